From an optimization exercise on the open Yosys and OpenROAD flow, aimed at small area, a short achievable clock period and few clock cycles; shortcuts taken in it are not production practice.
In this exercise RTL edits were held to simulation tests only and were not proved equivalent to the original.
Order is by start time. A run may have started before the one above it ended, and the first run may already hold edits.
Not every run is shown, and edits may drop behaviour that the tests do not exercise.
Power figures rest on the tool's default switching activity, not on a simulated workload.

==> flow/design.v <==
package npq_pkg;
	localparam int QUEUE_DEPTH = 32;
	localparam int MAX_WINDOW  = 16;
	localparam int ID_W     = 64;
	localparam int CMD_W    = 3;
	localparam int WIN_W    = 5;
	localparam int LVL_W    = 6;
	localparam int PTR_W    = $clog2(QUEUE_DEPTH);
	localparam int STEP_W   = $clog2(MAX_WINDOW + 2);
	localparam int CFG_IDX_W  = 2;
	localparam int CFG_DATA_W = 6;
	localparam int OUT_DATA_W = 80;
	typedef logic [CMD_W-1:0] cmd_code_t;
	localparam cmd_code_t CMD_REQUEST  = 3'd0;
	localparam cmd_code_t CMD_DISPATCH = 3'd1;
	localparam cmd_code_t CMD_COMPLETE = 3'd2;
	localparam cmd_code_t CMD_CLEAR    = 3'd3;
	localparam cmd_code_t CMD_PAUSE    = 3'd4;
	localparam cmd_code_t CMD_RESUME   = 3'd5;
	typedef logic [CFG_IDX_W-1:0] cfg_idx_t;
	localparam cfg_idx_t CFG_WINDOW = 2'd0;
	localparam cfg_idx_t CFG_LIMIT  = 2'd1;
	localparam cfg_idx_t CFG_RUN    = 2'd2;
	typedef struct packed {
		logic accept;
		logic push_step;
		logic rd_issue;
		logic take_flight;
		logic complete;
		logic clear;
		logic pause;
		logic resume;
		logic load_out;
	} npq_cmd_t;
	typedef struct packed {
		cmd_code_t cmd;
		logic      req_ok;
		logic      disp_ok;
		logic      push_end;
		logic      out_free;
	} npq_sts_t;
endpackage
module npq_ctrl (
	input  logic              clk,
	input  logic              arst_n,
	input  logic              s_axis_tvalid,
	output logic              s_axis_tready,
	input  npq_pkg::npq_sts_t sts,
	output npq_pkg::npq_cmd_t ctl
);
	typedef enum logic [4:0] {
		ST_IDLE = 5'b00001,
		ST_EXEC = 5'b00010,
		ST_PUSH = 5'b00100,
		ST_READ = 5'b01000,
		ST_FIN  = 5'b10000
	} state_t;
	state_t state_q;
	state_t state_nx;
	always_ff @(posedge clk or negedge arst_n) begin
		if (!arst_n) begin
			state_q <= ST_IDLE;
		end else begin
			state_q <= state_nx;
		end
	end
	always_comb begin
		state_nx      = state_q;
		ctl           = '0;
		s_axis_tready = 1'b0;
		case (state_q)
			ST_IDLE: begin
				s_axis_tready = 1'b1;
				if (s_axis_tvalid) begin
					ctl.accept = 1'b1;
					state_nx   = ST_EXEC;
				end
			end
			ST_EXEC: begin
				state_nx = ST_FIN;
				case (sts.cmd)
					npq_pkg::CMD_REQUEST: begin
						if (sts.req_ok) begin
							state_nx = ST_PUSH;
						end
					end
					npq_pkg::CMD_DISPATCH: begin
						if (sts.disp_ok) begin
							ctl.rd_issue = 1'b1;
							state_nx     = ST_READ;
						end
					end
					npq_pkg::CMD_COMPLETE: ctl.complete = 1'b1;
					npq_pkg::CMD_CLEAR:    ctl.clear    = 1'b1;
					npq_pkg::CMD_PAUSE:    ctl.pause    = 1'b1;
					npq_pkg::CMD_RESUME:   ctl.resume   = 1'b1;
					default:      state_nx     = ST_FIN;
				endcase
			end
			ST_PUSH: begin
				if (sts.push_end) begin
					state_nx = ST_FIN;
				end else begin
					ctl.push_step = 1'b1;
				end
			end
			ST_READ: begin
				ctl.take_flight = 1'b1;
				state_nx        = ST_FIN;
			end
			ST_FIN: begin
				if (sts.out_free) begin
					ctl.load_out = 1'b1;
					state_nx     = ST_IDLE;
				end
			end
			default: state_nx = ST_IDLE;
		endcase
	end
endmodule
module npq_dp (
	input  logic                           clk,
	input  logic                           arst_n,
	input  logic [npq_pkg::ID_W-1:0]       in_base,
	input  logic [npq_pkg::CMD_W-1:0]      in_cmd,
	input  logic                           cfg_valid,
	output logic                           cfg_ready,
	input  logic [npq_pkg::CFG_IDX_W-1:0]  cfg_index,
	input  logic [npq_pkg::CFG_DATA_W-1:0] cfg_data,
	input  npq_pkg::npq_cmd_t              ctl,
	output npq_pkg::npq_sts_t              sts,
	output logic                           m_axis_tvalid,
	input  logic                           m_axis_tready,
	output logic [npq_pkg::OUT_DATA_W-1:0] m_axis_tdata,
	output logic [0:0]                     m_axis_tuser
);
	logic [npq_pkg::WIN_W-1:0]  window_q;
	logic [npq_pkg::LVL_W-1:0]  limit_q;
	logic              run_q;
	npq_pkg::cmd_code_t         cmd_q;
	logic [npq_pkg::ID_W-1:0]   nid_q;
	logic [npq_pkg::STEP_W-1:0] step_q;
	logic [npq_pkg::WIN_W-1:0]  pushed_q;
	logic [npq_pkg::PTR_W-1:0]  head_q;
	logic [npq_pkg::PTR_W-1:0]  tail_q;
	logic [npq_pkg::LVL_W-1:0]  fill_q;
	logic              flight_valid_q;
	logic [npq_pkg::ID_W-1:0]   flight_id_q;
	logic              pause_q;
	logic              fv_q;
	logic [npq_pkg::ID_W-1:0]   fid_q;
	logic [npq_pkg::ID_W-1:0]   rd_data_q;
	logic [npq_pkg::ID_W-1:0]   mem [npq_pkg::QUEUE_DEPTH];
	logic [npq_pkg::WIN_W-1:0]  win_eff;
	logic [npq_pkg::LVL_W-1:0]  lim_eff;
	logic              skip;
	logic              do_write;
	logic [npq_pkg::PTR_W-1:0]  head_nx;
	logic [npq_pkg::PTR_W-1:0]  tail_nx;
	assign cfg_ready = 1'b1;
	assign win_eff = (window_q > npq_pkg::WIN_W'(npq_pkg::MAX_WINDOW)) ? npq_pkg::WIN_W'(npq_pkg::MAX_WINDOW) : window_q;
	assign lim_eff = (limit_q > npq_pkg::LVL_W'(npq_pkg::QUEUE_DEPTH)) ? npq_pkg::LVL_W'(npq_pkg::QUEUE_DEPTH) : limit_q;
	assign skip     = flight_valid_q && (nid_q == flight_id_q);
	assign do_write = ctl.push_step && !skip;
	assign head_nx = (head_q == npq_pkg::PTR_W'(npq_pkg::QUEUE_DEPTH - 1)) ? '0 : head_q + 1'b1;
	assign tail_nx = (tail_q == npq_pkg::PTR_W'(npq_pkg::QUEUE_DEPTH - 1)) ? '0 : tail_q + 1'b1;
	assign sts.cmd      = cmd_q;
	assign sts.req_ok   = run_q && !pause_q;
	assign sts.disp_ok  = !pause_q && (fill_q != '0) && !flight_valid_q;
	assign sts.push_end = (step_q > npq_pkg::STEP_W'(win_eff)) || (!skip && (fill_q >= lim_eff));
	assign sts.out_free = !m_axis_tvalid || m_axis_tready;
	always_ff @(posedge clk or negedge arst_n) begin
		if (!arst_n) begin
			window_q <= npq_pkg::WIN_W'(5);
			limit_q  <= npq_pkg::LVL_W'(20);
			run_q    <= 1'b0;
		end else if (cfg_valid) begin
			case (cfg_index)
				npq_pkg::CFG_WINDOW: window_q <= cfg_data[npq_pkg::WIN_W-1:0];
				npq_pkg::CFG_LIMIT:  limit_q  <= cfg_data[npq_pkg::LVL_W-1:0];
				npq_pkg::CFG_RUN:    run_q    <= cfg_data[0];
				default:    ;
			endcase
		end
	end
	always_ff @(posedge clk) begin
		if (ctl.accept) begin
			cmd_q  <= in_cmd;
			nid_q  <= in_base + npq_pkg::ID_W'(1);
			step_q <= npq_pkg::STEP_W'(1);
		end else if (ctl.push_step) begin
			nid_q  <= nid_q + npq_pkg::ID_W'(1);
			step_q <= step_q + 1'b1;
		end
	end
	always_ff @(posedge clk) begin
		if (ctl.accept) begin
			pushed_q <= '0;
			fv_q     <= 1'b0;
			fid_q    <= '0;
		end else begin
			if (do_write) begin
				pushed_q <= pushed_q + 1'b1;
			end
			if (ctl.take_flight) begin
				fv_q  <= 1'b1;
				fid_q <= rd_data_q;
			end
		end
	end
	always_ff @(posedge clk or negedge arst_n) begin
		if (!arst_n) begin
			head_q         <= '0;
			tail_q         <= '0;
			fill_q         <= '0;
			flight_valid_q <= 1'b0;
			flight_id_q    <= '0;
			pause_q        <= 1'b0;
		end else begin
			if (ctl.clear) begin
				head_q <= '0;
				tail_q <= '0;
				fill_q <= '0;
			end else if (do_write) begin
				tail_q <= tail_nx;
				fill_q <= fill_q + 1'b1;
			end else if (ctl.take_flight) begin
				head_q <= head_nx;
				fill_q <= fill_q - 1'b1;
			end
			if (ctl.take_flight) begin
				flight_valid_q <= 1'b1;
				flight_id_q    <= rd_data_q;
			end else if (ctl.complete) begin
				flight_valid_q <= 1'b0;
			end
			if (ctl.pause) begin
				pause_q <= 1'b1;
			end else if (ctl.resume) begin
				pause_q <= 1'b0;
			end
		end
	end
	always_ff @(posedge clk) begin
		if (do_write) begin
			mem[tail_q] <= nid_q;
		end
		if (ctl.rd_issue) begin
			rd_data_q <= mem[head_q];
		end
	end
	always_ff @(posedge clk or negedge arst_n) begin
		if (!arst_n) begin
			m_axis_tvalid <= 1'b0;
		end else if (ctl.load_out) begin
			m_axis_tvalid <= 1'b1;
		end else if (m_axis_tready) begin
			m_axis_tvalid <= 1'b0;
		end
	end
	always_ff @(posedge clk) begin
		if (ctl.load_out) begin
			m_axis_tdata <= {3'b000, pause_q, flight_valid_q, fill_q, pushed_q, fid_q};
			m_axis_tuser <= fv_q;
		end
	end
endmodule
module next_n_prefetch_queue (
	input  logic                           clk,
	input  logic                           arst_n,
	input  logic                           s_axis_tvalid,
	output logic                           s_axis_tready,
	input  logic [npq_pkg::ID_W-1:0]       s_axis_tdata,   
	input  logic [npq_pkg::CMD_W-1:0]      s_axis_tuser,   
	output logic                           m_axis_tvalid,
	input  logic                           m_axis_tready,
	output logic [npq_pkg::OUT_DATA_W-1:0] m_axis_tdata,
	output logic [0:0]                     m_axis_tuser,   
	input  logic                           cfg_valid,
	output logic                           cfg_ready,
	input  logic [npq_pkg::CFG_IDX_W-1:0]  cfg_index,
	input  logic [npq_pkg::CFG_DATA_W-1:0] cfg_data
);
	npq_pkg::npq_cmd_t ctl;
	npq_pkg::npq_sts_t sts;
	npq_ctrl u_ctrl (
		.clk           (clk),
		.arst_n        (arst_n),
		.s_axis_tvalid (s_axis_tvalid),
		.s_axis_tready (s_axis_tready),
		.sts           (sts),
		.ctl           (ctl)
	);
	npq_dp u_dp (
		.clk           (clk),
		.arst_n        (arst_n),
		.in_base       (s_axis_tdata),
		.in_cmd        (s_axis_tuser),
		.cfg_valid     (cfg_valid),
		.cfg_ready     (cfg_ready),
		.cfg_index     (cfg_index),
		.cfg_data      (cfg_data),
		.ctl           (ctl),
		.sts           (sts),
		.m_axis_tvalid (m_axis_tvalid),
		.m_axis_tready (m_axis_tready),
		.m_axis_tdata  (m_axis_tdata),
		.m_axis_tuser  (m_axis_tuser)
	);
endmodule
==> flow/run.sh <==
#!/bin/bash
# synth_recipe.tcl (not shown) runs the flow's synth.tcl, then flattens the netlist and writes it again
# the make line also repeats each setting of config.mk as NAME=value (left out here)
make -C /OpenROAD-flow-scripts/flow DESIGN_CONFIG=/design/flow/config.mk WORK_HOME=/design/flow/orfs CLKGATE_MAP_FILE= SYNTH_SCRIPT=/design/flow/synth_recipe.tcl finish
==> flow/config.mk <==
export PLATFORM = sky130hd
export DESIGN_NAME = next_n_prefetch_queue
export DESIGN_NICKNAME = next_n_prefetch_queue
export VERILOG_FILES = /design/flow/design.v
export SDC_FILE = /design/flow/constraint.sdc
export NUM_CORES = 4
export LEC_CHECK = 0
export CAP_MARGIN = 20
export CORE_MARGIN = 2
export CORE_UTILIZATION = 40
export SLEW_MARGIN = 20
==> flow/constraint.sdc <==
create_clock -name core_clock -period 5.5 [get_ports {clk}]
set_input_delay 1.1000 -clock core_clock [delete_from_list [all_inputs] [get_ports {clk}]]
set_output_delay 1.1000 -clock core_clock [all_outputs]
set_load 0.01 [all_outputs]
==> reports/metrics.yaml, run 1 <==
outcome:
  status: "timing/DRC/antenna clean"
floorplan:
  ios: 164
  start_util_pct: 40.2
  dieArea_um2: 240000
  core_area_um2: 235000
  die_w_um: 490
  die-height_um: 490
  std_cell_rows: 178
route:
  first_iter_violations: 5550
  vias: 46811
  first_pass_iters: 6
  drc: 0
  wire_per_inst_um: 31.1
  antenna_left: 0
  drt-total-wl_um: 256000
  vias_per_cell: 5.70
clock_network:
  cts_sinks: 2432
  root_buffer: "clkbuf_16"
  worstSkewPairLatency_ns: 0.90
  cts_buffers: 238
  clk_pin_slew_ns: 0.07
  cts_tree: "built"
  htreeDepth: 4
  clockBufferDepth: 3
  post_cts_resized: 0
  hold_buffers: 0
  cts_setup_buffers: 0
cells_and_area:
  nFillCells: 19365
  areaGrowthSynthToFinish_pct: 15.7
  nets: 4954
  final_cells: 8209
  utilization_pct: 46.5
  final_layout_size_suffix_gt1_share_pct: 26.3
global_routing:
  overflow: 0
  grt_max_degree: 118
  grt_pass1_vias: 47415
  grt_util_all_layers_pct: 21.4
  grt_pass1_wl_um: 362000
  antenna_found_initial: 7
critical_path:
  crit_buf_inv: 1
  arrival_ns: 5.05
  crit_required_ns: 5.96
  crit_path_end_kind: "flop"
  startpoint_type: "flop"
  cp_max_fo: 52
  slowest_stage: "nor2_4"
  critical-path-top-delay-family: "simple AND/OR/NAND/NOR gates"
  crit_top_cell: "and3_1"
  crit_chain: "xnor2_1, nand4_1, nor4_1, and3_1, and3_1, nor3_2, nand2_1, nor2_4, buf_12"
  slowest_delay_ns: 0.76
  worst-setup-path-type: "flop to flop"
synth:
  async_flop_share_pct: 4.11
  synth_top_area_share_pct: 71.8
  ys_seq_elements: 2432
  synth_area_um2: 94400
  synth_cell_types: 75
  synth_edf_count: 2257
  synth_top_flop_cell: "edfxtp_1"
  yosysWarnings: 2
  yosysTopAreaCell: "edfxtp_1"
  yosysMostFrequentCell: "edfxtp_1"
  netlist_top_cells_count: "edfxtp_1, mux4_2, nand2_1, clkbuf_1"
  ys_seq_area_share_pct: 76.1
  synth_area_leaders: "edfxtp_1, mux4_2, dfrtp_1"
  avgSynthCellArea_um2: 21.1
  syn_inst: 4474
timing:
  slew_viol_final: 0
  skew_ns: 0.0776
  finalCriticalPeriod_ns: 4.59
  rsz0062_at_grt: "no"
  setup_viol: 0
  worst_pin_slew_ns: 1.16
  fmax_mhz: 218
  slew_headroom_pct: 22.6
  finalHoldViolCount: 0
  period_share_pct: 83.4
power:
  p_leak_nw: 33.7
  power_density_nw_per_um2: 387
  pwr-share-comb_pct: 8.9
  switchingPower_mw: 10.1
  pwr-share-clk_pct: 38.6
  p_int_mw: 32.1
  swShare_pct: 24.0
  peakVddDrop_mv: 0.314
  seqPwrFrac_pct: 52.5
placed_design:
  post-place-cells: 7758
  portBuffers: 159
  place.gp.congestion: 0.917
  hpwl_um: 147000
worst_hold_path:
  hp-class: "primary input to async pin"
run:
  cap_violations: 0
==> state kept, by name, summed over array words and instances (netlist names), 3 cells and up <==
signal	cells
u_dp.limit_q	6
u_dp.fid_q	64
u_dp.mem	2048
u_dp.m_axis_tdata	77
u_dp.window_q	5
u_dp.flight_id_q	64
u_dp.cmd_q	3
u_dp.nid_q	64
u_dp.head_q	5
u_dp.step_q	5
u_dp.rd_data_q	64
u_dp.tail_q	5
u_ctrl.state_q	5
u_dp.pushed_q	5
u_dp.fill_q	6
==> power by group through the flow <==
stage               registers (mW)  logic [mW]  clock network, mW
finish                        22.2        3.75               16.3
global route                  22.2        4.01               17.3
CTS                           22.1        3.73               16.6
detailed placement            22.5        3.73                  0
global placement              22.5        3.62                  0
floorplan                     23.1        1.23                  0
==> metal layers <==
metal / GRT usage [%] / wire length, um / share of wire (%) / vias to the layer above
li1: - / - / - / 19111
met1: 28.8 / 103000 / 40 / 25384
met2: 35.3 / 127000 / 50 / 1897
met3: 2.80 / 15400 / 6.0 / 419
met4: 8.47 / 10700 / 4.2 / 0
met5: 0 / 0 / 0 / -
==> cells in the final DEF, fill, tap and decap left out, drive strengths merged, types with 5 or more instances in the layout <==
master         instances
edfxtp              2257
mux4                 640
nand2                326
clkbuf               321
buf                  185
clkdlybuf4s50        158
a21oi                 95
dfrtp                 95
clkinv                91
nor2                  88
xnor2                 81
mux2                  77
dfxtp                 75
nand3                 67
mux2i                 62
inv                   52
xor2                  50
o21ai                 46
nand4                 32
nor3                  31
nand2b                27
ha                    25
and3                  24
bufinv                18
nand3b                11
nor2b                  9
o2111ai                8
nor4                   8
and2                   8
diode                  6
a21o                   6
clkinvlp               6
o31ai                  5
dfstp                  5
or2                    5
==> final timing paths <==
path | start | end | slack, ns | cells past startpoint
max in group asynchronous | arst_n | u_dp.head_q[1]$_DFFE_PN0P_ | 4.01 | 2
min in group core_clock | u_dp.fid_q[7]$_SDFFE_PP0P_ | u_dp.m_axis_tdata[7]$_DFFE_PP_ | 0.38 | 0
hold reg to reg | u_dp.fid_q[7]$_SDFFE_PP0P_ | u_dp.m_axis_tdata[7]$_DFFE_PP_ | 0.38 | 0
setup / recovery | u_dp.nid_q[37]$_DFFE_PP_ | u_dp.mem[10][15]$_DFFE_PP_ | 0.91 | 9
hold / removal | arst_n | u_dp.flight_id_q[26]$_DFFE_PN0P_ | 0.21 | 1
setup reg to reg | u_dp.nid_q[37]$_DFFE_PP_ | u_dp.mem[10][15]$_DFFE_PP_ | 0.91 | 9
==> area by class of cell <==
| class | count | area (um2) | share of cell area (%) |
|---|---|---|---|
| Sequential cell | 2432 | 71800 | 65.8 |
| Multi-Input combinational cell | 1790 | 21900 | 20.0 |
| Clock buffer | 321 | 6620 | 6.06 |
| Tap cell | 3150 | 3940 | 3.61 |
| Timing Repair Buffer | 343 | 3470 | 3.18 |
| Clock inverter | 124 | 1260 | 1.16 |
| Inverter | 43 | 169 | 0.155 |
| Antenna cell | 6 | 15.0 | 0.0138 |
==> kinds of logic (layout without fill, tap and decap cells) <==
| family | Yosys count | in the layout | synth area share, % |
|---|---|---|---|
| multiplexers | 779 | 779 | 16.9 |
| flip-flops | 2432 | 2432 | 76.1 |
| other | 2 | 10 | 0.00796 |
| AND/OR/NAND/NOR | 658 | 658 | 3.26 |
| XOR/XNOR | 131 | 131 | 1.22 |
| adder cells (fa/ha/maj) | 26 | 26 | 0.353 |
| AO/OA/AOI/OAI | 192 | 192 | 1.20 |
| buffers and inverters | 254 | 831 | 1.05 |
==> through the flow <==
step | setup WS (ns) | power (mW) | hold slack (ns) | TNS, ns | cell area (um2)
6_report | 0.912 | 42.2 | 0.210 | 0 | 109000
5_1_grt | 0.816 | 43.5 | 0.199 | 0 | 109000
4_1_cts | 1.03 | 42.5 | 0.187 | 0 | 109000
3_5_place_dp | 0.420 | 26.3 | 0.415 | 0 | 101000
3_3_place_gp | 0.371 | 26.2 | 0.416 | 0 | 101000
2_1_floorplan | -0.129 | 24.4 | 0.408 | -256.16 | 94400
Testbench counts, summed over its fixed seeds: cycles 53,054.
==> run 2, diff against run 1 <==
==> flow/design.v (replaced) <==
package npq_pkg;
	localparam int QUEUE_DEPTH = 32;
	localparam int MAX_WINDOW  = 16;
	localparam int ID_W     = 64;
	localparam int CMD_W    = 3;
	localparam int WIN_W    = 5;
	localparam int LVL_W    = 6;
	localparam int PTR_W    = $clog2(QUEUE_DEPTH);
	localparam int STEP_W   = $clog2(MAX_WINDOW + 2);
	localparam int CFG_IDX_W  = 2;
	localparam int CFG_DATA_W = 6;
	localparam int OUT_DATA_W = 80;
	typedef logic [CMD_W-1:0] cmd_code_t;
	localparam cmd_code_t CMD_REQUEST  = 3'd0;
	localparam cmd_code_t CMD_DISPATCH = 3'd1;
	localparam cmd_code_t CMD_COMPLETE = 3'd2;
	localparam cmd_code_t CMD_CLEAR    = 3'd3;
	localparam cmd_code_t CMD_PAUSE    = 3'd4;
	localparam cmd_code_t CMD_RESUME   = 3'd5;
	typedef logic [CFG_IDX_W-1:0] cfg_idx_t;
	localparam cfg_idx_t CFG_WINDOW = 2'd0;
	localparam cfg_idx_t CFG_LIMIT  = 2'd1;
	localparam cfg_idx_t CFG_RUN    = 2'd2;
	typedef struct packed {
		logic accept;
		logic push_step;
		logic rd_issue;
		logic take_flight;
		logic complete;
		logic clear;
		logic pause;
		logic resume;
		logic load_out;
	} npq_cmd_t;
	typedef struct packed {
		cmd_code_t cmd;
		logic      req_ok;
		logic      disp_ok;
		logic      push_end;
		logic      out_free;
	} npq_sts_t;
endpackage
module next_n_prefetch_queue (
	input  logic                           clk,
	input  logic                           arst_n,
	input  logic                           s_axis_tvalid,
	output logic                           s_axis_tready,
	input  logic [npq_pkg::ID_W-1:0]       s_axis_tdata,   
	input  logic [npq_pkg::CMD_W-1:0]      s_axis_tuser,   
	output logic                           m_axis_tvalid,
	input  logic                           m_axis_tready,
	output logic [npq_pkg::OUT_DATA_W-1:0] m_axis_tdata,
	output logic [0:0]                     m_axis_tuser,   
	input  logic                           cfg_valid,
	output logic                           cfg_ready,
	input  logic [npq_pkg::CFG_IDX_W-1:0]  cfg_index,
	input  logic [npq_pkg::CFG_DATA_W-1:0] cfg_data
);
	localparam int DEPTH = npq_pkg::QUEUE_DEPTH;
	localparam int HI_W  = npq_pkg::ID_W - 5;
	logic [4:0] win_q;
	logic [4:0] wm1_q;     
	logic [5:0] lim_q;
	logic       run_q;
	logic [4:0] cfg_win;
	logic [5:0] cfg_lim;
	assign cfg_ready = 1'b1;
	assign cfg_win   = cfg_data[4] ? 5'd16 : {1'b0, cfg_data[3:0]};
	assign cfg_lim   = cfg_data[5] ? 6'd32 : {1'b0, cfg_data[4:0]};
	always_ff @(posedge clk or negedge arst_n) begin
		if (!arst_n) begin
			win_q <= 5'd5;
			wm1_q <= 5'd4;
			lim_q <= 6'd20;
			run_q <= 1'b0;
		end else if (cfg_valid) begin
			case (cfg_index)
				npq_pkg::CFG_WINDOW: begin
					win_q <= cfg_win;
					wm1_q <= (cfg_win == '0) ? 5'd0 : cfg_win - 5'd1;
				end
				npq_pkg::CFG_LIMIT:  lim_q <= cfg_lim;
				npq_pkg::CFG_RUN:    run_q <= cfg_data[0];
				default: ;
			endcase
		end
	end
	logic             a_v;
	logic [2:0]       a_cmd;
	logic [HI_W-1:0]  a_hi;
	logic [4:0]       a_lo;
	logic             a_inwin;   
	logic [4:0]       a_d;       
	logic [5:0]       lvl_q;
	logic [4:0]       head_q;
	logic [4:0]       tail_q;
	logic [5:0]       e0_q;      
	logic [5:0]       room_q;    
	logic             fl_v_q;
	logic [HI_W-1:0]  fl_hi_q;
	logic [4:0]       fl_lo_q;
	logic             pause_q;
	logic [4:0]       push_q;
	logic             fv_q;
	logic [DEPTH-1:0] occ_q;     
	logic [DEPTH-1:0] inlim_q;   
	logic [HI_W-1:0]  hd_hi_q;   
	logic [5:0]       hd_s_q;    
	logic [HI_W-1:0]  mem_hi [DEPTH];
	logic [5:0]       mem_y  [DEPTH];
	logic out_free, go;
	assign out_free      = !m_axis_tvalid || m_axis_tready;
	assign go            = a_v && out_free;
	assign s_axis_tready = !a_v || out_free;
	logic is_req, is_disp, is_comp, is_clr, is_pau, is_res;
	assign is_req  = (a_cmd == npq_pkg::CMD_REQUEST);
	assign is_disp = (a_cmd == npq_pkg::CMD_DISPATCH);
	assign is_comp = (a_cmd == npq_pkg::CMD_COMPLETE);
	assign is_clr  = (a_cmd == npq_pkg::CMD_CLEAR);
	assign is_pau  = (a_cmd == npq_pkg::CMD_PAUSE);
	assign is_res  = (a_cmd == npq_pkg::CMD_RESUME);
	logic            disp_ok, take;
	logic [5:0]      hd_s;
	logic [HI_W-1:0] hd_id_hi;
	assign disp_ok = !pause_q && (lvl_q != '0) && !fl_v_q;
	assign take    = go && is_disp && disp_ok;
	assign hd_s    = hd_s_q;
	always_comb begin
		logic pa;
		pa = 1'b1;
		for (int i = 0; i < HI_W; i++) begin
			hd_id_hi[i] = hd_hi_q[i] ^ (hd_s[5] & pa);
			pa          = pa & hd_hi_q[i];
		end
	end
	logic [HI_W-1:0] in_hi;
	logic [4:0]      in_lo;
	logic [HI_W-1:0] in_cy;
	logic [HI_W-1:0] in_z;     
	logic [5:0]      in_lw;    
	assign in_hi = s_axis_tdata[63:5];
	assign in_lo = s_axis_tdata[4:0];
	assign in_lw = {1'b0, in_lo} + {1'b0, win_q};
	always_comb begin
		logic pa, pz;
		pa = 1'b1;
		pz = 1'b1;
		for (int i = 0; i < HI_W; i++) begin
			in_cy[i] = pa;
			in_z[i]  = pz;
			pa       = pa & in_hi[i];
			pz       = pz & !in_hi[i];
		end
	end
	function automatic logic cand_hit(input logic eq0, input logic eq1, input logic [4:0] f_lo,
	                                  input logic [4:0] b_lo, input logic [5:0] b_lw);
		logic borrow, le;
		borrow = (f_lo <= b_lo);
		le     = (f_lo <= b_lw[4:0]);
		cand_hit = borrow ? (eq1 && b_lw[5] && le) : (eq0 && (b_lw[5] || le));
	endfunction
	logic       hit_fl, hit_hd, inwin_nx;
	logic [4:0] d_fl, d_hd, d_nx;
	logic       fl_v_nx;
	logic fl_eq0, fl_eq1, hd_eq, hd_eqm1, hd_eqp1;
	assign fl_eq0  = (fl_hi_q == in_hi);
	assign fl_eq1  = ((fl_hi_q ^ in_hi ^ in_cy) == '0);
	assign hd_eq   = (hd_hi_q == in_hi);
	assign hd_eqm1 = ((hd_hi_q ^ in_hi ^ in_z) == '0);
	assign hd_eqp1 = ((hd_hi_q ^ in_hi ^ in_cy) == '0);
	assign hit_fl = cand_hit(fl_eq0, fl_eq1, fl_lo_q, in_lo, in_lw);
	assign hit_hd = cand_hit(hd_s[5] ? hd_eqm1 : hd_eq, hd_s[5] ? hd_eq : hd_eqp1,
	                         hd_s[4:0], in_lo, in_lw);
	assign d_fl   = fl_lo_q + ~in_lo;
	assign d_hd   = hd_s[4:0] + ~in_lo;
	assign fl_v_nx  = take ? 1'b1 : ((go && is_comp) ? 1'b0 : fl_v_q);
	assign inwin_nx = fl_v_nx && (take ? hit_hd : hit_fl);
	assign d_nx     = take ? d_hd : d_fl;
	always_ff @(posedge clk or negedge arst_n) begin
		if (!arst_n) begin
			a_v <= 1'b0;
		end else if (s_axis_tready) begin
			a_v <= s_axis_tvalid;
		end
	end
	always_ff @(posedge clk) begin
		if (s_axis_tready && s_axis_tvalid) begin
			a_cmd   <= s_axis_tuser;
			a_hi    <= in_hi;
			a_lo    <= in_lo;
			a_inwin <= inwin_nx;
			a_d     <= d_nx;
		end
	end
	logic [4:0] np0, np1, npush;
	logic       req_ok;
	assign req_ok = run_q && !pause_q;
	assign np0    = !req_ok ? 5'd0 : ((room_q > {1'b0, win_q})  ? win_q  : room_q[4:0]);
	assign np1    = !req_ok ? 5'd0 : ((room_q > {1'b0, wm1_q}) ? wm1_q : room_q[4:0]);
	assign npush  = a_inwin ? np1 : np0;
	logic [5:0]       s_adj;    
	logic [5:0]       y0, y1;
	logic [DEPTH-1:0] cand;
	logic [DEPTH-1:0] wen;
	logic [5:0]       wy [DEPTH];
	assign s_adj = {1'b0, tail_q} + {1'b0, a_d};
	assign y0    = {1'b0, a_lo} + 6'd1 - {1'b0, tail_q};
	assign y1    = {1'b0, a_lo} + 6'd2 - {1'b0, tail_q};
	always_comb begin
		for (int j = 0; j < DEPTH; j++)
			cand[j] = ((5'(j) >= tail_q) && (6'(j) < e0_q)) || (6'(j + 32) < e0_q);
		for (int j = 0; j < DEPTH; j++) begin
			logic ge_t, c1, adj;
			ge_t = (5'(j) >= tail_q);
			c1   = cand[j] && cand[(j + 1) % DEPTH];
			adj  = a_inwin && (ge_t ? (6'(j) >= s_adj) : (6'(j + 32) >= s_adj));
			wen[j] = go && is_req && req_ok && !occ_q[j] && inlim_q[j] && (a_inwin ? c1 : cand[j]);
			wy[j]  = (adj ? y1 : y0) ^ {!ge_t, 5'd0};
		end
	end
	always_ff @(posedge clk) begin
		for (int j = 0; j < DEPTH; j++) begin
			if (wen[j]) begin
				mem_hi[j] <= a_hi;
				mem_y[j]  <= wy[j];
			end
		end
	end
	logic fwd;
	assign fwd = go && is_req && (lvl_q == '0) && (npush != '0);
	always_ff @(posedge clk) begin
		if (fwd) begin
			hd_hi_q <= a_hi;
			hd_s_q  <= {1'b0, a_lo} + ((a_inwin && a_d == '0) ? 6'd2 : 6'd1);
		end else begin
			hd_hi_q <= mem_hi[head_q];
			hd_s_q  <= mem_y[head_q] + {1'b0, head_q};
		end
	end
	logic [5:0] e0_s0, e0_s1, t_s0, t_s1, e0_n0, e0_n1;
	assign t_s0  = {1'b0, tail_q} + {1'b0, np0};
	assign t_s1  = {1'b0, tail_q} + {1'b0, np1};
	assign e0_s0 = e0_q + {1'b0, np0};
	assign e0_s1 = e0_q + {1'b0, np1};
	assign e0_n0 = {e0_s0[5] & !t_s0[5], e0_s0[4:0]};
	assign e0_n1 = {e0_s1[5] & !t_s1[5], e0_s1[4:0]};
	logic [6:0] room_d0, room_d1;
	logic [5:0] room_n0, room_n1;
	assign room_d0 = {1'b0, room_q} - {2'b0, win_q};
	assign room_d1 = {1'b0, room_q} - {2'b0, wm1_q};
	assign room_n0 = !req_ok ? room_q : (room_d0[6] ? 6'd0 : room_d0[5:0]);
	assign room_n1 = !req_ok ? room_q : (room_d1[6] ? 6'd0 : room_d1[5:0]);
	logic [5:0] cfg_room;
	assign cfg_room = (cfg_lim > lvl_q) ? cfg_lim - lvl_q : 6'd0;
	logic [DEPTH-1:0] cfg_inlim;
	logic [DEPTH-1:0] clr_inlim;
	always_comb begin
		logic [2*DEPTH-1:0] t;
		for (int j = 0; j < DEPTH; j++) clr_inlim[j] = (6'(j) < lim_q);
		t = {2{DEPTH'(0)}};
		for (int j = 0; j < DEPTH; j++) t[j] = (6'(j) < cfg_lim);
		t = t << head_q;
		cfg_inlim = t[DEPTH-1:0] | t[2*DEPTH-1:DEPTH];
	end
	always_ff @(posedge clk or negedge arst_n) begin
		if (!arst_n) begin
			occ_q   <= '0;
			inlim_q <= DEPTH'((64'd1 << 20) - 64'd1);
			room_q  <= 6'd20;
		end else if (cfg_valid && cfg_index == npq_pkg::CFG_LIMIT) begin
			inlim_q <= cfg_inlim;
			room_q  <= cfg_room;
		end else if (go) begin
			if (is_clr) begin
				occ_q   <= '0;
				inlim_q <= clr_inlim;
				room_q  <= lim_q;
			end
			if (is_req) begin
				occ_q  <= occ_q | wen;
				room_q <= a_inwin ? room_n1 : room_n0;
			end
			if (take) begin
				occ_q   <= occ_q & ~(DEPTH'(1) << head_q);
				inlim_q <= {inlim_q[DEPTH-2:0], inlim_q[DEPTH-1]};
				room_q  <= (lvl_q <= lim_q) ? room_q + 6'd1 : 6'd0;
			end
		end
	end
	always_ff @(posedge clk or negedge arst_n) begin
		if (!arst_n) begin
			e0_q <= 6'd5;
		end else if (cfg_valid && cfg_index == npq_pkg::CFG_WINDOW) begin
			e0_q <= {1'b0, tail_q} + {1'b0, cfg_win};
		end else if (go) begin
			if (is_clr) e0_q <= {1'b0, win_q};
			if (is_req) e0_q <= a_inwin ? e0_n1 : e0_n0;
		end
	end
	always_ff @(posedge clk or negedge arst_n) begin
		if (!arst_n) begin
			lvl_q   <= '0;
			head_q  <= '0;
			tail_q  <= '0;
			fl_v_q  <= 1'b0;
			fl_hi_q <= '0;
			fl_lo_q <= '0;
			pause_q <= 1'b0;
		end else if (go) begin
			if (is_clr) begin
				lvl_q  <= '0;
				head_q <= '0;
				tail_q <= '0;
			end
			if (is_req) begin
				lvl_q  <= a_inwin ? lvl_q + {1'b0, np1} : lvl_q + {1'b0, np0};
				tail_q <= a_inwin ? t_s1[4:0] : t_s0[4:0];
			end
			if (take) begin
				lvl_q   <= lvl_q - 6'd1;
				head_q  <= head_q + 5'd1;
				fl_v_q  <= 1'b1;
				fl_hi_q <= hd_id_hi;
				fl_lo_q <= hd_s[4:0];
			end
			if (is_comp) fl_v_q <= 1'b0;
			if (is_pau) pause_q <= 1'b1;
			if (is_res) pause_q <= 1'b0;
		end
	end
	always_ff @(posedge clk or negedge arst_n) begin
		if (!arst_n) begin
			m_axis_tvalid <= 1'b0;
		end else if (go) begin
			m_axis_tvalid <= 1'b1;
		end else if (m_axis_tready) begin
			m_axis_tvalid <= 1'b0;
		end
	end
	always_ff @(posedge clk) begin
		if (go) begin
			push_q <= is_req ? npush : 5'd0;
			fv_q   <= take;
		end
	end
	assign m_axis_tdata = {3'b000, pause_q, fl_v_q, lvl_q, push_q,
	                       fv_q ? {fl_hi_q, fl_lo_q} : 64'd0};
	assign m_axis_tuser = fv_q;
endmodule
--- a/flow/config.mk
+++ b/flow/config.mk
@@ -8,4 +8,5 @@
 export CAP_MARGIN = 20
 export CORE_MARGIN = 2
 export CORE_UTILIZATION = 40
+export SETUP_SLACK_MARGIN = 2.5
 export SLEW_MARGIN = 20
==> reports/metrics.yaml, run 2 <==
floorplan:
  dieArea_um2: 265000
  ios: 164
  core_area_um2: 259000
  die_w_um: 515
  std_cell_rows: 187
  start_util_pct: 40.2
  die-height_um: 515
global_routing:
  grt_max_degree: 116
  grt_pass1_wl_um: 608000
  grt_util_all_layers_pct: 33.0
  grt_pass1_vias: 74256
  overflow: 0
  antenna_found_initial: 15
cells_and_area:
  top_regs: "mem_hi x1888, mem_y x192"
  final_common_cell: "edfxtp_1"
  areaGrowthSynthToFinish_pct: 27.9
  largest_reg_flops: 1888
  final_layout_size_suffix_gt1_share_pct: 26.3
  nets: 8554
  nFillCells: 21187
  regMostFlops: "mem_hi"
  layout_common_cells: "edfxtp_1, buf_4, a22oi_1"
  final_cell_area_um2: 133000
clock_network:
  clk_pin_slew_ns: 0.06
  root_buffer: "clkbuf_16"
  cts_buffers: 237
  hold_buffers: 0
  clockBufferDepth: 3
  worstSkewPairLatency_ns: 0.91
  cts_sinks: 2401
  htreeDepth: 4
  cts_tree: "built"
synth:
  syn_inst: 7505
  synth_area_um2: 104000
  netlist_top_cells_count: "edfxtp_1, a22oi_1, clkbuf_1, nor2_1, a21oi_1"
  avgSynthCellArea_um2: 13.9
  synth_top_area_share_pct: 62.2
  synth_edf_count: 2159
  yosysWarnings: 4
  ys_seq_elements: 2401
  async_flop_share_pct: 7.37
  ys_seq_area_share_pct: 67.7
  synth_cell_types: 92
  synth_area_leaders: "edfxtp_1, dfrtp_1, a22oi_1"
  yosysTopAreaCell: "edfxtp_1"
  synth_top_flop_cell: "edfxtp_1"
  yosysMostFrequentCell: "edfxtp_1"
route:
  dr_wl_met3_um: 64700
  antenna_left: 0
  vias: 79443
  dr_wl_met2_um: 202000
  first_iter_violations: 13479
  drt-met1-wl_um: 166000
  drt-total-wl_um: 462000
  first_pass_iters: 7
  wire_per_inst_um: 38.7
  top_layer_used: "met5"
  vias_per_cell: 6.65
  drc: 0
power:
  swShare_pct: 33.0
  seqPwrFrac_pct: 40.4
  p_leak_nw: 46.4
  peakVddDrop_mv: 0.364
  p_int_mw: 37.9
  pwr-share-comb_pct: 30.0
  pwr-share-clk_pct: 29.6
  power_density_nw_per_um2: 424
  switchingPower_mw: 18.7
timing:
  slew_viol_final: 0
  finalHoldViolCount: 0
  rsz0062_at_grt: "yes"
  fin_tns_setup_ns: 0
  finalCriticalPeriod_ns: 3.94
  setup_viol: 0
  worst_pin_slew_ns: 1.16
  period_share_pct: 71.6
  skew_ns: 0.0613
  fmax_mhz: 254
  slew_headroom_pct: 22.4
critical_path:
  r2r_slack_ns: 1.56
  cp_max_fo: 34
  timing.rr.start: "head_q[4]$_DFFE_PN0P_"
  worst-setup-path-type: "flop to flop"
  r2r-end: "hd_s_q[5]$_DFF_P_"
  crit_path_end_kind: "flop"
  startpoint_type: "flop"
  crit_required_ns: 6.28
  r2r_cells: 13
  arrival_ns: 4.71
worst_hold_path:
  hp-class: "primary input to async pin"
placed_design:
  place.gp.congestion: 0.964
  portBuffers: 159
  placed_cell_area_um2: 113000
  hpwl_um: 241000
run:
  cap_violations: 0
outcome:
  status: "timing/DRC/antenna clean"
==> run 2: cell count changes after synthesis, sizes merged, moves of 226 or more <==
cell    change
a21oi     +257
a22o      +240
a221oi    +252
clkbuf    +281
a22oi     +442
nor2      +269
o21ai     +226
mux4      -638
==> run 2: stage by stage <==
stage          setup slack, ns  utilization (%)  total power [mW]  hold slack (ns)  cells
4_1_cts                   1.67             49.6              54.2            0.220  11750
6_report                  1.56             51.4              56.5            0.242  11953
2_1_floorplan             1.07                -              29.4            0.447   7507
3_3_place_gp             0.116             43.4              34.6            0.474  10911
5_1_grt                   1.52             51.4              57.9            0.261  11947
3_5_place_dp             0.117             43.5              34.7            0.477  10915
==> run 2: cell type report <==
class,instances,area (um2),area share (%)
Antenna cell,7,17.5,0.0131
Clock buffer,290,6330,4.75
Clock inverter,152,1630,1.22
Inverter,117,488,0.366
Multi-Input combinational cell,4463,35700,26.7
Sequential cell,2401,70700,53.0
Tap cell,3402,4260,3.19
Timing Repair Buffer,1121,14300,10.7
==> run 2: worst max-delay path by stage <==
| stage | from | end | slack (ns) | depth (start not counted) |
|---|---|---|---|---|
| after detailed placement | s_axis_tdata[0] | a_inwin$_DFFE_PP_ | 0.12 | 17 |
| after CTS | win_q[0]$_DFFE_PN1P_ | a_inwin$_DFFE_PP_ | 1.67 | 16 |
| after floorplan | m_axis_tready | mem_hi[9][0]$_DFFE_PP_ | 1.07 | 6 |
| final | head_q[4]$_DFFE_PN0P_ | hd_s_q[5]$_DFF_P_ | 1.56 | 13 |
| after global routing | win_q[1]$_DFFE_PN0P_ | a_inwin$_DFFE_PP_ | 1.52 | 17 |
| after global placement | s_axis_tdata[18] | a_inwin$_DFFE_PP_ | 0.12 | 12 |
==> run 2: power groups by stage <==
stage / combinational, mW / clock (mW) / sequential, mW
after floorplan: 7.27 / 0 / 22.1
after global placement: 11.4 / 0 / 23.2
after detailed placement: 11.5 / 0 / 23.2
after CTS: 14.7 / 16.7 / 22.8
after global routing: 17.6 / 17.4 / 22.9
final: 17.0 / 16.7 / 22.8
==> run 2: layer usage <==
metal / up-vias / GRT usage (%)
li1: 31499 / -
met1: 40209 / 43.5
met2: 6379 / 50.6
met3: 1344 / 8.37
met4: 12 / 16.4
met5: - / 0
==> run 2: cell families after synthesis <==
logic type,Yosys count,share of synthesized area [%]
AOI/OAI and AO/OA,1950,13.4
xor gates and xnor gates,355,2.98
adders and majority gates,178,2.14
buffers and inverters,650,2.40
DFF,2401,67.7
muxes,320,3.24
other,2,0.00720
and+or+nand+nor,1649,8.17
==> run 2: worst max-delay path, stage by stage, from the launching register on <==
cell	delay (ns)
dfrtp_2	0.52
buf_12	0.22
nor2_2	0.69
nand3_4	0.53
nor2_1	0.31
a21oi_2	0.06
buf_6	0.18
ha_4	0.21
a21o_1	0.19
a21oi_2	0.15
o21bai_1	0.10
a21oi_1	0.20
xor2_1	0.28
mux2i_1	0.11
==> run 2: timing repair <==
item	4_1_cts	5_1_grt
cloned	65	44
gates resized for setup	1200	495
pin swaps	183	180
setup endpoints to repair	2519	1369
setup buffers	328	132
Testbench counts for the RTL of run 2, summed over its fixed seeds: cycles 14,640.
==> run 3, diff against run 2 <==
--- a/flow/design.v
+++ b/flow/design.v
@@ -93,21 +93,24 @@
 	logic [4:0]       a_d;       
 	logic [5:0]       lvl_q;
 	logic [4:0]       head_q;
+	logic [DEPTH-1:0] head_oh_q;
 	logic [4:0]       tail_q;
 	logic [5:0]       e0_q;      
 	logic [5:0]       room_q;    
 	logic             fl_v_q;
 	logic [HI_W-1:0]  fl_hi_q;
 	logic [4:0]       fl_lo_q;
+	logic [5:0]       fl_t_q;    
 	logic             pause_q;
 	logic [4:0]       push_q;
 	logic             fv_q;
 	logic [DEPTH-1:0] occ_q;     
 	logic [DEPTH-1:0] inlim_q;   
 	logic [HI_W-1:0]  hd_hi_q;   
-	logic [5:0]       hd_s_q;    
+	logic [5:0]       hd_s_q;
+	logic [5:0]       hd_t_q;    
 	logic [HI_W-1:0]  mem_hi [DEPTH];
-	logic [5:0]       mem_y  [DEPTH];
+	logic [5:0]       mem_s  [DEPTH];
 	logic out_free, go;
 	assign out_free      = !m_axis_tvalid || m_axis_tready;
 	assign go            = a_v && out_free;
@@ -120,16 +123,14 @@
 	assign is_pau  = (a_cmd == npq_pkg::CMD_PAUSE);
 	assign is_res  = (a_cmd == npq_pkg::CMD_RESUME);
 	logic            disp_ok, take;
-	logic [5:0]      hd_s;
 	logic [HI_W-1:0] hd_id_hi;
 	assign disp_ok = !pause_q && (lvl_q != '0) && !fl_v_q;
 	assign take    = go && is_disp && disp_ok;
-	assign hd_s    = hd_s_q;
 	always_comb begin
 		logic pa;
 		pa = 1'b1;
 		for (int i = 0; i < HI_W; i++) begin
-			hd_id_hi[i] = hd_hi_q[i] ^ (hd_s[5] & pa);
+			hd_id_hi[i] = hd_hi_q[i] ^ (hd_s_q[5] & pa);
 			pa          = pa & hd_hi_q[i];
 		end
 	end
@@ -137,10 +138,8 @@
 	logic [4:0]      in_lo;
 	logic [HI_W-1:0] in_cy;
 	logic [HI_W-1:0] in_z;     
-	logic [5:0]      in_lw;    
 	assign in_hi = s_axis_tdata[63:5];
 	assign in_lo = s_axis_tdata[4:0];
-	assign in_lw = {1'b0, in_lo} + {1'b0, win_q};
 	always_comb begin
 		logic pa, pz;
 		pa = 1'b1;
@@ -152,12 +151,21 @@
 			pz       = pz & !in_hi[i];
 		end
 	end
+	function automatic logic ge5(input logic [4:0] a, input logic [4:0] b);
+		logic [1023:0] tbl;
+		for (int i = 0; i < 32; i++)
+			for (int k = 0; k < 32; k++)
+				tbl[i * 32 + k] = (i >= k);
+		ge5 = tbl[{a, b}];
+	endfunction
 	function automatic logic cand_hit(input logic eq0, input logic eq1, input logic [4:0] f_lo,
-	                                  input logic [4:0] b_lo, input logic [5:0] b_lw);
-		logic borrow, le;
-		borrow = (f_lo <= b_lo);
-		le     = (f_lo <= b_lw[4:0]);
-		cand_hit = borrow ? (eq1 && b_lw[5] && le) : (eq0 && (b_lw[5] || le));
+	                                  input logic [5:0] f_t, input logic [4:0] b_lo);
+		logic borrow, ge_t, a, b;
+		borrow = ge5(b_lo, f_lo);
+		ge_t   = ge5(b_lo, f_t[4:0]);
+		b      = !f_t[5] && ge_t;
+		a      = f_t[5] ? ge_t : 1'b1;
+		cand_hit = borrow ? (eq1 && b) : (eq0 && a);
 	endfunction
 	logic       hit_fl, hit_hd, inwin_nx;
 	logic [4:0] d_fl, d_hd, d_nx;
@@ -168,11 +176,11 @@
 	assign hd_eq   = (hd_hi_q == in_hi);
 	assign hd_eqm1 = ((hd_hi_q ^ in_hi ^ in_z) == '0);
 	assign hd_eqp1 = ((hd_hi_q ^ in_hi ^ in_cy) == '0);
-	assign hit_fl = cand_hit(fl_eq0, fl_eq1, fl_lo_q, in_lo, in_lw);
-	assign hit_hd = cand_hit(hd_s[5] ? hd_eqm1 : hd_eq, hd_s[5] ? hd_eq : hd_eqp1,
-	                         hd_s[4:0], in_lo, in_lw);
+	assign hit_fl = cand_hit(fl_eq0, fl_eq1, fl_lo_q, fl_t_q, in_lo);
+	assign hit_hd = cand_hit(hd_s_q[5] ? hd_eqm1 : hd_eq, hd_s_q[5] ? hd_eq : hd_eqp1,
+	                         hd_s_q[4:0], hd_t_q, in_lo);
 	assign d_fl   = fl_lo_q + ~in_lo;
-	assign d_hd   = hd_s[4:0] + ~in_lo;
+	assign d_hd   = hd_s_q[4:0] + ~in_lo;
 	assign fl_v_nx  = take ? 1'b1 : ((go && is_comp) ? 1'b0 : fl_v_q);
 	assign inwin_nx = fl_v_nx && (take ? hit_hd : hit_fl);
 	assign d_nx     = take ? d_hd : d_fl;
@@ -192,64 +200,88 @@
 			a_d     <= d_nx;
 		end
 	end
+	logic       req_ok, gt0, gt1, rz;
 	logic [4:0] np0, np1, npush;
-	logic       req_ok;
 	assign req_ok = run_q && !pause_q;
-	assign np0    = !req_ok ? 5'd0 : ((room_q > {1'b0, win_q})  ? win_q  : room_q[4:0]);
-	assign np1    = !req_ok ? 5'd0 : ((room_q > {1'b0, wm1_q}) ? wm1_q : room_q[4:0]);
+	assign gt0    = (room_q > {1'b0, win_q});
+	assign gt1    = (room_q > {1'b0, wm1_q});
+	assign rz     = (room_q == '0);
+	assign np0    = !req_ok ? 5'd0 : (gt0 ? win_q : room_q[4:0]);
+	assign np1    = !req_ok ? 5'd0 : (gt1 ? wm1_q : room_q[4:0]);
 	assign npush  = a_inwin ? np1 : np0;
 	logic [5:0]       s_adj;    
-	logic [5:0]       y0, y1;
+	logic [4:0]       r;
+	logic [4:0]       th;
+	logic [5:0]       cp0, cp1;
+	logic [4:0]       v [DEPTH+1];
 	logic [DEPTH-1:0] cand;
 	logic [DEPTH-1:0] wen;
-	logic [5:0]       wy [DEPTH];
+	logic [5:0]       ws [DEPTH];
 	assign s_adj = {1'b0, tail_q} + {1'b0, a_d};
-	assign y0    = {1'b0, a_lo} + 6'd1 - {1'b0, tail_q};
-	assign y1    = {1'b0, a_lo} + 6'd2 - {1'b0, tail_q};
+	assign r     = a_lo + 5'd1 - tail_q;
+	assign th    = ~a_lo;
+	assign cp0   = {1'b0, tail_q} + {1'b0, th};
+	assign cp1   = cp0 - 6'd1;
 	always_comb begin
+		for (int j = 0; j <= DEPTH; j++) v[j] = r + 5'(j);
 		for (int j = 0; j < DEPTH; j++)
 			cand[j] = ((5'(j) >= tail_q) && (6'(j) < e0_q)) || (6'(j + 32) < e0_q);
 		for (int j = 0; j < DEPTH; j++) begin
-			logic ge_t, c1, adj;
+			logic ge_t, c1, adj, cy0, cy1;
 			ge_t = (5'(j) >= tail_q);
 			c1   = cand[j] && cand[(j + 1) % DEPTH];
 			adj  = a_inwin && (ge_t ? (6'(j) >= s_adj) : (6'(j + 32) >= s_adj));
+			cy0  = ge_t ? (6'(j) >= cp0) : (6'(j + 32) >= cp0);
+			cy1  = (th == '0) || (ge_t ? (6'(j) >= cp1) : (6'(j + 32) >= cp1));
 			wen[j] = go && is_req && req_ok && !occ_q[j] && inlim_q[j] && (a_inwin ? c1 : cand[j]);
-			wy[j]  = (adj ? y1 : y0) ^ {!ge_t, 5'd0};
+			ws[j]  = adj ? {cy1, v[j + 1]} : {cy0, v[j]};
 		end
 	end
 	always_ff @(posedge clk) begin
 		for (int j = 0; j < DEPTH; j++) begin
 			if (wen[j]) begin
 				mem_hi[j] <= a_hi;
-				mem_y[j]  <= wy[j];
+				mem_s[j]  <= ws[j];
 			end
 		end
 	end
-	logic fwd;
-	assign fwd = go && is_req && (lvl_q == '0) && (npush != '0);
+	logic            fwd;
+	logic [HI_W-1:0] rd_hi;
+	logic [5:0]      rd_s;
+	logic [5:0]      hd_s_nx;
+	assign fwd = is_req && (lvl_q == '0);
+	always_comb begin
+		rd_hi = '0;
+		rd_s  = '0;
+		for (int j = 0; j < DEPTH; j++) begin
+			rd_hi = rd_hi | (mem_hi[j] & {HI_W{head_oh_q[j]}});
+			rd_s  = rd_s  | (mem_s[j]  & {6{head_oh_q[j]}});
+		end
+	end
+	assign hd_s_nx = fwd ? {1'b0, a_lo} + ((a_inwin && a_d == '0) ? 6'd2 : 6'd1) : rd_s;
 	always_ff @(posedge clk) begin
-		if (fwd) begin
-			hd_hi_q <= a_hi;
-			hd_s_q  <= {1'b0, a_lo} + ((a_inwin && a_d == '0) ? 6'd2 : 6'd1);
-		end else begin
-			hd_hi_q <= mem_hi[head_q];
-			hd_s_q  <= mem_y[head_q] + {1'b0, head_q};
-		end
-	end
-	logic [5:0] e0_s0, e0_s1, t_s0, t_s1, e0_n0, e0_n1;
-	assign t_s0  = {1'b0, tail_q} + {1'b0, np0};
-	assign t_s1  = {1'b0, tail_q} + {1'b0, np1};
-	assign e0_s0 = e0_q + {1'b0, np0};
-	assign e0_s1 = e0_q + {1'b0, np1};
-	assign e0_n0 = {e0_s0[5] & !t_s0[5], e0_s0[4:0]};
-	assign e0_n1 = {e0_s1[5] & !t_s1[5], e0_s1[4:0]};
-	logic [6:0] room_d0, room_d1;
-	logic [5:0] room_n0, room_n1;
-	assign room_d0 = {1'b0, room_q} - {2'b0, win_q};
-	assign room_d1 = {1'b0, room_q} - {2'b0, wm1_q};
-	assign room_n0 = !req_ok ? room_q : (room_d0[6] ? 6'd0 : room_d0[5:0]);
-	assign room_n1 = !req_ok ? room_q : (room_d1[6] ? 6'd0 : room_d1[5:0]);
+		hd_hi_q <= fwd ? a_hi : rd_hi;
+		hd_s_q  <= hd_s_nx;
+		hd_t_q  <= {1'b0, hd_s_nx[4:0]} + 6'd32 - {1'b0, win_q};
+	end
+	logic [4:0] hl;           
+	logic [4:0] tm1;          
+	logic [5:0] e_w, e_m1, e_hl;
+	logic [5:0] lvl_n0, lvl_n1, e0_n0, e0_n1, room_n0, room_n1;
+	logic [4:0] tail_n0, tail_n1;
+	assign hl   = head_q + lim_q[4:0];
+	assign tm1  = tail_q + wm1_q;
+	assign e_w  = {1'b0, e0_q[4:0]} + {1'b0, win_q};
+	assign e_m1 = {1'b0, tm1} + {1'b0, win_q};
+	assign e_hl = {1'b0, hl} + {1'b0, win_q};
+	assign lvl_n0  = !req_ok ? lvl_q  : (gt0 ? lvl_q + {1'b0, win_q} : (rz ? lvl_q : lim_q));
+	assign lvl_n1  = !req_ok ? lvl_q  : (gt1 ? lvl_q + {1'b0, wm1_q} : (rz ? lvl_q : lim_q));
+	assign tail_n0 = !req_ok ? tail_q : (gt0 ? e0_q[4:0] : (rz ? tail_q : hl));
+	assign tail_n1 = !req_ok ? tail_q : (gt1 ? tm1 : (rz ? tail_q : hl));
+	assign e0_n0   = !req_ok ? e0_q   : (gt0 ? e_w : (rz ? e0_q : e_hl));
+	assign e0_n1   = !req_ok ? e0_q   : (gt1 ? e_m1 : (rz ? e0_q : e_hl));
+	assign room_n0 = !req_ok ? room_q : (gt0 ? room_q - {1'b0, win_q} : 6'd0);
+	assign room_n1 = !req_ok ? room_q : (gt1 ? room_q - {1'b0, wm1_q} : 6'd0);
 	logic [5:0] cfg_room;
 	assign cfg_room = (cfg_lim > lvl_q) ? cfg_lim - lvl_q : 6'd0;
 	logic [DEPTH-1:0] cfg_inlim;
@@ -281,7 +313,7 @@
 				room_q <= a_inwin ? room_n1 : room_n0;
 			end
 			if (take) begin
-				occ_q   <= occ_q & ~(DEPTH'(1) << head_q);
+				occ_q   <= occ_q & ~head_oh_q;
 				inlim_q <= {inlim_q[DEPTH-2:0], inlim_q[DEPTH-1]};
 				room_q  <= (lvl_q <= lim_q) ? room_q + 6'd1 : 6'd0;
 			end
@@ -299,29 +331,41 @@
 	end
 	always_ff @(posedge clk or negedge arst_n) begin
 		if (!arst_n) begin
-			lvl_q   <= '0;
-			head_q  <= '0;
-			tail_q  <= '0;
-			fl_v_q  <= 1'b0;
-			fl_hi_q <= '0;
-			fl_lo_q <= '0;
-			pause_q <= 1'b0;
+			fl_t_q <= 6'd27;
+		end else if (cfg_valid && cfg_index == npq_pkg::CFG_WINDOW) begin
+			fl_t_q <= {1'b0, fl_lo_q} + 6'd32 - {1'b0, cfg_win};
+		end else if (take) begin
+			fl_t_q <= hd_t_q;
+		end
+	end
+	always_ff @(posedge clk or negedge arst_n) begin
+		if (!arst_n) begin
+			lvl_q     <= '0;
+			head_q    <= '0;
+			head_oh_q <= DEPTH'(1);
+			tail_q    <= '0;
+			fl_v_q    <= 1'b0;
+			fl_hi_q   <= '0;
+			fl_lo_q   <= '0;
+			pause_q   <= 1'b0;
 		end else if (go) begin
 			if (is_clr) begin
-				lvl_q  <= '0;
-				head_q <= '0;
-				tail_q <= '0;
+				lvl_q     <= '0;
+				head_q    <= '0;
+				head_oh_q <= DEPTH'(1);
+				tail_q    <= '0;
 			end
 			if (is_req) begin
-				lvl_q  <= a_inwin ? lvl_q + {1'b0, np1} : lvl_q + {1'b0, np0};
-				tail_q <= a_inwin ? t_s1[4:0] : t_s0[4:0];
+				lvl_q  <= a_inwin ? lvl_n1 : lvl_n0;
+				tail_q <= a_inwin ? tail_n1 : tail_n0;
 			end
 			if (take) begin
-				lvl_q   <= lvl_q - 6'd1;
-				head_q  <= head_q + 5'd1;
-				fl_v_q  <= 1'b1;
-				fl_hi_q <= hd_id_hi;
-				fl_lo_q <= hd_s[4:0];
+				lvl_q     <= lvl_q - 6'd1;
+				head_q    <= head_q + 5'd1;
+				head_oh_q <= {head_oh_q[DEPTH-2:0], head_oh_q[DEPTH-1]};
+				fl_v_q    <= 1'b1;
+				fl_hi_q   <= hd_id_hi;
+				fl_lo_q   <= hd_s_q[4:0];
 			end
 			if (is_comp) fl_v_q <= 1'b0;
 			if (is_pau) pause_q <= 1'b1;
--- a/flow/config.mk
+++ b/flow/config.mk
@@ -7,6 +7,8 @@
 export LEC_CHECK = 0
 export CAP_MARGIN = 20
 export CORE_MARGIN = 2
-export CORE_UTILIZATION = 40
-export SETUP_SLACK_MARGIN = 2.5
+export CORE_UTILIZATION = 30
+export CTS_CLUSTER_DIAMETER = 80
+export CTS_CLUSTER_SIZE = 22
+export SETUP_SLACK_MARGIN = 2.0
 export SLEW_MARGIN = 20
==> reports/metrics.yaml, run 3 <==
floorplan:
  dieArea_um2: 361000
  start_util_pct: 30.1
  core_area_um2: 355000
  ios: 164
  std_cell_rows: 219
  die_w_um: 601
  die-height_um: 601
power:
  swShare_pct: 36.1
  pwr-share-clk_pct: 22.6
  total_power_mw: 51.8
  power_density_nw_per_um2: 412
  switchingPower_mw: 18.7
  p_leak_nw: 41.3
  seqPwrFrac_pct: 45.6
  p_int_mw: 33.1
  peakVddDrop_mv: 0.285
  pwr-share-comb_pct: 31.8
outcome:
  status: "timing/DRC/antenna clean"
synth:
  synth-simple-area-share_pct: 8.88
  yosysWarnings: 5
  synth_area_leaders: "edfxtp_1, a22oi_1, dfrtp_1"
  synth_cell_types: 101
  synth_area_um2: 107000
  synth_top_flop_cell: "edfxtp_1"
  synthAdderAreaFrac_pct: 2.06
  ys_seq_area_share_pct: 67.1
  avgSynthCellArea_um2: 13.4
  synth_xor_area_share_pct: 3.49
  syn_inst: 7985
  synth_edf_count: 2159
  yosysMostFrequentCell: "edfxtp_1"
  yosysTopAreaCell: "edfxtp_1"
  netlist_top_cells_count: "edfxtp_1, a22oi_1, nand2_1, clkbuf_1, nor2_1"
  muxShareOfSynthArea_pct: 1.27
  ys_seq_elements: 2445
  synth_top_area_share_pct: 60.7
  synth_compound_area_share_pct: 14.5
  synth_comb_area_leader: "compound AO/OA/AOI/OAI gates"
  async_flop_share_pct: 8.79
timing:
  finalHoldViolCount: 0
  period_share_pct: 67.2
  slew_viol_final: 0
  fin_tns_setup_ns: 0
  rsz0062_at_grt: "yes"
  skew_ns: 0.0684
  slew_headroom_pct: 23.4
  finalCriticalPeriod_ns: 3.70
  fmax_mhz: 271
  setup_ws_ns: 1.80
  setup_viol: 0
  worst_pin_slew_ns: 1.15
cells_and_area:
  nets: 8616
  final_layout_size_suffix_gt1_share_pct: 15.5
  largest_reg_flops: 1888
  areaGrowthSynthToFinish_pct: 17.7
  top_regs: "mem_hi x1888, mem_s x192"
  final_cells: 13259
  final_common_cell: "edfxtp_1"
  nFillCells: 34129
  regMostFlops: "mem_hi"
  layout_common_cells: "edfxtp_1, a22oi_1, nand2_1"
placed_design:
  hpwl_um: 268000
  place.gp.congestion: 0.932
  dp_worst_setup_slack_ns: -0.0462
  post-place-cells: 12731
  portBuffers: 159
route:
  antenna_left: 0
  wire_per_inst_um: 34.6
  drt-total-wl_um: 459000
  first_iter_violations: 12660
  vias_per_cell: 6.01
  drc: 0
  first_pass_iters: 6
  vias: 79640
global_routing:
  antenna_found_initial: 36
  grt_pass1_wl_um: 619000
  overflow: 0
  grt_util_all_layers_pct: 24.3
  grt_max_degree: 97
  grt_pass1_vias: 74141
clock_network:
  clk_pin_slew_ns: 0.09
  hold_buffers: 0
  clockBufferDepth: 4
  worstSkewPairLatency_ns: 0.88
  htreeDepth: 4
  cts_tree: "built"
  cts_buffers: 149
  cts_sinks: 2445
  root_buffer: "clkbuf_16"
critical_path:
  crit_path_end_kind: "flop"
  worst-setup-path-type: "primary input to flop"
  cp_max_fo: 7
  crit_required_ns: 6.26
  arrival_ns: 4.45
  startpoint_type: "primary input"
worst_hold_path:
  hp-class: "primary input to async pin"
run:
  cap_violations: 0
run 3: cell count changes in the layout (fill, tap and decap cells not counted), moves of 82 or more:
cell,previous run,this run
xnor2_1,180,262
nand3_1,216,110
nand4_1,163,265
nor2_1,294,393
mux2_4,84,1
o21ai_0,217,307
a22oi_1,441,666
nand2_1,278,467
buf_16,90,4
clkbuf_16,282,154
buf_6,246,60
run 3: power by group through the flow:
stage / clock network [mW] / registers [mW] / logic [mW]
after floorplan: 0 / 22.8 / 8.95
after global placement: 0 / 24.0 / 14.1
after detailed placement: 0 / 24.0 / 14.1
after CTS: 11.7 / 23.6 / 15.0
after global routing: 12.3 / 23.7 / 17.3
final: 11.7 / 23.6 / 16.5
run 3: logic make-up after synthesis:
group                      count (synthesis)
xor gates and xnor gates                 425
and+or+nand+nor                         1876
buffers and inverters                    711
muxes                                    132
DFF                                     2445
AOI/OAI and AO/OA                       2222
adders and majority gates                172
other                                      2
run 3: worst paths after layout:
check / slack [ns] / start / depth (start not counted) / to
setup / recovery: 1.80 / s_axis_tdata[57] / 9 / a_inwin$_DFFE_PP_
hold / removal: 0.26 / arst_n / 1 / lim_q[5]$_DFFE_PN0P_
setup reg to reg: 1.88 / lvl_q[0]$_DFFE_PN0P_ / 11 / hd_hi_q[34]$_DFF_P_
hold reg to reg: 0.47 / hd_t_q[4]$_DFF_P_ / 2 / fl_t_q[4]$_DFFE_PN1P_
max in group asynchronous: 4.09 / arst_n / 2 / head_q[0]$_DFFE_PN0P_
min in group core_clock: 0.47 / hd_t_q[4]$_DFF_P_ / 2 / fl_t_q[4]$_DFFE_PN1P_
run 3: worst max-delay path: stages:
cell and delay [ns]:
clkdlybuf4s15_1 0.66, xor2_1 0.35, nor2_1 0.44, nand4_1 0.18, or4_1 0.51, nor4_4 0.39, nand4_1 0.30, o32ai_2 0.31
or4_1 0.18
run 3: repair_timing:
action | CTS | global route
setup buffers | 122 | 115
cloned | 10 | 8
setup endpoints to repair | 1994 | 762
pin swaps | 43 | 87
resized for setup | 187 | 321
run 3: through the flow:
step / instance area, um2 / utilization (%) / hold WS, ns
CTS: 123000 / 34.7 / 0.300
finish: 126000 / 35.4 / 0.263
global placement: 117000 / 32.8 / 0.451
floorplan: 107000 / - / 0.423
detailed placement: 117000 / 32.8 / 0.455
global route: 126000 / 35.4 / 0.308
run 3: final cells by class:
cell class,count,area (um2),share of cell area (%)
Antenna cell,33,82.6,0.0657
Clock buffer,194,3960,3.15
Clock inverter,32,419,0.334
Inverter,146,586,0.466
Multi-Input combinational cell,4834,34200,27.2
Sequential cell,2445,71800,57.2
Tap cell,4751,5940,4.73
Timing Repair Buffer,823,8610,6.85
Timing Repair inverter,1,6.26,0.00498
run 3: routing by layer:
metal	vias to the layer above	track usage, %	share of wire (%)
li1	32049	-	-
met1	41013	33.2	38
met2	5624	37.5	45
met3	938	4.02	11
met4	16	11.3	5.5
met5	-	0	0.027
Testbench counts for the RTL of run 3, summed over its fixed seeds: cycles 14,640.
==> run 4, diff against run 3 <==
--- a/flow/design.v
+++ b/flow/design.v
@@ -101,6 +101,7 @@
 	logic [HI_W-1:0]  fl_hi_q;
 	logic [4:0]       fl_lo_q;
 	logic [5:0]       fl_t_q;    
+	logic [HI_W-1:0]  fl_zp_q;   
 	logic             pause_q;
 	logic [4:0]       push_q;
 	logic             fv_q;
@@ -109,6 +110,8 @@
 	logic [HI_W-1:0]  hd_hi_q;   
 	logic [5:0]       hd_s_q;
 	logic [5:0]       hd_t_q;    
+	logic [HI_W-1:0]  hd_ap_q;   
+	logic [HI_W-1:0]  hd_zp_q;   
 	logic [HI_W-1:0]  mem_hi [DEPTH];
 	logic [5:0]       mem_s  [DEPTH];
 	logic out_free, go;
@@ -126,31 +129,27 @@
 	logic [HI_W-1:0] hd_id_hi;
 	assign disp_ok = !pause_q && (lvl_q != '0) && !fl_v_q;
 	assign take    = go && is_disp && disp_ok;
-	always_comb begin
+	assign hd_id_hi = hd_hi_q ^ (hd_ap_q & {HI_W{hd_s_q[5]}});
+	function automatic logic [HI_W-1:0] apre(input logic [HI_W-1:0] x);
 		logic pa;
 		pa = 1'b1;
 		for (int i = 0; i < HI_W; i++) begin
-			hd_id_hi[i] = hd_hi_q[i] ^ (hd_s_q[5] & pa);
-			pa          = pa & hd_hi_q[i];
+			apre[i] = pa;
+			pa      = pa & x[i];
 		end
-	end
+	endfunction
+	function automatic logic [HI_W-1:0] zpre(input logic [HI_W-1:0] x);
+		logic pz;
+		pz = 1'b1;
+		for (int i = 0; i < HI_W; i++) begin
+			zpre[i] = pz;
+			pz      = pz & !x[i];
+		end
+	endfunction
 	logic [HI_W-1:0] in_hi;
 	logic [4:0]      in_lo;
-	logic [HI_W-1:0] in_cy;
-	logic [HI_W-1:0] in_z;     
 	assign in_hi = s_axis_tdata[63:5];
 	assign in_lo = s_axis_tdata[4:0];
-	always_comb begin
-		logic pa, pz;
-		pa = 1'b1;
-		pz = 1'b1;
-		for (int i = 0; i < HI_W; i++) begin
-			in_cy[i] = pa;
-			in_z[i]  = pz;
-			pa       = pa & in_hi[i];
-			pz       = pz & !in_hi[i];
-		end
-	end
 	function automatic logic ge5(input logic [4:0] a, input logic [4:0] b);
 		logic [1023:0] tbl;
 		for (int i = 0; i < 32; i++)
@@ -170,14 +169,14 @@
 	logic       hit_fl, hit_hd, inwin_nx;
 	logic [4:0] d_fl, d_hd, d_nx;
 	logic       fl_v_nx;
-	logic fl_eq0, fl_eq1, hd_eq, hd_eqm1, hd_eqp1;
-	assign fl_eq0  = (fl_hi_q == in_hi);
-	assign fl_eq1  = ((fl_hi_q ^ in_hi ^ in_cy) == '0);
-	assign hd_eq   = (hd_hi_q == in_hi);
-	assign hd_eqm1 = ((hd_hi_q ^ in_hi ^ in_z) == '0);
-	assign hd_eqp1 = ((hd_hi_q ^ in_hi ^ in_cy) == '0);
+	logic fl_eq0, fl_eq1, hd_eq, hd_eqp, hd_eqm;
+	assign fl_eq0 = (fl_hi_q == in_hi);
+	assign fl_eq1 = ((fl_hi_q ^ in_hi ^ fl_zp_q) == '0);    
+	assign hd_eq  = (hd_hi_q == in_hi);
+	assign hd_eqp = ((hd_hi_q ^ in_hi ^ hd_ap_q) == '0);    
+	assign hd_eqm = ((hd_hi_q ^ in_hi ^ hd_zp_q) == '0);    
 	assign hit_fl = cand_hit(fl_eq0, fl_eq1, fl_lo_q, fl_t_q, in_lo);
-	assign hit_hd = cand_hit(hd_s_q[5] ? hd_eqm1 : hd_eq, hd_s_q[5] ? hd_eq : hd_eqp1,
+	assign hit_hd = cand_hit(hd_s_q[5] ? hd_eqp : hd_eq, hd_s_q[5] ? hd_eq : hd_eqm,
 	                         hd_s_q[4:0], hd_t_q, in_lo);
 	assign d_fl   = fl_lo_q + ~in_lo;
 	assign d_hd   = hd_s_q[4:0] + ~in_lo;
@@ -259,8 +258,12 @@
 		end
 	end
 	assign hd_s_nx = fwd ? {1'b0, a_lo} + ((a_inwin && a_d == '0) ? 6'd2 : 6'd1) : rd_s;
+	logic [HI_W-1:0] hd_hi_nx;
+	assign hd_hi_nx = fwd ? a_hi : rd_hi;
 	always_ff @(posedge clk) begin
-		hd_hi_q <= fwd ? a_hi : rd_hi;
+		hd_hi_q <= hd_hi_nx;
+		hd_ap_q <= apre(hd_hi_nx);
+		hd_zp_q <= zpre(hd_hi_nx);
 		hd_s_q  <= hd_s_nx;
 		hd_t_q  <= {1'b0, hd_s_nx[4:0]} + 6'd32 - {1'b0, win_q};
 	end
@@ -329,6 +332,9 @@
 			if (is_req) e0_q <= a_inwin ? e0_n1 : e0_n0;
 		end
 	end
+	always_ff @(posedge clk) begin
+		if (take) fl_zp_q <= hd_s_q[5] ? hd_ap_q : hd_zp_q;
+	end
 	always_ff @(posedge clk or negedge arst_n) begin
 		if (!arst_n) begin
 			fl_t_q <= 6'd27;
==> reports/metrics.yaml, run 4 <==
timing:
  setup_viol: 0
  fin_tns_setup_ns: 0
  period_share_pct: 77.8
  finalCriticalPeriod_ns: 4.28
  worst_pin_slew_ns: 1.18
  setup_ws_ns: 1.22
  finalHoldViolCount: 0
  slew_viol_final: 0
  rsz0062_at_grt: "yes"
  fmax_mhz: 234
  fin_hold_ws_ns: 0.322
  skew_ns: 0.130
  slew_headroom_pct: 20.8
synth:
  synth_area_leaders: "edfxtp_1, a22oi_1, dfrtp_1"
  ys_seq_area_share_pct: 68.9
  synth_cell_types: 94
  netlist_top_cells_count: "edfxtp_1, a22oi_1, nand2_1, nor2_1, o21ai_0"
  async_flop_share_pct: 8.21
  ys_seq_elements: 2618
  synth_area_um2: 110000
  yosysWarnings: 5
  yosysMostFrequentCell: "edfxtp_1"
  synth_edf_count: 2217
  synth_top_flop_cell: "edfxtp_1"
  synth_top_area_share_pct: 60.6
  syn_inst: 7965
  avgSynthCellArea_um2: 13.8
  yosysTopAreaCell: "edfxtp_1"
floorplan:
  core_area_um2: 365000
  std_cell_rows: 222
  start_util_pct: 30.1
  die-height_um: 609
  dieArea_um2: 371000
  die_w_um: 609
  ios: 164
clock_network:
  cts_buffers: 154
  htreeDepth: 4
  cts_tree: "built"
  worstSkewPairLatency_ns: 0.92
  hold_buffers: 0
  cts_sinks: 2618
  clk_pin_slew_ns: 0.10
  root_buffer: "clkbuf_16"
  clockBufferDepth: 4
power:
  peakVddDrop_mv: 0.322
  power_density_nw_per_um2: 433
  p_leak_nw: 44.8
route:
  drt-total-wl_um: 505000
  vias_per_cell: 6.04
  first_pass_iters: 6
  first_iter_violations: 13970
  vias: 82321
  wire_per_inst_um: 37.0
  drc: 0
  antenna_left: 0
cells_and_area:
  layout_common_cells: "edfxtp_1, a22oi_1, buf_4"
  final_common_cell: "edfxtp_1"
  areaGrowthSynthToFinish_pct: 22.3
  nets: 8929
  final_layout_size_suffix_gt1_share_pct: 19.7
  regMostFlops: "mem_hi"
  nFillCells: 34525
  largest_reg_flops: 1888
  top_regs: "mem_hi x1888, mem_s x192"
run:
  cap_violations: 0
critical_path:
  startpoint_type: "flop"
  timing.rr.start: "head_oh_q[3]$_DFFE_PN0P_"
  worst-setup-path-type: "flop to flop"
  r2r_slack_ns: 1.22
  crit_required_ns: 6.28
  crit_path_end_kind: "flop"
  arrival_ns: 5.07
  cp_max_fo: 8
  crit_end: "hd_zp_q[54]$_DFF_P_"
  r2r-end: "hd_zp_q[54]$_DFF_P_"
  startpoint: "head_oh_q[3]$_DFFE_PN0P_"
  r2r_cells: 11
outcome:
  status: "timing/DRC/antenna clean"
global_routing:
  antenna_found_initial: 36
  grt_util_all_layers_pct: 26.0
  grt_pass1_wl_um: 667000
  grt_pass1_vias: 76581
  grt_max_degree: 132
  overflow: 0
placed_design:
  dp_worst_setup_slack_ns: 0.350
  portBuffers: 159
  hpwl_um: 297000
  place.gp.congestion: 0.945
worst_hold_path:
  hp-class: "primary input to async pin"
==> run 4: cell count changes after synthesis, sizes merged, moves of 89 or more <==
cell	delta
a22oi	+277
a221oi	-129
a22o	-165
clkbuf	-196
dfxtp	+115
buf	+112
nor3	-89
==> run 4: kinds of logic after synthesis <==
kind of cell,count (synthesis),share of synthesized area (%)
compound gates,2125,13.2
xor+xnor,510,4.29
fa+ha+maj,202,2.28
buf+inv,670,2.48
flops,2618,68.9
mux,108,1.03
other cells,2,0.00684
simple gates,1730,7.80
==> run 4: cell type report <==
type / count / area, um2 / share of cell area, %
well taps: 4816 / 6030 / 4.48
diodes: 16 / 40.0 / 0.0298
flip-flops and latches: 2618 / 75900 / 56.5
multi-input cells: 4683 / 34800 / 25.9
clock buffers: 217 / 4210 / 3.13
inverters: 189 / 726 / 0.540
clock inverters: 27 / 394 / 0.293
repair buffers: 1066 / 12300 / 9.13
==> run 4: stage by stage <==
step,power (mW),instances,instance area [um2],utilization [%]
3_3_place_gp,41.7,12912,121000,33.1
3_5_place_dp,41.8,12914,121000,33.1
4_1_cts,55.9,13472,131000,35.9
5_1_grt,59.6,13618,134000,36.8
6_report,58.2,13632,134000,36.8
2_1_floorplan,33.8,7967,110000,-
==> run 4: worst min path at each step <==
| stage | start | to | slack (ns) |
|---|---|---|---|
| 2_1_floorplan | hd_t_q[3]$_DFF_P_ | fl_t_q[3]$_DFFE_PN1P_ | 0.41 |
| 3_3_place_gp | hd_t_q[4]$_DFF_P_ | fl_t_q[4]$_DFFE_PN1P_ | 0.44 |
| 3_5_place_dp | hd_t_q[4]$_DFF_P_ | fl_t_q[4]$_DFFE_PN1P_ | 0.43 |
| 4_1_cts | arst_n | occ_q[3]$_DFFE_PN0P_ | 0.31 |
| 5_1_grt | arst_n | fl_t_q[5]$_DFFE_PN0P_ | 0.35 |
| 6_report | arst_n | room_q[3]$_DFFE_PN0P_ | 0.32 |
==> run 4: layer usage <==
metal	track usage [%]	part of all wire (%)	vias to the layer above
met5	0	0.034	-
met4	17.8	8.7	26
met3	5.76	13	1386
met2	39.3	43	6599
met1	33.2	35	41912
li1	-	-	32398
==> run 4: power breakdown <==
part | switching (mW) | leakage [nW] | internal (mW)
Clock | 6.83 | 2.22 | 5.63
Combinational | 12.9 | 18.4 | 7.79
Sequential | 1.95 | 24.2 | 23.2
Total | 21.6 | 44.8 | 36.6
==> run 4: worst max-delay path, cell delays in order, from the launching register on <==
cell     delay [ns]
dfrtp_4        0.63
buf_6          0.20
a22oi_2        0.19
nand4_1        0.20
nor4_4         0.48
a21oi_2        0.15
or3_4          0.40
or4_4          0.51
or4_4          0.60
or4b_4         0.54
buf_12         0.17
nor4_4         0.11
==> run 4: what timing repair did <==
action                     in CTS  in global routing
setup buffers                 299                116
resized for setup             563                369
pin swaps                      92                103
setup endpoints to repair    1699                477
gates cloned                   15                  9
Testbench counts for the RTL of run 4, summed over its fixed seeds: cycles 14,640.
==> run 5, diff against run 4 <==
==> flow/design.v: back to that of run 3 <==
--- a/flow/config.mk
+++ b/flow/config.mk
@@ -7,7 +7,7 @@
 export LEC_CHECK = 0
 export CAP_MARGIN = 20
 export CORE_MARGIN = 2
-export CORE_UTILIZATION = 30
+export CORE_UTILIZATION = 25
 export CTS_CLUSTER_DIAMETER = 80
 export CTS_CLUSTER_SIZE = 22
 export SETUP_SLACK_MARGIN = 2.0
==> reports/metrics.yaml, run 5 <==
outcome:
  status: "timing/DRC/antenna clean"
critical_path:
  crit_required_ns: 6.14
  cp_max_fo: 4
  arrival_ns: 4.31
  r2r_cells: 7
  worst-setup-path-type: "primary input to flop"
  startpoint_type: "primary input"
  crit_path_end_kind: "flop"
global_routing:
  overflow: 0
  grt_pass1_wl_um: 595000
  use_met1_pct: 26.6
  grtUsageMet2_pct: 29.4
  top_usage_layer: "met2"
  met3_usage_pct: 3.78
  grt_pass1_vias: 72523
  antenna_found_initial: 27
  grt_max_degree: 115
  grt_util_all_layers_pct: 19.2
timing:
  finalCriticalPeriod_ns: 3.66
  worst_pin_slew_ns: 1.38
  skew_ns: 0.0814
  setup_viol: 0
  slew_headroom_pct: 7.10
  period_share_pct: 66.6
  fin_tns_setup_ns: 0
  fmax_mhz: 273
  fin_hold_ws_ns: 0.0569
  finalHoldViolCount: 0
  rsz0062_at_grt: "yes"
  slew_viol_final: 0
cells_and_area:
  largest_reg_flops: 1888
  nets: 8527
  final_cells: 14112
  final_common_cell: "edfxtp_1"
  regMostFlops: "mem_hi"
  final_layout_size_suffix_gt1_share_pct: 13.7
  top_regs: "mem_hi x1888, mem_s x192"
  layout_common_cells: "edfxtp_1, a22oi_1, nand2_1"
  areaGrowthSynthToFinish_pct: 17.7
synth:
  synth_top_flop_cell: "edfxtp_1"
  synth_area_leaders: "edfxtp_1, a22oi_1, dfrtp_1"
  syn_inst: 7985
  synth_top_area_share_pct: 60.7
  yosysWarnings: 5
  ys_seq_area_share_pct: 67.1
  synth_edf_count: 2159
  netlist_top_cells_count: "edfxtp_1, a22oi_1, nand2_1, clkbuf_1, nor2_1"
  synth_area_um2: 107000
  async_flop_share_pct: 8.79
  ys_seq_elements: 2445
  yosysMostFrequentCell: "edfxtp_1"
  avgSynthCellArea_um2: 13.4
  synth_cell_types: 101
  yosysTopAreaCell: "edfxtp_1"
worst_hold_path:
  hp-class: "primary input to async pin"
route:
  first_iter_violations: 13278
  drc: 0
  wire_per_inst_um: 31.4
  first_pass_iters: 6
  vias: 79553
  drt-total-wl_um: 442000
  vias_per_cell: 5.64
  antenna_left: 0
placed_design:
  hpwl_um: 255000
  place.gp.congestion: 0.948
  post-place-cells: 13634
  portBuffers: 159
clock_network:
  cts_buffers: 146
  root_buffer: "clkbuf_16"
  cts_tree: "built"
  htreeDepth: 4
  clockBufferDepth: 4
  worstSkewPairLatency_ns: 0.90
  clk_pin_slew_ns: 0.10
  hold_buffers: 0
  cts_sinks: 2445
power:
  peakVddDrop_mv: 0.277
  power_density_nw_per_um2: 403
  p_leak_nw: 40.6
floorplan:
  dieArea_um2: 432000
  std_cell_rows: 240
  die-height_um: 658
  die_w_um: 658
  ios: 164
  core_area_um2: 426000
  start_util_pct: 25.0
run:
  cap_violations: 0
==> run 5: kinds of logic (layout without fill, tap and decap cells) <==
| kind of cell | count (synthesis) | in the layout | synth area share (%) |
|---|---|---|---|
| adder cells (fa/ha/maj) | 172 | 172 | 2.06 |
| buffers and inverters | 711 | 1130 | 2.63 |
| AND/OR/NAND/NOR | 1876 | 1877 | 8.88 |
| AO/OA/AOI/OAI | 2222 | 2223 | 14.5 |
| multiplexers | 132 | 132 | 1.27 |
| other | 2 | 21 | 0.00703 |
| XOR/XNOR | 425 | 425 | 3.49 |
| flip-flops | 2445 | 2445 | 67.1 |
==> run 5: repair_timing <==
item | in CTS | in global routing
endpoints found under the setup margin | 1740 | 731
setup buffers | 87 | 99
pin swaps | 29 | 72
gates cloned | 9 | 8
gates resized for setup | 165 | 224
==> run 5: path summary, 6_finish.rpt <==
check / slack [ns] / startpoint / end
max: 1.84 / s_axis_tdata[20] / a_inwin$_DFFE_PP_
min: 0.06 / arst_n / lim_q[0]$_DFFE_PN0P_
max reg2reg: 1.90 / tail_q[4]$_DFFE_PN0P_ / mem_hi[5][19]$_DFFE_PP_
min reg2reg: 0.50 / hd_s_q[2]$_DFF_P_ / fl_lo_q[2]$_DFFE_PN0P_
max in group asynchronous: 4.42 / arst_n / head_oh_q[27]$_DFFE_PN0P_
min in group core_clock: 0.50 / hd_s_q[2]$_DFF_P_ / fl_lo_q[2]$_DFFE_PN0P_
==> run 5: metrics by stage <==
stage          cell area, um2  power, mW  worst slack, ns  util [%]
2_1_floorplan          107000       31.7            0.936         -
3_3_place_gp           118000       37.5            0.295      27.6
3_5_place_dp           118000       37.6            0.236      27.6
4_1_cts                124000       49.5             1.60      29.0
5_1_grt                126000       52.1             1.75      29.5
6_report               126000       50.7             1.84      29.5
==> run 5: cell type report <==
cell class / instances / area, um2
Fill cell: 42932 / 301000
Clock buffer: 221 / 4040
Timing Repair inverter: 1 / 6.26
Clock inverter: 24 / 294
Multi-Input combinational cell: 4833 / 33800
Tap cell: 5687 / 7120
Inverter: 146 / 581
Timing Repair Buffer: 738 / 7930
Antenna cell: 17 / 42.5
Sequential cell: 2445 / 71800
==> run 5: where the power goes <==
part           switching [mW]  internal [mW]
clock network            6.48           5.22
registers                1.89           21.7
logic                    9.72           5.70
total                    18.1           32.6
==> run 5: critical path, cell delays in order <==
cell and delay [ns]:
clkbuf_2 0.17, or4_4 0.57, buf_6 0.16, nor4b_4 0.20, buf_4 0.20, nand3_2 0.09, o211ai_1 0.53, a2bb2oi_1 0.13
nand4_1 0.15, nor4b_4 0.08, buf_4 0.15, nand4_1 0.08, and4b_1 0.23, or4_1 0.47
==> run 5: layer usage <==
metal  part of all wire (%)  up-vias
met3                     13      926
met5                  0.016        -
met1                     39    40853
met2                     44     5889
li1                       -    31875
met4                    5.0       10
Testbench counts for the RTL of run 5, summed over its fixed seeds: cycles 14,640.
==> run 6, diff against run 5 <==
--- a/flow/config.mk
+++ b/flow/config.mk
@@ -7,7 +7,7 @@
 export LEC_CHECK = 0
 export CAP_MARGIN = 20
 export CORE_MARGIN = 2
-export CORE_UTILIZATION = 25
+export CORE_UTILIZATION = 20
 export CTS_CLUSTER_DIAMETER = 80
 export CTS_CLUSTER_SIZE = 22
 export SETUP_SLACK_MARGIN = 2.0
==> reports/metrics.yaml, run 6 <==
global_routing:
  grt_pass1_wl_um: 590000
  grt_pass1_vias: 72799
  antenna_found_initial: 23
  grt_max_degree: 111
  overflow: 0
  grt_util_all_layers_pct: 15.1
floorplan:
  std_cell_rows: 268
  die_w_um: 735
  dieArea_um2: 540000
  ios: 164
  start_util_pct: 20.1
  core_area_um2: 532000
  die-height_um: 735
power:
  power_density_nw_per_um2: 398
  p_leak_nw: 40.4
  total_power_mw: 50.6
  peakVddDrop_mv: 0.262
cells_and_area:
  regMostFlops: "mem_hi"
  utilization_pct: 23.9
  multiInputGateArea_um2: 34000
  final_layout_size_suffix_gt1_share_pct: 13.8
  register_area_um2: 71800
  areaGrowthSynthToFinish_pct: 19.0
  nFillCells: 55263
  final_common_cell: "edfxtp_1"
  largest_reg_flops: 1888
  top_regs: "mem_hi x1888, mem_s x192"
  layout_common_cells: "edfxtp_1, a22oi_1, nand2_1"
  nets: 8512
  final_cell_area_um2: 127000
synth:
  yosysMostFrequentCell: "edfxtp_1"
  synth_cell_types: 101
  synth_edf_count: 2159
  synth_xor_area_share_pct: 3.49
  synth_top_area_share_pct: 60.7
  synth_area_leaders: "edfxtp_1, a22oi_1, dfrtp_1"
  synth_comb_area_leader: "compound AO/OA/AOI/OAI gates"
  syn_inst: 7985
  synth_compound_area_share_pct: 14.5
  synthAdderAreaFrac_pct: 2.06
  yosysWarnings: 5
  synth_top_flop_cell: "edfxtp_1"
  async_flop_share_pct: 8.79
  ys_seq_elements: 2445
  synth-simple-area-share_pct: 8.88
  avgSynthCellArea_um2: 13.4
  netlist_top_cells_count: "edfxtp_1, a22oi_1, nand2_1, clkbuf_1, nor2_1"
  muxShareOfSynthArea_pct: 1.27
  yosysTopAreaCell: "edfxtp_1"
  synth_area_um2: 107000
  ys_seq_area_share_pct: 67.1
route:
  first_pass_iters: 6
  drt-total-wl_um: 433000
  antenna_left: 0
  dr_wl_met3_um: 53000
  drc: 0
  dr_wl_met2_um: 190000
  first_iter_violations: 12702
  drt-met1-wl_um: 169000
  top_layer_used: "met5"
  vias: 78997
  wire_per_inst_um: 28.1
  vias_per_cell: 5.13
clock_network:
  cts_buffers: 145
  clk_pin_slew_ns: 0.10
  htreeDepth: 4
  hold_buffers: 0
  cts_tree: "built"
  worstSkewPairLatency_ns: 0.87
  clockBufferDepth: 4
  root_buffer: "clkbuf_16"
  cts_sinks: 2445
timing:
  slew_viol_final: 0
  worst_pin_slew_ns: 1.18
  fmax_mhz: 271
  finalCriticalPeriod_ns: 3.69
  fin_tns_setup_ns: 0
  setup_ws_ns: 1.81
  finalHoldViolCount: 0
  skew_ns: 0.0969
  setup_viol: 0
  rsz0062_at_grt: "yes"
  period_share_pct: 67.1
  slew_headroom_pct: 21.0
run:
  cap_violations: 0
worst_hold_path:
  hp-class: "primary input to async pin"
placed_design:
  hpwl_um: 249000
  dp_worst_setup_slack_ns: 0.265
  place.gp.congestion: 0.940
  placed_cell_area_um2: 119000
  portBuffers: 159
critical_path:
  cp_max_fo: 13
  crit_required_ns: 6.24
  worst-setup-path-type: "primary input to flop"
  crit_path_end_kind: "flop"
  arrival_ns: 4.43
  startpoint_type: "primary input"
outcome:
  status: "timing/DRC/antenna clean"
## run 6: final cells by class
class,instances,share of cell area (%)
sequential,2445,56.6
inverter,146,0.456
timing repair inverter,2,0.0197
clock inverter,17,0.188
timing repair buffer,723,5.99
multi-input combinational,4833,26.8
clock buffer,205,3.10
tap,7020,6.91
antenna,7,0.0138
## run 6: worst paths after layout
path | from | to | slack (ns) | depth (start not counted)
worst max-delay path | s_axis_tdata[61] | a_inwin$_DFFE_PP_ | 1.81 | 8
worst max register to register | lvl_q[1]$_DFFE_PN0P_ | a_inwin$_DFFE_PP_ | 1.98 | 15
max in group asynchronous | arst_n | fl_hi_q[55]$_DFFE_PN0P_ | 4.19 | 2
min in group core_clock | hd_s_q[3]$_DFF_P_ | fl_lo_q[3]$_DFFE_PN0P_ | 0.50 | 2
worst min register to register | hd_s_q[3]$_DFF_P_ | fl_lo_q[3]$_DFFE_PN0P_ | 0.50 | 2
worst min-delay path | arst_n | occ_q[17]$_DFFE_PN0P_ | 0.20 | 1
## run 6: cells by family (layout without fill, tap and decap cells)
group	Yosys count	after routing
mux	132	132
simple gates	1876	1876
buf+inv	711	1093
other cells	2	11
compound gates	2222	2224
xor+xnor	425	425
fa+ha+maj	172	172
flops	2445	2445
## run 6: per-stage QoR
| stage | hold slack (ns) | instances |
|---|---|---|
| floorplan | 0.423 | 7987 |
| global placement | 0.476 | 14949 |
| detailed placement | 0.482 | 14952 |
| CTS | 0.183 | 15293 |
| global route | 0.198 | 15393 |
| finish | 0.197 | 15398 |
## run 6: per-layer routing
layer	track usage [%]	vias to the layer above
met5	0	-
met3	2.94	952
met2	23.3	5615
met1	21.0	40592
met4	5.49	14
li1	-	31824
## run 6: worst max-delay path, cell delays in order
cell             delay (ns)
clkdlybuf4s50_1        0.79
or2_2                  0.52
a211o_1                0.27
or4_1                  0.54
nor4_1                 0.28
nand4_1                0.20
o32ai_1                0.51
or4_1                  0.20
## run 6: repair_timing
action | in CTS | in global routing
pin swaps | 35 | 77
gates cloned | 9 | 8
setup buffers | 110 | 73
endpoints found under the setup margin | 2167 | 718
gates resized for setup | 151 | 278
## run 6: where the power goes
| part | switching (mW) | internal [mW] | total, mW |
|---|---|---|---|
| Combinational | 9.79 | 5.79 | 15.6 |
| Sequential | 1.88 | 21.7 | 23.6 |
| Clock | 6.34 | 5.11 | 11.4 |
| Total | 18.0 | 32.6 | 50.6 |

## port drivers added, routing unchanged
The results above use ideal ports. As a check the final layouts listed here were re-extracted and re-timed, cells and wires unchanged. Step 1 assumes that a clkbuf_16 drives the clock port and a buf_2 every other input. Step 2 also shifts input and output timing later by t, the mid clock arrival at the registers, as if the neighbouring blocks saw the same clock. Slacks: ideal ports / drivers / drivers and shift; pairs: ideal ports / drivers.
run | t, ns | slack for setup (ns) | worst hold slack (ns)
run 1 | 0.960 | 0.912 / 0.912 / 0.378 | 0.210 / 0.149 / 0.381
run 2 | 0.991 | 1.563 / 1.563 / 0.697 | 0.242 / 0.168 / 0.497
run 3 | 0.951 | 1.804 / 1.857 / 0.906 | 0.263 / 0.221 / 0.466
run 4 | 0.970 | 1.219 / 1.219 / 0.960 | 0.322 / 0.260 / 0.394
run 5 | 0.964 | 1.837 / 1.854 / 0.890 | 0.057 / 0.006 / 0.501
run 6 | 0.910 | 1.809 / 1.873 / 0.962 | 0.197 / 0.170 / 0.498
After both steps every run listed still meets setup and hold. For run 5, which loses most, drivers alone change the setup slack by +0.017 ns; drivers and shift together by -0.947 ns.
